What follows belongs to an exercise in optimizing a design on an open flow for small area, a short achievable clock period and few clock cycles; a production flow would make more cautious choices.
The RTL was checked by simulation tests, not by an equivalence proof against the original design.
The runs stand in the order in which they began. Some may have run side by side, so a run need not build on the results above it, and the first need not be the original design.
The series may have gaps, and a smaller design here may also do less where the tests do not look.
Power is estimated from default activity; no workload was simulated.

==> design/flow/design.v <==
package sparcIsaPkg;
    localparam int OpLsb = 30;
    localparam int RdLsb = 25;
    localparam int Op2Lsb = 22;
    localparam int Op3Lsb = 19;
    localparam int Rs1Lsb = 14;
    localparam int IBit = 13;  
    localparam int Rs2Lsb = 0;
    localparam int RegAddrW = 5;
    localparam int Simm13W = 13;
    localparam int Imm22W = 22;
    localparam int SethiShift = 10;
    localparam logic [1:0] OpMem = 2'b11;
    localparam logic [1:0] OpFmt2 = 2'b00;  
    localparam logic [2:0] Op2Sethi = 3'b100;
    localparam logic [5:0] Op3Ldsb = 6'b001001;
    localparam logic [5:0] Op3Ldsh = 6'b001010;
    localparam logic [5:0] Op3Ld = 6'b000000;
    localparam logic [5:0] Op3Ldub = 6'b000001;
    localparam logic [5:0] Op3Lduh = 6'b000010;
    localparam logic [5:0] Op3Stb = 6'b000101;
    localparam logic [5:0] Op3Sth = 6'b000110;
    localparam logic [5:0] Op3St = 6'b000100;
    typedef enum logic [1:0] {
        SizeByte = 2'b00,
        SizeHalf = 2'b01,
        SizeWord = 2'b10
    } accessSizeT;
    typedef struct packed {
        logic memEnable;
        logic isStore;
        accessSizeT accessSize;
        logic signExtend;
        logic rfWrite;
        logic isSethi;
        logic illegal;
    } decodedCtrlT;
endpackage
package lsuCfgPkg;
    localparam int DataW = 32;
    localparam int NumRegs = 32;
    localparam int MemBytes = 512;
    localparam int MemAddrW = 9;
    localparam int ApbAddrW = 12;
    localparam logic [ApbAddrW-1:0] AddrInstr = 12'h000;
    localparam logic [ApbAddrW-1:0] AddrRegBase = 12'h080;  
    localparam logic [ApbAddrW-1:0] AddrRegLast = 12'h0FC;
endpackage
`timescale 1ns/1ps
module instrDecoder
(
    input  logic [lsuCfgPkg::DataW-1:0] instr,
    output logic                        isLoad,
    output logic                        isStore,
    output logic                        isSethi,
    output logic                        illegal,
    output sparcIsaPkg::accessSizeT     accessSize,
    output logic                        signExtend
);
    logic [1:0] op;
    logic [2:0] op2;
    logic [5:0] op3;
    assign op = instr[sparcIsaPkg::OpLsb +: 2];
    assign op2 = instr[sparcIsaPkg::Op2Lsb +: 3];
    assign op3 = instr[sparcIsaPkg::Op3Lsb +: 6];
    always_comb
    begin
        case (op3[1:0])
            2'b01: accessSize = sparcIsaPkg::SizeByte;
            2'b10: accessSize = sparcIsaPkg::SizeHalf;
            default: accessSize = sparcIsaPkg::SizeWord;
        endcase
    end
    assign signExtend = op3[3];
    always_comb
    begin
        isLoad = 1'b0;
        isStore = 1'b0;
        isSethi = 1'b0;
        illegal = 1'b0;
        case (op)
            sparcIsaPkg::OpFmt2:
            begin
                if (op2 == sparcIsaPkg::Op2Sethi)
                    isSethi = 1'b1;
                else if (instr != '0)
                    illegal = 1'b1;  
            end
            sparcIsaPkg::OpMem:
            begin
                case (op3)
                    sparcIsaPkg::Op3Ldsb, sparcIsaPkg::Op3Ldsh, sparcIsaPkg::Op3Ld,
                    sparcIsaPkg::Op3Ldub, sparcIsaPkg::Op3Lduh:
                        isLoad = 1'b1;
                    sparcIsaPkg::Op3Stb, sparcIsaPkg::Op3Sth, sparcIsaPkg::Op3St:
                        isStore = 1'b1;
                    default: illegal = 1'b1;
                endcase
            end
            default: illegal = 1'b1;  
        endcase
    end
endmodule
`timescale 1ns/1ps
module registerFile
(
    input  logic                             Clk,
    input  logic                             rst,
    input  logic [3:0]                       rs1Lo,
    input  logic [7:0]                       rs1Hi,
    input  logic [3:0]                       rs2Lo,
    input  logic [7:0]                       rs2Hi,
    input  logic [sparcIsaPkg::RegAddrW-1:0] portBAddr,
    input  logic                             wrEn,
    input  logic [sparcIsaPkg::RegAddrW-1:0] wrAddr,
    input  logic [lsuCfgPkg::DataW-1:0]      wrData,
    output logic [lsuCfgPkg::MemAddrW-1:0]   rs1Data,
    output logic [lsuCfgPkg::MemAddrW-1:0]   rs2Data,
    output logic [lsuCfgPkg::DataW-1:0]      portBData
);
    localparam int N = lsuCfgPkg::NumRegs;
    localparam int W = lsuCfgPkg::DataW;
    localparam int AW = lsuCfgPkg::MemAddrW;
    logic [N-1:1][W-1:0] regs;
    always_ff @(posedge Clk)
    begin
        for (int i = 1; i < N; i++)
            if (rst || (wrEn && wrAddr == i[sparcIsaPkg::RegAddrW-1:0]))
                regs[i] <= rst ? '0 : wrData;
    end
    always_comb
    begin
        rs1Data = '0;
        rs2Data = '0;
        portBData = '0;
        for (int i = 1; i < N; i++)
        begin
            rs1Data = rs1Data | ({AW{rs1Hi[i / 4] & rs1Lo[i % 4]}} & regs[i][AW-1:0]);
            rs2Data = rs2Data | ({AW{rs2Hi[i / 4] & rs2Lo[i % 4]}} & regs[i][AW-1:0]);
            portBData = portBData | ({W{portBAddr == i[sparcIsaPkg::RegAddrW-1:0]}} & regs[i]);
        end
    end
endmodule
`timescale 1ns/1ps
module dataMemory
(
    input  logic                             Clk,
    input  logic [lsuCfgPkg::MemAddrW-3:0]   rdWord,      
    output logic                             inSlot0,     
    output logic [lsuCfgPkg::DataW-1:0]      rdData,      
    input  logic                             stValid,     
    input  logic [lsuCfgPkg::MemAddrW-3:0]   stWord,
    input  logic [3:0]                       stByteEn,    
    input  logic [lsuCfgPkg::DataW-1:0]      stData,      
    output logic                             stDone       
);
    localparam int Pairs = lsuCfgPkg::MemBytes / 8;
    localparam int PW = lsuCfgPkg::MemAddrW - 3;
    logic phase;
    logic [Pairs-1:0][31:0] slot0;
    logic [Pairs-1:0][31:0] slot1;
    logic [Pairs-1:0][31:0] slot1Next;
    logic [Pairs-1:0] pairSel;
    logic stPairWr;
    always_ff @(posedge Clk)
        phase <= !phase;
    assign stDone = stValid && (stWord[0] == phase);
    always_comb
    begin
        for (int k = 0; k < Pairs; k++)
        begin
            stPairWr = stDone && (stWord[PW:1] == k[PW-1:0]);
            for (int j = 0; j < 4; j++)
                slot1Next[k][31 - 8 * j -: 8] = (stPairWr && stByteEn[j]) ?
                    stData[31 - 8 * j -: 8] : slot0[k][31 - 8 * j -: 8];
        end
    end
    always_ff @(posedge Clk)
    begin
        slot0 <= slot1;
        slot1 <= slot1Next;
    end
    assign inSlot0 = (rdWord[0] == phase);
    always_comb
    begin
        rdData = '0;
        for (int k = 0; k < Pairs; k++)
        begin
            pairSel[k] = (rdWord[PW:1] == k[PW-1:0]);
            rdData = rdData | ({32{pairSel[k]}} & slot0[k]);
        end
    end
endmodule
`timescale 1ns/1ps
module apbCommandPort
(
    input  logic                             Clk,
    input  logic                             rst,
    input  logic                             psel,
    input  logic                             penable,
    input  logic                             pwrite,
    input  logic [lsuCfgPkg::ApbAddrW-1:0]   paddr,
    input  logic [lsuCfgPkg::DataW-1:0]      hostRdData,
    input  logic                             illegal,
    input  logic                             stallIssue,  
    input  logic                             midWrEn,     
    input  logic [sparcIsaPkg::RegAddrW-1:0] midWrAddr,
    input  logic                             lastWrEn,    
    input  logic [sparcIsaPkg::RegAddrW-1:0] lastWrAddr,
    input  logic [lsuCfgPkg::DataW-1:0]      lastWrData,
    output logic                             pready,
    output logic [lsuCfgPkg::DataW-1:0]      prdata,
    output logic                             pslverr,
    output logic [sparcIsaPkg::RegAddrW-1:0] hostRdAddr,
    output logic                             hostWr,      
    output logic                             instrIssue   
);
    logic setup;
    logic isInstr;
    logic isReg;
    logic readyQ;
    logic errQ;
    logic [lsuCfgPkg::DataW-1:0] prdataQ;
    assign setup = psel & ~penable;
    assign isInstr = (paddr == lsuCfgPkg::AddrInstr);
    assign isReg = (paddr[lsuCfgPkg::ApbAddrW-1:7] == 5'b00001) && (paddr[1:0] == 2'b00);
    assign hostRdAddr = paddr[2 +: sparcIsaPkg::RegAddrW];  
    assign hostWr = setup & pwrite & isReg;
    assign instrIssue = setup & pwrite & isInstr;
    always_ff @(posedge Clk)
    begin
        errQ <= pwrite ? !(isReg || (isInstr && !illegal)) : !isReg;
        readyQ <= !(psel && !pwrite && midWrEn && midWrAddr == hostRdAddr) && !stallIssue;
        prdataQ <= (lastWrEn && lastWrAddr == hostRdAddr) ? lastWrData : hostRdData;
    end
    assign pready = readyQ;
    assign pslverr = errQ;
    assign prdata = prdataQ;
endmodule
`timescale 1ns/1ps
module loadStoreExec
(
    input  logic                             Clk,
    input  logic                             rst,
    input  logic                             instrIssue,
    input  logic                             hostWr,
    input  logic [sparcIsaPkg::RegAddrW-1:0] hostWrAddr,
    input  logic [lsuCfgPkg::DataW-1:0]      pwdata,
    input  logic                             dLoad,
    input  logic                             dStore,
    input  logic                             dSethi,
    input  sparcIsaPkg::accessSizeT          dSize,
    input  logic                             dSignExt,
    input  logic [lsuCfgPkg::MemAddrW-1:0]   rs1Data,
    input  logic [lsuCfgPkg::MemAddrW-1:0]   rs2Data,
    input  logic [lsuCfgPkg::DataW-1:0]      rdData,
    input  logic [lsuCfgPkg::DataW-1:0]      memRdData,   
    input  logic                             stDone,
    input  logic                             inSlot0,
    output logic [3:0]                       rs1Lo,
    output logic [7:0]                       rs1Hi,
    output logic [3:0]                       rs2Lo,
    output logic [7:0]                       rs2Hi,
    output logic [sparcIsaPkg::RegAddrW-1:0] rdAddr,
    output logic                             eStoreOut,   
    output logic                             stallIssue,  
    output logic [lsuCfgPkg::MemAddrW-3:0]   memRdWord,
    output logic                             stValid,
    output logic [lsuCfgPkg::MemAddrW-3:0]   stWord,
    output logic [3:0]                       stByteEn,
    output logic [lsuCfgPkg::DataW-1:0]      stData,
    output logic                             midWrEn,
    output logic [sparcIsaPkg::RegAddrW-1:0] midWrAddr,
    output logic                             rfWrEn,
    output logic [sparcIsaPkg::RegAddrW-1:0] rfWrAddr,
    output logic [lsuCfgPkg::DataW-1:0]      rfWrData
);
    localparam int AW = lsuCfgPkg::MemAddrW;
    localparam int RW = sparcIsaPkg::RegAddrW;
    localparam int DW = lsuCfgPkg::DataW;
    logic [DW-1:0] irQ;  
    logic eWr;
    logic [RW-1:0] eWrAddr;
    logic eLoad;
    logic eStore;
    logic eSethi;
    sparcIsaPkg::accessSizeT eSize;
    logic eSignExt;
    logic [3:0] eRs1Lo;
    logic [7:0] eRs1Hi;
    logic [3:0] eRs2Lo;
    logic [7:0] eRs2Hi;
    logic mWr;
    logic [RW-1:0] mWrAddr;
    logic mLoad;
    logic mStore;  
    logic [AW-1:0] mAddr;
    logic [3:0] mByteEn;
    logic [DW-1:0] mData;
    sparcIsaPkg::accessSizeT mSize;
    logic mSignExt;
    logic mDelay;  
    logic mSecond;  
    logic retryQ;  
    logic issue;
    logic wWr;
    logic [RW-1:0] wWrAddr;
    logic wLoad;
    logic [DW-1:0] wWord;
    logic [1:0] wLane;
    sparcIsaPkg::accessSizeT wSize;
    logic wSignExt;
    logic [RW-1:0] issueRd;
    logic [RW-1:0] rs1Idx;
    logic [RW-1:0] rs2Idx;
    logic [AW-1:0] rs1Val;
    logic [AW-1:0] rs2Val;
    logic [DW-1:0] rdVal;
    logic [AW-1:0] opB;
    logic [AW-1:0] effAddr;
    logic [AW-1:0] alignedAddr;
    logic [3:0] byteEn;
    logic [DW-1:0] eData;
    logic eAny;
    logic [DW-1:0] wbData;
    logic [7:0] byteSel;
    logic [15:0] halfSel;
    assign issueRd = hostWr ? hostWrAddr : pwdata[sparcIsaPkg::RdLsb +: RW];
    assign stallIssue = instrIssue && mDelay && mWr &&
        (pwdata[sparcIsaPkg::Rs1Lsb +: RW] == mWrAddr ||
         (!pwdata[sparcIsaPkg::IBit] && pwdata[sparcIsaPkg::Rs2Lsb +: RW] == mWrAddr) ||
         (dStore && pwdata[sparcIsaPkg::RdLsb +: RW] == mWrAddr));
    assign issue = (instrIssue && !stallIssue) || retryQ;
    always_ff @(posedge Clk)
    begin
        irQ <= pwdata;
        eWrAddr <= issueRd;
        eSize <= dSize;
        eSignExt <= dSignExt;
        eRs1Lo <= 4'b0001 << pwdata[sparcIsaPkg::Rs1Lsb +: 2];
        eRs1Hi <= 8'b00000001 << pwdata[sparcIsaPkg::Rs1Lsb + 2 +: 3];
        eRs2Lo <= 4'b0001 << pwdata[sparcIsaPkg::Rs2Lsb +: 2];
        eRs2Hi <= 8'b00000001 << pwdata[sparcIsaPkg::Rs2Lsb + 2 +: 3];
        if (rst)
        begin
            eWr <= 1'b0;
            eLoad <= 1'b0;
            eStore <= 1'b0;
            eSethi <= 1'b0;
            retryQ <= 1'b0;
        end
        else
        begin
            eWr <= (hostWr || (issue && (dLoad || dSethi))) && issueRd != '0;
            eLoad <= issue && dLoad;
            eStore <= issue && dStore;
            eSethi <= issue && dSethi;
            retryQ <= stallIssue;
        end
    end
    assign rs1Lo = eRs1Lo;
    assign rs1Hi = eRs1Hi;
    assign rs2Lo = eRs2Lo;
    assign rs2Hi = eRs2Hi;
    assign rs1Idx = irQ[sparcIsaPkg::Rs1Lsb +: RW];
    assign rs2Idx = irQ[sparcIsaPkg::Rs2Lsb +: RW];
    assign rdAddr = irQ[sparcIsaPkg::RdLsb +: RW];
    assign eStoreOut = eStore;
    assign rs1Val = (wWr && wWrAddr == rs1Idx) ? wbData[AW-1:0] : rs1Data;
    assign rs2Val = (wWr && wWrAddr == rs2Idx) ? wbData[AW-1:0] : rs2Data;
    assign rdVal = (wWr && wWrAddr == rdAddr) ? wbData : rdData;
    assign opB = irQ[sparcIsaPkg::IBit] ? irQ[AW-1:0] : rs2Val;
    always_comb
    begin
        logic [AW-1:0] g;
        logic [AW-1:0] p;
        logic [AW-1:0] gn;
        logic [AW-1:0] pn;
        g = rs1Val & opB;
        p = rs1Val ^ opB;
        for (int d = 1; d < AW; d = d * 2)
        begin
            gn = g;
            pn = p;
            for (int i = d; i < AW; i++)
            begin
                gn[i] = g[i] | (p[i] & g[i - d]);
                pn[i] = p[i] & p[i - d];
            end
            g = gn;
            p = pn;
        end
        effAddr = (rs1Val ^ opB) ^ {g[AW-2:0], 1'b0};
    end
    assign eAny = eWr || eLoad || eStore;
    always_comb
    begin
        alignedAddr = effAddr;
        if (eSize == sparcIsaPkg::SizeHalf)
            alignedAddr[0] = 1'b0;
        else if (eSize == sparcIsaPkg::SizeWord)
            alignedAddr[1:0] = 2'b00;
        case (eSize)
            sparcIsaPkg::SizeByte: byteEn = 4'b0001 << effAddr[1:0];
            sparcIsaPkg::SizeHalf: byteEn = effAddr[1] ? 4'b1100 : 4'b0011;
            default: byteEn = 4'b1111;
        endcase
        if (eStore)
        begin
            case (eSize)
                sparcIsaPkg::SizeByte: eData = {4{rdVal[7:0]}};
                sparcIsaPkg::SizeHalf: eData = {2{rdVal[15:0]}};
                default: eData = rdVal;
            endcase
        end
        else if (eSethi)
            eData = {irQ[sparcIsaPkg::Imm22W-1:0], {sparcIsaPkg::SethiShift{1'b0}}};
        else
            eData = irQ;
    end
    assign mDelay = mLoad && !mSecond;
    always_ff @(posedge Clk)
    begin
        if (rst)
        begin
            mWr <= 1'b0;
            mLoad <= 1'b0;
        end
        else if (!mDelay)
        begin
            mWr <= eWr;
            mLoad <= eLoad;
        end
        mSecond <= mDelay && !rst;
        if (eStore)
            mStore <= 1'b1;
        else if (stDone)
            mStore <= 1'b0;
        if (eAny)
        begin
            mAddr <= alignedAddr;
            mByteEn <= byteEn;
            mData <= eData;
        end
        if (!mDelay)
        begin
            mWrAddr <= eWrAddr;
            mSize <= eSize;
            mSignExt <= eSignExt;
        end
    end
    assign memRdWord = mAddr[AW-1:2];
    assign stValid = mStore;
    assign stWord = mAddr[AW-1:2];
    assign stByteEn = mByteEn;
    assign stData = mData;
    assign midWrEn = mWr;
    assign midWrAddr = mWrAddr;
    always_ff @(posedge Clk)
    begin
        if (rst)
        begin
            wWr <= 1'b0;
            wLoad <= 1'b0;
        end
        else
        begin
            wWr <= mWr && !mDelay;
            wLoad <= mLoad && !mDelay;
        end
        wWrAddr <= mWrAddr;
        if (mLoad ? inSlot0 : 1'b1)
            wWord <= mLoad ? memRdData : mData;
        wLane <= mAddr[1:0];
        wSize <= mSize;
        wSignExt <= mSignExt;
    end
    always_comb
    begin
        case (wLane)
            2'b00: byteSel = wWord[31:24];
            2'b01: byteSel = wWord[23:16];
            2'b10: byteSel = wWord[15:8];
            default: byteSel = wWord[7:0];
        endcase
        halfSel = wLane[1] ? wWord[15:0] : wWord[31:16];
        if (!wLoad)
            wbData = wWord;
        else
        begin
            case (wSize)
                sparcIsaPkg::SizeByte:
                    wbData = {{(DW - 8){wSignExt & byteSel[7]}}, byteSel};
                sparcIsaPkg::SizeHalf:
                    wbData = {{(DW - 16){wSignExt & halfSel[15]}}, halfSel};
                default:
                    wbData = wWord;
            endcase
        end
    end
    assign rfWrEn = wWr;
    assign rfWrAddr = wWrAddr;
    assign rfWrData = wbData;
endmodule
`timescale 1ns/1ps
module sparcLsuTop
(
    input  logic                           Clk,
    input  logic                           rst,
    input  logic                           psel,
    input  logic                           penable,
    input  logic                           pwrite,
    input  logic [lsuCfgPkg::ApbAddrW-1:0] paddr,
    input  logic [lsuCfgPkg::DataW-1:0]    pwdata,
    output logic                           pready,
    output logic                           pslverr,
    output logic [lsuCfgPkg::DataW-1:0]    prdata
);
    logic [sparcIsaPkg::RegAddrW-1:0] hostRdAddr;
    logic [lsuCfgPkg::DataW-1:0] hostRdData;
    logic hostWr;
    logic instrIssue;
    logic dLoad;
    logic dStore;
    logic dSethi;
    logic dIllegal;
    sparcIsaPkg::accessSizeT dSize;
    logic dSignExt;
    logic [3:0] rs1Lo;
    logic [7:0] rs1Hi;
    logic [3:0] rs2Lo;
    logic [7:0] rs2Hi;
    logic [sparcIsaPkg::RegAddrW-1:0] rdAddr;
    logic [lsuCfgPkg::MemAddrW-1:0] rs1Data;
    logic [lsuCfgPkg::MemAddrW-1:0] rs2Data;
    logic [lsuCfgPkg::DataW-1:0] rdData;
    logic eStore;
    logic [sparcIsaPkg::RegAddrW-1:0] portBAddr;
    logic [lsuCfgPkg::DataW-1:0] portBData;
    logic midWrEn;
    logic [sparcIsaPkg::RegAddrW-1:0] midWrAddr;
    logic rfWrEn;
    logic [sparcIsaPkg::RegAddrW-1:0] rfWrAddr;
    logic [lsuCfgPkg::DataW-1:0] rfWrData;
    logic [lsuCfgPkg::MemAddrW-3:0] memRdWord;
    logic [lsuCfgPkg::DataW-1:0] memRdData;
    logic stValid;
    logic [lsuCfgPkg::MemAddrW-3:0] stWord;
    logic [3:0] stByteEn;
    logic [lsuCfgPkg::DataW-1:0] stData;
    logic stDone;
    logic inSlot0;
    logic stallIssue;
    apbCommandPort u_apb
    (
        .Clk(Clk), .rst(rst), .psel(psel), .penable(penable), .pwrite(pwrite),
        .paddr(paddr), .hostRdData(hostRdData), .illegal(dIllegal), .stallIssue(stallIssue),
        .midWrEn(midWrEn), .midWrAddr(midWrAddr),
        .lastWrEn(rfWrEn), .lastWrAddr(rfWrAddr), .lastWrData(rfWrData),
        .pready(pready), .prdata(prdata), .pslverr(pslverr),
        .hostRdAddr(hostRdAddr), .hostWr(hostWr), .instrIssue(instrIssue)
    );
    instrDecoder u_decoder
    (
        .instr(pwdata), .isLoad(dLoad), .isStore(dStore), .isSethi(dSethi),
        .illegal(dIllegal), .accessSize(dSize), .signExtend(dSignExt)
    );
    loadStoreExec u_exec
    (
        .Clk(Clk), .rst(rst), .instrIssue(instrIssue), .hostWr(hostWr),
        .hostWrAddr(hostRdAddr), .pwdata(pwdata), .dLoad(dLoad), .dStore(dStore),
        .dSethi(dSethi), .dSize(dSize), .dSignExt(dSignExt),
        .rs1Data(rs1Data), .rs2Data(rs2Data), .rdData(rdData), .memRdData(memRdData),
        .stDone(stDone), .inSlot0(inSlot0), .stallIssue(stallIssue), .rs1Lo(rs1Lo), .rs1Hi(rs1Hi), .rs2Lo(rs2Lo), .rs2Hi(rs2Hi),
        .rdAddr(rdAddr), .eStoreOut(eStore), .memRdWord(memRdWord),
        .stValid(stValid), .stWord(stWord), .stByteEn(stByteEn), .stData(stData),
        .midWrEn(midWrEn), .midWrAddr(midWrAddr),
        .rfWrEn(rfWrEn), .rfWrAddr(rfWrAddr), .rfWrData(rfWrData)
    );
    assign portBAddr = eStore ? rdAddr : hostRdAddr;
    assign rdData = portBData;
    assign hostRdData = portBData;
    registerFile u_regFile
    (
        .Clk(Clk), .rst(rst), .rs1Lo(rs1Lo), .rs1Hi(rs1Hi), .rs2Lo(rs2Lo), .rs2Hi(rs2Hi),
        .portBAddr(portBAddr), .wrEn(rfWrEn), .wrAddr(rfWrAddr), .wrData(rfWrData),
        .rs1Data(rs1Data), .rs2Data(rs2Data), .portBData(portBData)
    );
    dataMemory u_dataMem
    (
        .Clk(Clk), .rdWord(memRdWord), .inSlot0(inSlot0), .rdData(memRdData), .stValid(stValid),
        .stWord(stWord), .stByteEn(stByteEn), .stData(stData), .stDone(stDone)
    );
endmodule
==> design/flow/run.sh <==
#!/bin/bash
# synth_recipe.tcl (not shown) runs the flow's synth.tcl, then flattens the netlist and writes it again
# the make line also repeats each setting of config.mk as NAME=value (left out here)
make -C /OpenROAD-flow-scripts/flow DESIGN_CONFIG=/design/flow/config.mk WORK_HOME=/design/flow/orfs CLKGATE_MAP_FILE= SYNTH_SCRIPT=/design/flow/synth_recipe.tcl finish
==> design/flow/config.mk <==
export PLATFORM = sky130hd
export DESIGN_NAME = sparcLsuTop
export DESIGN_NICKNAME = sparcLsuTop
export VERILOG_FILES = /design/flow/design.v
export SDC_FILE = /design/flow/constraint.sdc
export NUM_CORES = 4
export LEC_CHECK = 0
export CAP_MARGIN = 20
export CORE_MARGIN = 2
export CORE_UTILIZATION = 30
export GPL_ROUTABILITY_DRIVEN = 1
export PLACE_DENSITY = 0.4
export SETUP_SLACK_MARGIN = 5
export SLEW_MARGIN = 20
==> design/flow/constraint.sdc <==
create_clock -name core_clock -period 10.0 [get_ports {Clk}]
set_input_delay 2.0000 -clock core_clock [delete_from_list [all_inputs] [get_ports {Clk}]]
set_output_delay 2.0000 -clock core_clock [all_outputs]
set_load 0.01 [all_outputs]
==> flow_metrics.tcl, run 1 <==
set metrics [dict create \
    initial_core_util_pct 30.1 \
    clock_sinks 5292 \
    clock.fmax_mhz 193 \
    ys_seq_elements 5292 \
    cp-end-kind "register" \
    maxCapViolations 0 \
    overflow 0 \
    seq_area_frac_synth_pct 68.7 \
    clkTransAtPathRegs_ps 60 \
    fin_area_sq_um 203000 \
    ios 83 \
    grt_first_pass_wirelength_mm 1080 \
    layout-drive-gt1-share_pct 29.9 \
    power.density_nw_per_um2 222 \
    final_util_pct 35.9 \
    syn-num-nets 12224 \
    critical_path_required_ps 10820 \
    r2r_start "u_exec.mAddr[4]" \
    nets 12737 \
    cts_max_path_buffers 4 \
    critical_path_class "in2reg" \
    row_count 276 \
    power_mw 45.0 \
    synth-edff-count 1077 \
    instances_no_fill 20673 \
    drtPass1Iterations 10 \
    worstMarginPinSlew_ps 1270 \
    clk_latency_ps 1140 \
    core_area_sq_um 565000 \
    postCtsHoldBufs 0 \
    holdWs_ps 230 \
    irDropWorstVdd_mv 0.218 \
    place_ws_ps 2540 \
    slew_headroom_pct 15.4 \
    layout_common_cells "4207 x dfxtp_1, 2067 x mux2_2, 1077 x edfxtp_1, 993 x a22oi_1, 592 x clkbuf_16" \
    gp_congestion 0.954 \
    die_h_microns 757 \
    drc_errors 0 \
    min_period_ps 5180 \
    nFillCells 53777 \
    synth_area_sq_um 170000 \
    rsz0062_at_grt "true" \
    startpoint "paddr[2]" \
    crit_fanout 16 \
    cts-htree-levels 6 \
    die_area_sq_um 573000 \
    vias_per_cell 5.58 \
    synthArstFlopShare_pct 0 \
    min_from "u_dataMem.slot1[1768]" \
    die_x_microns 757 \
    place_inst 19575 \
    synth.top_cell.area_share_pct 49.6 \
    routed_wl_mm 827 \
    status "no timing/DRC/antenna violations" \
    post_synth.cell_area_avg_sq_um 14.0 \
    cts_tree "built" \
    min_period_over_period_pct 51.8 \
    cts-root-buf "clkbuf_16" \
    grt_pass1_vias 112145 \
    synth.area.top_cells "dfxtp_1 50%, edfxtp_1 19%, mux2_2 14%" \
    yosysWarningCount 5 \
    yosysTopAreaCell "dfxtp_1" \
    area_growth_pct 19.3 \
    antenna_found_initial 113 \
    wl_per_cell_microns 40.0 \
    setup_tns_ps 0 \
    synth_ff_type "dfxtp_1" \
    maxSlewViolCount 0 \
    worstPathArrival_ps 5990 \
    detail-route-antenna-nets 0 \
    drtIter0Drc 15414 \
    grtUsageTotal_pct 27.8 \
    synth_cell_types 103 \
    port_buffers 82 \
    grt_max_degree 66 \
    setup_viol 0 \
    final_common_cell "dfxtp_1" \
    min_path_type "reg2reg" \
    power_leakage_nw 76.3 \
    finClkSkew_ps 112 \
    dpl.hpwl_mm 529 \
    vias 115369 \
    finalWorstSetupSlack_ps 4820 \
    start_kind "primary input" \
    cts_buffers 579 \
    finalHoldViolCount 0 \
    place_area_sq_um 183000 \
    syn-instance-count 12159 \
]
-- logic make-up after synthesis --
kind of cell | synth area share, %
compound gates | 10.5
xor+xnor | 0.247
fa+ha+maj | 0.122
buf+inv | 1.96
flops | 68.7
mux | 13.9
simple gates | 4.61
-- power by group --
part | switching [mW] | leakage, nW | internal (mW)
Combinational | 0.829 | 22.0 | 0.294
Clock | 9.19 | 9.43 | 12.4
Sequential | 0.245 | 44.9 | 22.0
Total | 10.3 | 76.3 | 34.7
-- flip-flops by register name (all words and copies together) (netlist names), 2 cells and up --
register and count:
u_exec.mAddr 9, u_exec.mWrAddr 5, u_exec.eRs1Hi 8, u_exec.eRs1Lo 4
u_exec.wWord 32, u_exec.wLane 2, u_exec.eSize 2, u_exec.eWrAddr 5
u_exec.mByteEn 4, u_exec.irQ 32, u_exec.wWrAddr 5, u_exec.mSize 2
u_exec.eRs2Hi 8, u_exec.mData 32, u_dataMem.slot0 2048, u_exec.eRs2Lo 4
u_dataMem.slot1 2048, u_apb.prdataQ 32, u_regFile.regs 992, u_exec.wSize 2
-- critical path, stage by stage --
cell and delay [ps]:
clkdlybuf4s50_1 550, buf_6 320, or3_4 270, a22oi_2 260, buf_4 350, a222oi_1 700, nor4bb_4 560, nand4_1 150
buf_4 210, o21ai_4 220, o221ai_1 170, a2bb2oi_1 170
-- cell usage after synthesis, types with 20 or more instances --
cell type / n
xor2_1: 26
o211ai_1: 28
mux2i_1: 25
nand2_1: 318
buf_1: 80
nor4_1: 58
inv_1: 51
a31oi_1: 41
buf_2: 76
o221ai_1: 68
a22o_1: 306
xnor2_1: 22
mux2_2: 2067
o22ai_1: 40
a222oi_1: 90
nand3_1: 205
or4_1: 21
dfxtp_1: 4215
a21oi_1: 165
edfxtp_1: 1077
a221oi_1: 187
o21ai_0: 169
o2111ai_1: 20
clkbuf_1: 585
nand4_1: 217
a22oi_1: 1004
a32oi_1: 31
and3_1: 28
nor2_1: 469
nor3_1: 55
-- timing repair --
action | in CTS | in global routing
setup buffers | 16 | 4
pin swaps | 11 | 5
endpoints found under the setup margin | 52 | 23
gates resized for setup | 34 | 17
-- per-layer routing --
metal | GRT usage [%] | share of wire (%)
met1 | 38.6 | 44
met2 | 42.7 | 44
met3 | 5.38 | 7.8
met4 | 10.8 | 4.5
met5 | 0.109 | 0.022
-- final cells by class --
type                            count  area [sq um]  area share [%]
Timing Repair Buffer              699          5690            2.81
Multi-Input combinational cell   6047         51500            25.4
Tap cell                         7506          9390            4.63
Sequential cell                  5292        117000            57.6
Clock inverter                    213          2330            1.15
Antenna cell                       25          62.6          0.0308
Inverter                           53           203           0.100
Clock buffer                      838         16800            8.31
-- worst paths after layout --
| kind | end | cells after the start | slack [ps] |
|---|---|---|---|
| worst max register to register | u_exec.wWord[1] | 9 | 4940 |
| worst min register to register | u_dataMem.slot0[1768] | 0 | 230 |
| worst min-delay path | u_dataMem.slot0[1768] | 0 | 230 |
| worst max-delay path | u_exec.mData[24] | 12 | 4820 |
Testbench counts, summed over its fixed seeds: cycles 12,890.
==> run 2, diff against run 1 <==
==> design/flow/flow/run.sh (new file) <==
#!/bin/bash
# The standard layout, with timing repair aimed at a 4.0 ns period instead of
# stopping once 5 ns of setup slack is left. Same clock, constraints and steps.
set -euo pipefail
bash standard.sh SETUP_SLACK_MARGIN=6.0 finish > standard_flow.log 2>&1
==> design/flow/standard.sh (new file) <==
#!/bin/bash
# synth_recipe.tcl (not shown) runs the flow's synth.tcl, then flattens the netlist and writes it again
# the make line also repeats each setting of config.mk as NAME=value (left out here)
make -C /OpenROAD-flow-scripts/flow DESIGN_CONFIG=/design/flow/config.mk WORK_HOME=/design/flow/orfs CLKGATE_MAP_FILE= SYNTH_SCRIPT=/design/flow/synth_recipe.tcl "${@:-finish}"
--- a/design/flow/config.mk
+++ b/design/flow/config.mk
@@ -10,5 +10,4 @@
 export CORE_UTILIZATION = 30
 export GPL_ROUTABILITY_DRIVEN = 1
 export PLACE_DENSITY = 0.4
-export SETUP_SLACK_MARGIN = 5
 export SLEW_MARGIN = 20
removed: design/flow/run.sh
==> flow_metrics.tcl, run 2 <==
set metrics [dict create \
    dpl.hpwl_mm 538 \
    detail-route-antenna-nets 0 \
    overflow 0 \
    nFillCells 53620 \
    seq_area_frac_synth_pct 68.7 \
    syn-instance-count 12159 \
    whs_endpoint "u_dataMem.slot0[601]" \
    antenna_found_initial 69 \
    finClkSkew_ps 65.0 \
    drtIter0Drc 13240 \
    irDropWorstVdd_mv 0.187 \
    status "no timing/DRC/antenna violations" \
    place_ws_ps 2870 \
    largestRegisters "u_dataMem.slot0 (2048), u_dataMem.slot1 (2048), u_regFile.regs (992)" \
    die_h_microns 757 \
    clkTransAtPathRegs_ps 60 \
    gp_congestion 0.937 \
    synthArstFlopShare_pct 0 \
    final_common_cell "dfxtp_1" \
    critical_path_class "reg2reg" \
    reg2reg_depth 11 \
    synth_most_common_cell "dfxtp_1" \
    power.density_nw_per_um2 220 \
    synth_cell_types 103 \
    synth-edff-count 1077 \
    worstMarginPinSlew_ps 1240 \
    grt_first_pass_wirelength_mm 1100 \
    syn-num-nets 12224 \
    clock_sinks 5292 \
    nets 12929 \
    drtPass1Iterations 7 \
    reg2reg_slack_ps 5810 \
    cts_max_path_buffers 4 \
    synth.area.top_cells "dfxtp_1 50%, edfxtp_1 19%, mux2_2 14%" \
    cts-root-buf "clkbuf_16" \
    port_buffers 82 \
    min_period_ps 4190 \
    yosysTopAreaCell "dfxtp_1" \
    maxCapViolations 0 \
    reg2reg_to "u_exec.wWord[8]" \
    area_growth_pct 21.6 \
    grt_pass1_vias 113724 \
    holdPathStages 0 \
    r2r_start "u_exec.mAddr[4]" \
    start_kind "register" \
    wl_per_cell_microns 40.7 \
    cts_tree "built" \
    min_period_over_period_pct 41.9 \
    cp-end-kind "register" \
    grtUsageTotal_pct 28.6 \
    min_from "u_dataMem.slot1[601]" \
    yosysWarningCount 5 \
    finalWorstSetupSlack_ps 5810 \
    vias_per_cell 5.48 \
    finalHoldViolCount 0 \
    vias 114464 \
    critical_path_required_ps 10730 \
    rsz0062_at_grt "true" \
    power_leakage_nw 78.1 \
    synth_ff_type "dfxtp_1" \
    clk_latency_ps 1110 \
    ios 83 \
    post_synth.cell_area_avg_sq_um 14.0 \
    instances_no_fill 20874 \
    min_path_type "reg2reg" \
    synth.top_cell.area_share_pct 49.6 \
    worstPathArrival_ps 4920 \
    synth_area_sq_um 170000 \
    layout_common_cells "4164 x dfxtp_1, 2066 x mux2_2, 1077 x edfxtp_1, 981 x a22oi_1, 669 x buf_4" \
    layout-drive-gt1-share_pct 32.5 \
    die_x_microns 757 \
    routed_wl_mm 849 \
    clock.fmax_mhz 239 \
    place_inst 19568 \
    synth_common_cells "4215 x dfxtp_1, 2067 x mux2_2, 1077 x edfxtp_1, 1004 x a22oi_1, 585 x clkbuf_1" \
    die_area_sq_um 573000 \
    grt_max_degree 66 \
    setup_tns_ps 0 \
    maxSlewViolCount 0 \
    crit_fanout 16 \
    core_area_sq_um 565000 \
    row_count 276 \
    initial_core_util_pct 30.1 \
    setup_viol 0 \
    cts-htree-levels 6 \
    cts_buffers 586 \
    slew_headroom_pct 17.3 \
    ys_seq_elements 5292 \
    drc_errors 0 \
]
## run 2: where the power goes
part           switching [mW]  leakage (nW)  total, mW  internal, mW
Clock                    9.28          9.64       21.9          12.7
Combinational           0.900          23.6       1.27         0.366
Sequential              0.253          44.9       22.3          22.0
## run 2: how the worst max path moves through the flow
stage | slack, ps | start | to
global route | 5950 | paddr[2] | u_exec.mData[27]
CTS | 5890 | u_exec.mAddr[7] | u_dataMem.slot1[249]
detailed placement | 2870 | paddr[6] | u_exec.mData[25]
global placement | 2870 | paddr[6] | u_exec.mData[25]
finish | 5810 | u_exec.mAddr[4] | u_exec.wWord[8]
floorplan | 5690 | paddr[5] | u_exec.mData[26]
## run 2: timing repair
item / 4_1_cts / 5_1_grt
pin swaps: 102 / 40
gates resized for setup: 437 / 69
setup buffers: 169 / 26
hold buffers: 0 / 0
gates cloned: 14 / 3
setup endpoints to repair: 143 / 30
## run 2: metrics by stage
step | utilization, % | instance area, sq um | hold WS, ps | total power, mW
after floorplan | - | 170000 | 310 | 23.0
final | 36.6 | 207000 | 295 | 45.5
after CTS | 36.5 | 206000 | 286 | 45.8
after global routing | 36.6 | 207000 | 302 | 46.7
after global placement | 32.4 | 183000 | 310 | 23.8
after detailed placement | 32.4 | 183000 | 312 | 23.8
## run 2: cell type report
cell class	instances	area, sq um	area share (%)
well taps	7506	9390	4.54
multi-input cells	6052	52600	25.4
flip-flops and latches	5292	117000	56.5
diodes	33	82.6	0.0400
repair buffers	879	7990	3.87
clock buffers	849	17100	8.28
clock inverters	210	2480	1.20
inverters	53	210	0.102
## run 2: cell families after synthesis
family | after synthesis | share of synthesized area [%]
AND/OR/NAND/NOR | 1556 | 4.61
AO/OA/AOI/OAI | 2333 | 10.5
buffers and inverters | 820 | 1.96
adder cells (fa/ha/maj) | 16 | 0.122
multiplexers | 2094 | 13.9
flip-flops | 5292 | 68.7
XOR/XNOR | 48 | 0.247
## run 2: routing by layer
metal	vias up	global-route usage [%]	wire, microns
met5	-	0	13
met4	2	14.6	52300
met3	1702	4.53	51100
met2	5599	47.5	399000
met1	59995	36.0	346000
li1	47166	-	-
## run 2: critical path, stage by stage (launching register included)
cell	delay [ps]
edfxtp_1	360
buf_4	170
buf_4	170
buf_4	140
nand2_1	220
or3_4	240
nor2_4	50
buf_4	300
a22oi_1	610
nand4_1	330
nor4_2	800
a31oi_1	350
==> run 3, diff against run 2 <==
--- a/design/flow/design.v
+++ b/design/flow/design.v
@@ -106,10 +106,8 @@
 (
     input  logic                             Clk,
     input  logic                             rst,
-    input  logic [3:0]                       rs1Lo,
-    input  logic [7:0]                       rs1Hi,
-    input  logic [3:0]                       rs2Lo,
-    input  logic [7:0]                       rs2Hi,
+    input  logic [sparcIsaPkg::RegAddrW-1:0] rs1Addr,
+    input  logic [sparcIsaPkg::RegAddrW-1:0] rs2Addr,
     input  logic [sparcIsaPkg::RegAddrW-1:0] portBAddr,
     input  logic                             wrEn,
     input  logic [sparcIsaPkg::RegAddrW-1:0] wrAddr,
@@ -135,8 +133,8 @@
         portBData = '0;
         for (int i = 1; i < N; i++)
         begin
-            rs1Data = rs1Data | ({AW{rs1Hi[i / 4] & rs1Lo[i % 4]}} & regs[i][AW-1:0]);
-            rs2Data = rs2Data | ({AW{rs2Hi[i / 4] & rs2Lo[i % 4]}} & regs[i][AW-1:0]);
+            rs1Data = rs1Data | ({AW{rs1Addr == i[sparcIsaPkg::RegAddrW-1:0]}} & regs[i][AW-1:0]);
+            rs2Data = rs2Data | ({AW{rs2Addr == i[sparcIsaPkg::RegAddrW-1:0]}} & regs[i][AW-1:0]);
             portBData = portBData | ({W{portBAddr == i[sparcIsaPkg::RegAddrW-1:0]}} & regs[i]);
         end
     end
@@ -145,6 +143,8 @@
 module dataMemory
 (
     input  logic                             Clk,
+    input  logic [7:0]                       pairHi,      
+    input  logic [7:0]                       pairLo,      
     input  logic [lsuCfgPkg::MemAddrW-3:0]   rdWord,      
     output logic                             inSlot0,     
     output logic [lsuCfgPkg::DataW-1:0]      rdData,      
@@ -157,22 +157,33 @@
     localparam int Pairs = lsuCfgPkg::MemBytes / 8;
     localparam int PW = lsuCfgPkg::MemAddrW - 3;
     logic phase;
+    logic inv0;    
+    logic inv1;    
+    logic [lsuCfgPkg::DataW-1:0] stDataInv;
     logic [Pairs-1:0][31:0] slot0;
     logic [Pairs-1:0][31:0] slot1;
     logic [Pairs-1:0][31:0] slot1Next;
     logic [Pairs-1:0] pairSel;
     logic stPairWr;
     always_ff @(posedge Clk)
+    begin
         phase <= !phase;
+        inv0 <= inv1;
+        inv1 <= !inv0;
+    end
+    assign stDataInv = stData ^ {lsuCfgPkg::DataW{!inv0}};
     assign stDone = stValid && (stWord[0] == phase);
     always_comb
+        for (int k = 0; k < Pairs; k++)
+            pairSel[k] = pairHi[k / 8] & pairLo[k % 8];
+    always_comb
     begin
         for (int k = 0; k < Pairs; k++)
         begin
-            stPairWr = stDone && (stWord[PW:1] == k[PW-1:0]);
+            stPairWr = stDone && pairSel[k];
             for (int j = 0; j < 4; j++)
                 slot1Next[k][31 - 8 * j -: 8] = (stPairWr && stByteEn[j]) ?
-                    stData[31 - 8 * j -: 8] : slot0[k][31 - 8 * j -: 8];
+                    stDataInv[31 - 8 * j -: 8] : ~slot0[k][31 - 8 * j -: 8];
         end
     end
     always_ff @(posedge Clk)
@@ -186,9 +197,9 @@
         rdData = '0;
         for (int k = 0; k < Pairs; k++)
         begin
-            pairSel[k] = (rdWord[PW:1] == k[PW-1:0]);
             rdData = rdData | ({32{pairSel[k]}} & slot0[k]);
         end
+        rdData = rdData ^ {lsuCfgPkg::DataW{inv0}};
     end
 endmodule
 `timescale 1ns/1ps
@@ -251,20 +262,16 @@
     input  logic                             dSethi,
     input  sparcIsaPkg::accessSizeT          dSize,
     input  logic                             dSignExt,
-    input  logic [lsuCfgPkg::MemAddrW-1:0]   rs1Data,
+    input  logic [lsuCfgPkg::MemAddrW-1:0]   rs1Data,     
     input  logic [lsuCfgPkg::MemAddrW-1:0]   rs2Data,
     input  logic [lsuCfgPkg::DataW-1:0]      rdData,
     input  logic [lsuCfgPkg::DataW-1:0]      memRdData,   
     input  logic                             stDone,
     input  logic                             inSlot0,
-    output logic [3:0]                       rs1Lo,
-    output logic [7:0]                       rs1Hi,
-    output logic [3:0]                       rs2Lo,
-    output logic [7:0]                       rs2Hi,
-    output logic [sparcIsaPkg::RegAddrW-1:0] rdAddr,
-    output logic                             eStoreOut,   
     output logic                             stallIssue,  
     output logic [lsuCfgPkg::MemAddrW-3:0]   memRdWord,
+    output logic [7:0]                       memPairHi,   
+    output logic [7:0]                       memPairLo,   
     output logic                             stValid,
     output logic [lsuCfgPkg::MemAddrW-3:0]   stWord,
     output logic [3:0]                       stByteEn,
@@ -278,23 +285,25 @@
     localparam int AW = lsuCfgPkg::MemAddrW;
     localparam int RW = sparcIsaPkg::RegAddrW;
     localparam int DW = lsuCfgPkg::DataW;
-    logic [DW-1:0] irQ;  
+    logic [AW-1:0] opAQ;   
+    logic [AW-1:0] opBQ;   
+    logic [DW-1:0] dataQ;  
+    logic fwdAQ;           
+    logic fwdBQ;
+    logic fwdDQ;
     logic eWr;
     logic [RW-1:0] eWrAddr;
     logic eLoad;
     logic eStore;
-    logic eSethi;
     sparcIsaPkg::accessSizeT eSize;
     logic eSignExt;
-    logic [3:0] eRs1Lo;
-    logic [7:0] eRs1Hi;
-    logic [3:0] eRs2Lo;
-    logic [7:0] eRs2Hi;
     logic mWr;
     logic [RW-1:0] mWrAddr;
     logic mLoad;
     logic mStore;  
     logic [AW-1:0] mAddr;
+    logic [7:0] mPairHi;
+    logic [7:0] mPairLo;
     logic [3:0] mByteEn;
     logic [DW-1:0] mData;
     sparcIsaPkg::accessSizeT mSize;
@@ -303,6 +312,7 @@
     logic mSecond;  
     logic retryQ;  
     logic issue;
+    logic instrXfer;
     logic wWr;
     logic [RW-1:0] wWrAddr;
     logic wLoad;
@@ -316,6 +326,7 @@
     logic [AW-1:0] rs1Val;
     logic [AW-1:0] rs2Val;
     logic [DW-1:0] rdVal;
+    logic [AW-1:0] opA;
     logic [AW-1:0] opB;
     logic [AW-1:0] effAddr;
     logic [AW-1:0] alignedAddr;
@@ -325,28 +336,48 @@
     logic [DW-1:0] wbData;
     logic [7:0] byteSel;
     logic [15:0] halfSel;
+    logic mLate;   
+    logic hit1M, hit1W, hit2M, hit2W, hitDM, hitDW;
     assign issueRd = hostWr ? hostWrAddr : pwdata[sparcIsaPkg::RdLsb +: RW];
+    assign rs1Idx = pwdata[sparcIsaPkg::Rs1Lsb +: RW];
+    assign rs2Idx = pwdata[sparcIsaPkg::Rs2Lsb +: RW];
     assign stallIssue = instrIssue && mDelay && mWr &&
-        (pwdata[sparcIsaPkg::Rs1Lsb +: RW] == mWrAddr ||
-         (!pwdata[sparcIsaPkg::IBit] && pwdata[sparcIsaPkg::Rs2Lsb +: RW] == mWrAddr) ||
-         (dStore && pwdata[sparcIsaPkg::RdLsb +: RW] == mWrAddr));
+        (rs1Idx == mWrAddr ||
+         (!pwdata[sparcIsaPkg::IBit] && rs2Idx == mWrAddr) ||
+         (dStore && issueRd == mWrAddr));
     assign issue = (instrIssue && !stallIssue) || retryQ;
+    assign instrXfer = instrIssue || retryQ;  
+    assign mLate = mLoad && !mDelay;
+    assign hit1M = mWr && mWrAddr == rs1Idx;
+    assign hit2M = mWr && mWrAddr == rs2Idx;
+    assign hitDM = mWr && mWrAddr == issueRd;
+    assign hit1W = wWr && wWrAddr == rs1Idx;
+    assign hit2W = wWr && wWrAddr == rs2Idx;
+    assign hitDW = wWr && wWrAddr == issueRd;
+    assign rs1Val = (hit1M && !mLoad) ? mData[AW-1:0] : hit1W ? wbData[AW-1:0] : rs1Data;
+    assign rs2Val = (hit2M && !mLoad) ? mData[AW-1:0] : hit2W ? wbData[AW-1:0] : rs2Data;
+    assign rdVal = (hitDM && !mLoad) ? mData : hitDW ? wbData : rdData;
     always_ff @(posedge Clk)
     begin
-        irQ <= pwdata;
+        opAQ <= rs1Val;
+        opBQ <= pwdata[sparcIsaPkg::IBit] ? pwdata[AW-1:0] : rs2Val;
+        if (instrXfer && dStore)
+            dataQ <= rdVal;
+        else if (instrXfer && dSethi)
+            dataQ <= {pwdata[sparcIsaPkg::Imm22W-1:0], {sparcIsaPkg::SethiShift{1'b0}}};
+        else
+            dataQ <= pwdata;
+        fwdAQ <= hit1M && mLate;
+        fwdBQ <= hit2M && mLate && !pwdata[sparcIsaPkg::IBit];
+        fwdDQ <= hitDM && mLate && instrXfer && dStore;
         eWrAddr <= issueRd;
         eSize <= dSize;
         eSignExt <= dSignExt;
-        eRs1Lo <= 4'b0001 << pwdata[sparcIsaPkg::Rs1Lsb +: 2];
-        eRs1Hi <= 8'b00000001 << pwdata[sparcIsaPkg::Rs1Lsb + 2 +: 3];
-        eRs2Lo <= 4'b0001 << pwdata[sparcIsaPkg::Rs2Lsb +: 2];
-        eRs2Hi <= 8'b00000001 << pwdata[sparcIsaPkg::Rs2Lsb + 2 +: 3];
         if (rst)
         begin
             eWr <= 1'b0;
             eLoad <= 1'b0;
             eStore <= 1'b0;
-            eSethi <= 1'b0;
             retryQ <= 1'b0;
         end
         else
@@ -354,30 +385,20 @@
             eWr <= (hostWr || (issue && (dLoad || dSethi))) && issueRd != '0;
             eLoad <= issue && dLoad;
             eStore <= issue && dStore;
-            eSethi <= issue && dSethi;
             retryQ <= stallIssue;
         end
     end
-    assign rs1Lo = eRs1Lo;
-    assign rs1Hi = eRs1Hi;
-    assign rs2Lo = eRs2Lo;
-    assign rs2Hi = eRs2Hi;
-    assign rs1Idx = irQ[sparcIsaPkg::Rs1Lsb +: RW];
-    assign rs2Idx = irQ[sparcIsaPkg::Rs2Lsb +: RW];
-    assign rdAddr = irQ[sparcIsaPkg::RdLsb +: RW];
-    assign eStoreOut = eStore;
-    assign rs1Val = (wWr && wWrAddr == rs1Idx) ? wbData[AW-1:0] : rs1Data;
-    assign rs2Val = (wWr && wWrAddr == rs2Idx) ? wbData[AW-1:0] : rs2Data;
-    assign rdVal = (wWr && wWrAddr == rdAddr) ? wbData : rdData;
-    assign opB = irQ[sparcIsaPkg::IBit] ? irQ[AW-1:0] : rs2Val;
+    assign opA = fwdAQ ? wbData[AW-1:0] : opAQ;
+    assign opB = fwdBQ ? wbData[AW-1:0] : opBQ;
+    assign eData = fwdDQ ? wbData : dataQ;
     always_comb
     begin
         logic [AW-1:0] g;
         logic [AW-1:0] p;
         logic [AW-1:0] gn;
         logic [AW-1:0] pn;
-        g = rs1Val & opB;
-        p = rs1Val ^ opB;
+        g = opA & opB;
+        p = opA ^ opB;
         for (int d = 1; d < AW; d = d * 2)
         begin
             gn = g;
@@ -390,7 +411,7 @@
             g = gn;
             p = pn;
         end
-        effAddr = (rs1Val ^ opB) ^ {g[AW-2:0], 1'b0};
+        effAddr = (opA ^ opB) ^ {g[AW-2:0], 1'b0};
     end
     assign eAny = eWr || eLoad || eStore;
     always_comb
@@ -405,18 +426,6 @@
             sparcIsaPkg::SizeHalf: byteEn = effAddr[1] ? 4'b1100 : 4'b0011;
             default: byteEn = 4'b1111;
         endcase
-        if (eStore)
-        begin
-            case (eSize)
-                sparcIsaPkg::SizeByte: eData = {4{rdVal[7:0]}};
-                sparcIsaPkg::SizeHalf: eData = {2{rdVal[15:0]}};
-                default: eData = rdVal;
-            endcase
-        end
-        else if (eSethi)
-            eData = {irQ[sparcIsaPkg::Imm22W-1:0], {sparcIsaPkg::SethiShift{1'b0}}};
-        else
-            eData = irQ;
     end
     assign mDelay = mLoad && !mSecond;
     always_ff @(posedge Clk)
@@ -439,21 +448,32 @@
         if (eAny)
         begin
             mAddr <= alignedAddr;
+            mPairHi <= 8'b00000001 << alignedAddr[AW-1:AW-3];
+            mPairLo <= 8'b00000001 << alignedAddr[AW-4:3];
             mByteEn <= byteEn;
             mData <= eData;
+            mSize <= eSize;
         end
         if (!mDelay)
         begin
             mWrAddr <= eWrAddr;
-            mSize <= eSize;
             mSignExt <= eSignExt;
         end
     end
     assign memRdWord = mAddr[AW-1:2];
+    assign memPairHi = mPairHi;
+    assign memPairLo = mPairLo;
     assign stValid = mStore;
     assign stWord = mAddr[AW-1:2];
     assign stByteEn = mByteEn;
-    assign stData = mData;
+    always_comb
+    begin
+        case (mSize)
+            sparcIsaPkg::SizeByte: stData = {4{mData[7:0]}};
+            sparcIsaPkg::SizeHalf: stData = {2{mData[15:0]}};
+            default: stData = mData;
+        endcase
+    end
     assign midWrEn = mWr;
     assign midWrAddr = mWrAddr;
     always_ff @(posedge Clk)
@@ -526,15 +546,9 @@
     logic dIllegal;
     sparcIsaPkg::accessSizeT dSize;
     logic dSignExt;
-    logic [3:0] rs1Lo;
-    logic [7:0] rs1Hi;
-    logic [3:0] rs2Lo;
-    logic [7:0] rs2Hi;
-    logic [sparcIsaPkg::RegAddrW-1:0] rdAddr;
     logic [lsuCfgPkg::MemAddrW-1:0] rs1Data;
     logic [lsuCfgPkg::MemAddrW-1:0] rs2Data;
     logic [lsuCfgPkg::DataW-1:0] rdData;
-    logic eStore;
     logic [sparcIsaPkg::RegAddrW-1:0] portBAddr;
     logic [lsuCfgPkg::DataW-1:0] portBData;
     logic midWrEn;
@@ -543,6 +557,8 @@
     logic [sparcIsaPkg::RegAddrW-1:0] rfWrAddr;
     logic [lsuCfgPkg::DataW-1:0] rfWrData;
     logic [lsuCfgPkg::MemAddrW-3:0] memRdWord;
+    logic [7:0] memPairHi;
+    logic [7:0] memPairLo;
     logic [lsuCfgPkg::DataW-1:0] memRdData;
     logic stValid;
     logic [lsuCfgPkg::MemAddrW-3:0] stWord;
@@ -571,24 +587,23 @@
         .hostWrAddr(hostRdAddr), .pwdata(pwdata), .dLoad(dLoad), .dStore(dStore),
         .dSethi(dSethi), .dSize(dSize), .dSignExt(dSignExt),
         .rs1Data(rs1Data), .rs2Data(rs2Data), .rdData(rdData), .memRdData(memRdData),
-        .stDone(stDone), .inSlot0(inSlot0), .stallIssue(stallIssue), .rs1Lo(rs1Lo), .rs1Hi(rs1Hi), .rs2Lo(rs2Lo), .rs2Hi(rs2Hi),
-        .rdAddr(rdAddr), .eStoreOut(eStore), .memRdWord(memRdWord),
+        .stDone(stDone), .inSlot0(inSlot0), .stallIssue(stallIssue), .memRdWord(memRdWord), .memPairHi(memPairHi), .memPairLo(memPairLo),
         .stValid(stValid), .stWord(stWord), .stByteEn(stByteEn), .stData(stData),
         .midWrEn(midWrEn), .midWrAddr(midWrAddr),
         .rfWrEn(rfWrEn), .rfWrAddr(rfWrAddr), .rfWrData(rfWrData)
     );
-    assign portBAddr = eStore ? rdAddr : hostRdAddr;
+    assign portBAddr = pwrite ? pwdata[sparcIsaPkg::RdLsb +: sparcIsaPkg::RegAddrW] : hostRdAddr;
     assign rdData = portBData;
     assign hostRdData = portBData;
     registerFile u_regFile
     (
-        .Clk(Clk), .rst(rst), .rs1Lo(rs1Lo), .rs1Hi(rs1Hi), .rs2Lo(rs2Lo), .rs2Hi(rs2Hi),
-        .portBAddr(portBAddr), .wrEn(rfWrEn), .wrAddr(rfWrAddr), .wrData(rfWrData),
+        .Clk(Clk), .rst(rst), .rs1Addr(pwdata[sparcIsaPkg::Rs1Lsb +: sparcIsaPkg::RegAddrW]),
+        .rs2Addr(pwdata[sparcIsaPkg::Rs2Lsb +: sparcIsaPkg::RegAddrW]), .portBAddr(portBAddr), .wrEn(rfWrEn), .wrAddr(rfWrAddr), .wrData(rfWrData),
         .rs1Data(rs1Data), .rs2Data(rs2Data), .portBData(portBData)
     );
     dataMemory u_dataMem
     (
-        .Clk(Clk), .rdWord(memRdWord), .inSlot0(inSlot0), .rdData(memRdData), .stValid(stValid),
+        .Clk(Clk), .pairHi(memPairHi), .pairLo(memPairLo), .rdWord(memRdWord), .inSlot0(inSlot0), .rdData(memRdData), .stValid(stValid),
         .stWord(stWord), .stByteEn(stByteEn), .stData(stData), .stDone(stDone)
     );
 endmodule
==> design/flow/flow/run.sh (replaced) <==
#!/bin/bash
# The standard layout, with timing repair aimed at a 3.7 ns period instead of
# stopping once 5 ns of setup slack is left. Same clock, constraints and steps.
set -euo pipefail
bash standard.sh SETUP_SLACK_MARGIN=6.3 finish > standard_flow.log 2>&1
--- a/design/flow/config.mk
+++ b/design/flow/config.mk
@@ -8,6 +8,8 @@
 export CAP_MARGIN = 20
 export CORE_MARGIN = 2
 export CORE_UTILIZATION = 30
+export CTS_CLUSTER_DIAMETER = 70
+export CTS_CLUSTER_SIZE = 22
 export GPL_ROUTABILITY_DRIVEN = 1
 export PLACE_DENSITY = 0.4
 export SLEW_MARGIN = 20
==> flow_metrics.tcl, run 3 <==
set metrics [dict create \
    status "no timing/DRC/antenna violations" \
    highest_layer "met5" \
    wl_per_cell_microns 37.0 \
    start_kind "register" \
    vias_per_cell 5.54 \
    drtPass1Iterations 7 \
    syn-instance-count 14634 \
    synth_ff_type "dfxtp_1" \
    grt_first_pass_wirelength_mm 1100 \
    cts-htree-levels 5 \
    synth-xor-area-share_pct 0.498 \
    power.density_nw_per_um2 203 \
    area_growth_pct 20.1 \
    die_h_microns 754 \
    whs_endpoint "u_dataMem.slot0[928]" \
    m1WireLength_mm 390 \
    postCtsHoldBufs 0 \
    die_x_microns 754 \
    maxSlewViolCount 0 \
    cts_buffers 380 \
    synthArstFlopShare_pct 0 \
    nets 15002 \
    setup_tns_ps 0 \
    finClkSkew_ps 80.8 \
    holdPathStages 0 \
    synth_compound_area_share_pct 16.7 \
    setup_viol 0 \
    syn-num-nets 14699 \
    slew_headroom_pct 17.5 \
    synth_area_sq_um 169000 \
    yosysWarningCount 5 \
    die_area_sq_um 568000 \
    synth-edff-count 1087 \
    worstPathArrival_ps 4600 \
    clock_sinks 5301 \
    yosys.area_share.adder_pct 0.123 \
    initial_core_util_pct 30.1 \
    critical_path_class "reg2reg" \
    detail-route-antenna-nets 0 \
    clk_latency_ps 1090 \
    layout_common_cells "4176 x dfxtp_1, 2165 x nor2_1, 2158 x a21oi_1, 1087 x edfxtp_1, 656 x buf_4" \
    row_count 275 \
    cp-end-kind "register" \
    finalHoldViolCount 0 \
    crit_fanout 7 \
    synth_most_common_cell "dfxtp_1" \
    seq_area_frac_synth_pct 69.4 \
    r2r_start "u_exec.mPairHi[2]" \
    overflow 0 \
    clkTransAtPathRegs_ps 90 \
    gp_congestion 0.925 \
    post_synth.cell_area_avg_sq_um 11.5 \
    met3_length_mm 68.2 \
    antenna_found_initial 80 \
    holdWs_ps 303 \
    critical_path_required_ps 10770 \
    clock.fmax_mhz 261 \
    final_common_cell "dfxtp_1" \
    min_period_over_period_pct 38.2 \
    power_mw 41.1 \
    drc_errors 0 \
    irDropWorstVdd_mv 0.142 \
    synth_comb_area_leader "compound AO/OA/AOI/OAI gates" \
    synth_cell_types 95 \
    ys_seq_elements 5301 \
    vias 126065 \
    worstMarginPinSlew_ps 1230 \
    met2_length_mm 355 \
    reg2reg_slack_ps 6180 \
    grtUsageTotal_pct 28.3 \
    routed_wl_mm 842 \
    ios 83 \
    min_path_type "reg2reg" \
    min_from "u_dataMem.slot1[928]" \
    synth_simple_gate_area_share_pct 9.64 \
    synth.mux.area_fraction_pct 0.897 \
    layout-drive-gt1-share_pct 16.2 \
    core_area_sq_um 561000 \
    reg2reg_depth 10 \
    cts-root-buf "clkbuf_16" \
    cts_max_path_buffers 4 \
    maxCapViolations 0 \
    rsz0062_at_grt "true" \
    dpl.hpwl_mm 535 \
    cts_tree "built" \
    synth.top_cell.area_share_pct 50.0 \
    grt_max_degree 71 \
    power_leakage_nw 75.8 \
    reg2reg_to "u_exec.wWord[19]" \
    drtIter0Drc 17159 \
    synth.area.top_cells "dfxtp_1 50%, edfxtp_1 19%, a21oi_1 6.4%" \
    grt_pass1_vias 115137 \
    port_buffers 82 \
    min_period_ps 3820 \
    synth_common_cells "4214 x dfxtp_1, 2225 x nor2_1, 2166 x a21oi_1, 1087 x edfxtp_1, 835 x clkbuf_1" \
    yosysTopAreaCell "dfxtp_1" \
    largestRegisters "u_dataMem.slot0 (2048), u_dataMem.slot1 (2048), u_regFile.regs (992)" \
]
run 3: cell types whose count changed in the layout (fill, tap and decap cells not counted), moves of 90 or more:
cell | previous run | this run
a21oi_1 | 133 | 2158
nand3_1 | 202 | 301
nor2_1 | 291 | 2165
clkbuf_8 | 121 | 21
a22oi_1 | 981 | 267
clkbuf_1 | 127 | 19
o221ai_1 | 67 | 157
a22o_1 | 306 | 575
a221oi_1 | 182 | 425
clkbuf_16 | 600 | 397
mux2_2 | 2066 | 63
run 3: worst max-delay path by stage:
| stage | from | end | slack (ps) | cells past startpoint |
|---|---|---|---|---|
| 2_1_floorplan | pwrite | u_exec.dataQ[5] | 5760 | 10 |
| 3_3_place_gp | pwdata[27] | u_exec.dataQ[9] | 3690 | 9 |
| 3_5_place_dp | pwdata[27] | u_exec.dataQ[9] | 3530 | 9 |
| 4_1_cts | rst | u_regFile.regs[44] | 6100 | 6 |
| 5_1_grt | u_apb.prdataQ[28] | prdata[28] | 6170 | 1 |
| 6_report | u_exec.mPairHi[2] | u_exec.wWord[19] | 6180 | 10 |
run 3: power by group:
part | internal, mW | leakage, nW | switching (mW)
combinational | 0.470 | 22.0 | 1.02
sequential | 22.0 | 47.3 | 0.383
clock | 8.22 | 6.47 | 8.92
run 3: cell type report:
| class | instances | area [sq um] |
|---|---|---|
| clock inverter | 266 | 3480 |
| multi-input combinational | 8149 | 51700 |
| fill | 54736 | 358000 |
| timing repair buffer | 1000 | 10500 |
| tap | 7479 | 9360 |
| inverter | 105 | 398 |
| clock buffer | 423 | 9940 |
| antenna | 17 | 42.5 |
| sequential | 5301 | 117000 |
run 3: repair_timing:
| action | in CTS | in global routing |
|---|---|---|
| gates resized for setup | 915 | 313 |
| endpoints found under the hold margin | 0 | 0 |
| pin swaps | 172 | 123 |
| cloned | 38 | 15 |
| endpoints found under the setup margin | 260 | 292 |
| setup buffers | 295 | 133 |
run 3: metrics by stage:
stage	util [%]	instance area (sq um)	worst slack, ps	std cells
2_1_floorplan	-	170000	5760	14634
3_3_place_gp	32.0	179000	3690	21547
3_5_place_dp	32.0	180000	3530	21552
4_1_cts	35.6	200000	6100	22574
5_1_grt	36.1	203000	6170	22726
6_report	36.1	203000	6180	22740
run 3: cell families after synthesis:
group | Yosys count
simple gates | 3663
mux | 139
xor+xnor | 96
fa+ha+maj | 16
flops | 5301
buf+inv | 1198
compound gates | 4221
run 3: metal layers:
metal | global-route usage (%) | up-vias
li1 | - | 53897
met1 | 42.2 | 64635
met2 | 41.7 | 6327
met3 | 4.70 | 1182
met4 | 8.33 | 24
met5 | 0 | -
run 3: critical path: stages (launching register included):
cell and delay (ps):
edfxtp_1 540, and2_4 240, buf_4 140, buf_12 140, buf_4 190, a22o_1 240, a221oi_2 500, nand4_1 320
nor4_4 690, xnor2_1 210, mux2_2 320
Testbench counts for the RTL of run 3, summed over its fixed seeds: cycles 12,890.
==> run 4, diff against run 3 <==
==> design/flow/flow/run.sh (replaced) <==
#!/bin/bash
# The standard layout, with timing repair aimed at a 3.6 ns period instead of
# stopping once 5 ns of setup slack is left. Same clock, constraints and steps.
set -euo pipefail
bash standard.sh SETUP_SLACK_MARGIN=6.4 finish > standard_flow.log 2>&1
--- a/design/flow/config.mk
+++ b/design/flow/config.mk
@@ -8,8 +8,8 @@
 export CAP_MARGIN = 20
 export CORE_MARGIN = 2
 export CORE_UTILIZATION = 30
-export CTS_CLUSTER_DIAMETER = 70
-export CTS_CLUSTER_SIZE = 22
+export CTS_CLUSTER_DIAMETER = 85
+export CTS_CLUSTER_SIZE = 26
 export GPL_ROUTABILITY_DRIVEN = 1
 export PLACE_DENSITY = 0.4
 export SLEW_MARGIN = 20
==> flow_metrics.tcl, run 4 <==
set metrics [dict create \
    rsz0062_at_grt "true" \
    cts_buffers 274 \
    maxCapViolations 0 \
    synth.top_cell.area_share_pct 50.0 \
    power.density_nw_per_um2 186 \
    critical_path_class "in2reg" \
    grt_max_degree 73 \
    clock.fmax_mhz 260 \
    p_seq_share_pct 59.9 \
    p_switching_mw 9.21 \
    synth_most_common_cell "dfxtp_1" \
    r2r_start "u_exec.mPairHi[3]" \
    row_count 275 \
    cts-htree-levels 5 \
    grtUsageTotal_pct 28.6 \
    synth.area.top_cells "dfxtp_1 50%, edfxtp_1 19%, a21oi_1 6.4%" \
    layout_common_cells "4172 x dfxtp_1, 2155 x a21oi_1, 2148 x nor2_1, 1087 x edfxtp_1, 725 x buf_4" \
    detail-route-antenna-nets 0 \
    clk_latency_ps 1020 \
    critical_path_required_ps 10900 \
    maxSlewViolCount 0 \
    worstMarginPinSlew_ps 1230 \
    synth_ff_type "dfxtp_1" \
    finClkSkew_ps 98.1 \
    min_path_type "reg2reg" \
    crit_fanout 8 \
    initial_core_util_pct 30.1 \
    syn-instance-count 14634 \
    largestRegisters "u_dataMem.slot0 (2048), u_dataMem.slot1 (2048), u_regFile.regs (992)" \
    dpl.hpwl_mm 539 \
    ios 83 \
    setup_tns_ps 0 \
    vias_per_cell 5.60 \
    synth_common_cells "4214 x dfxtp_1, 2225 x nor2_1, 2166 x a21oi_1, 1087 x edfxtp_1, 835 x clkbuf_1" \
    nets 15074 \
    syn-num-nets 14699 \
    nFillCells 54734 \
    netSwitchingFraction_pct 24.6 \
    gp_congestion 0.990 \
    min_period_ps 3840 \
    drc_errors 0 \
    reg2reg_slack_ps 6200 \
    drtIter0Drc 17991 \
    holdPathStages 0 \
    power_mw 37.4 \
    routed_wl_mm 851 \
    grt_pass1_vias 114621 \
    reg2reg_to "u_exec.wWord[19]" \
    seqCellArea_sq_um 117000 \
    layout-drive-gt1-share_pct 16.8 \
    area_growth_pct 19.5 \
    synth_cell_types 95 \
    pwr-share-comb_pct 4.3 \
    min_period_over_period_pct 38.4 \
    setup_viol 0 \
    synth-edff-count 1087 \
    final_common_cell "dfxtp_1" \
    finalHoldViolCount 0 \
    wl_per_cell_microns 37.6 \
    startpoint "pwrite" \
    overflow 0 \
    crit_path_end "u_exec.dataQ[5]" \
    worstPathArrival_ps 4740 \
    p_clk_share_pct 35.7 \
    irDropWorstVdd_mv 0.121 \
    yosysTopAreaCell "dfxtp_1" \
    ys_seq_elements 5301 \
    die_x_microns 754 \
    cts_max_path_buffers 4 \
    power_leakage_nw 75.2 \
    synthArstFlopShare_pct 0 \
    start_kind "primary input" \
    drtPass1Iterations 10 \
    cts-root-buf "clkbuf_16" \
    seq_area_frac_synth_pct 69.4 \
    vias 126858 \
    core_area_sq_um 561000 \
    cp-end-kind "register" \
    die_h_microns 754 \
    multiInputGateArea_sq_um 53000 \
    synth_area_sq_um 169000 \
    post_synth.cell_area_avg_sq_um 11.5 \
    yosysWarningCount 5 \
    clkTransAtPathRegs_ps 100 \
    cts_tree "built" \
    intPower_mw 28.2 \
    die_area_sq_um 568000 \
    slew_headroom_pct 18.0 \
    grt_first_pass_wirelength_mm 1110 \
    antenna_found_initial 83 \
    port_buffers 82 \
    reg2reg_depth 10 \
    clock_sinks 5301 \
    status "no timing/DRC/antenna violations" \
]
run 4: changes by cell type in the layout (fill, tap and decap cells not counted), sizes merged, moves of 2 or more:
cell,delta
and2,+3
and3b,-2
buf,+193
bufbuf,-5
bufinv,-15
clkbuf,-126
clkdlybuf4s15,+2
clkinv,-44
clkinvlp,-24
dlygate4sd2,-8
inv,-74
o22a,-3
run 4: through the flow:
stage	setup slack (ps)	std cells	cell area [sq um]	util (%)	hold WS, ps
floorplan	5760	14634	170000	-	310
global placement	3330	21543	179000	32.0	310
detailed placement	3610	21550	180000	32.1	312
CTS	6150	22440	198000	35.3	289
global route	6170	22628	202000	36.0	301
finish	6160	22641	202000	36.0	288
run 4: cells by family (layout without fill, tap and decap cells):
kind of cell | after synthesis | in the layout | share of synthesized area [%]
multiplexers | 139 | 139 | 0.897
other | 0 | 18 | 0
AND/OR/NAND/NOR | 3663 | 3677 | 9.64
AO/OA/AOI/OAI | 4221 | 4221 | 16.7
buffers and inverters | 1198 | 1694 | 2.80
adder cells (fa/ha/maj) | 16 | 16 | 0.123
XOR/XNOR | 96 | 96 | 0.498
flip-flops | 5301 | 5301 | 69.4
run 4: routing by layer:
layer	wire, microns	GRT usage, %
met5	236	0.168
met4	32400	8.81
met3	69100	4.62
met2	362000	42.7
met1	387000	42.0
run 4: power by group through the flow:
| stage | combinational, mW | clock (mW) | sequential [mW] |
|---|---|---|---|
| finish | 1.63 | 13.4 | 22.4 |
| global placement | 1.21 | 0 | 22.9 |
| detailed placement | 1.20 | 0 | 22.9 |
| CTS | 1.46 | 13.6 | 22.4 |
| global route | 1.64 | 14.3 | 22.4 |
| floorplan | 0.539 | 0 | 22.6 |
run 4: worst min-delay path by stage:
stage	startpoint	endpoint	slack (ps)
floorplan	u_dataMem.inv1	u_dataMem.inv0	310
global placement	u_dataMem.slot1[1272]	u_dataMem.slot0[1272]	310
detailed placement	u_dataMem.slot1[105]	u_dataMem.slot0[105]	310
CTS	u_dataMem.slot1[30]	u_dataMem.slot0[30]	290
global route	u_dataMem.slot1[30]	u_dataMem.slot0[30]	300
finish	u_dataMem.slot1[30]	u_dataMem.slot0[30]	290
run 4: worst max-delay path, stage by stage:
cell       delay, ps
buf_16           130
buf_16           150
buf_8            120
and3b_2          280
buf_12           180
o22ai_4          200
buf_12           160
o2111ai_4        130
or4b_4           590
or4_4            480
o21ai_4          170
o21ai_1           80
run 4: cell type report:
| class | count | area share, % |
|---|---|---|
| timing repair buffer | 1178 | 6.45 |
| tap | 7479 | 4.64 |
| inverter | 105 | 0.195 |
| sequential | 5301 | 58.1 |
| multi-input combinational | 8149 | 26.3 |
| clock buffer | 302 | 3.58 |
| clock inverter | 109 | 0.720 |
| antenna | 18 | 0.0223 |
run 4: what timing repair did:
action                     4_1_cts  5_1_grt
resized for setup             1225      402
pin swaps                      241      218
cloned                          41       15
setup buffers                  438      165
setup endpoints to repair      431      291
hold buffers                     0        0
==> run 5, diff against run 4 <==
--- a/design/flow/config.mk
+++ b/design/flow/config.mk
@@ -7,9 +7,9 @@
 export LEC_CHECK = 0
 export CAP_MARGIN = 20
 export CORE_MARGIN = 2
-export CORE_UTILIZATION = 30
-export CTS_CLUSTER_DIAMETER = 85
-export CTS_CLUSTER_SIZE = 26
+export CORE_UTILIZATION = 35
+export CTS_CLUSTER_DIAMETER = 70
+export CTS_CLUSTER_SIZE = 22
 export GPL_ROUTABILITY_DRIVEN = 1
-export PLACE_DENSITY = 0.4
+export PLACE_DENSITY = 0.45
 export SLEW_MARGIN = 20
==> flow_metrics.tcl, run 5 <==
set metrics [dict create \
    crit_fanout 6 \
    synth-edff-count 1087 \
    synth-xor-area-share_pct 0.498 \
    maxCapViolations 0 \
    initial_core_util_pct 35.2 \
    layout_common_cells "4173 x dfxtp_1, 2159 x nor2_1, 2154 x a21oi_1, 1087 x edfxtp_1, 722 x buf_4" \
    area_growth_pct 21.0 \
    die_h_microns 698 \
    synth_ff_type "dfxtp_1" \
    clk_latency_ps 1040 \
    detail-route-antenna-nets 0 \
    power_leakage_nw 77.2 \
    irDropWorstVdd_mv 0.136 \
    nets 15181 \
    drtIter0Drc 18775 \
    grtUsageTotal_pct 31.5 \
    die_x_microns 698 \
    layout-drive-gt1-share_pct 17.9 \
    port_buffers 82 \
    largestRegisters "u_dataMem.slot0 (2048), u_dataMem.slot1 (2048), u_regFile.regs (992)" \
    min_period_ps 3880 \
    reg2reg_depth 10 \
    wl_per_cell_microns 37.1 \
    syn-num-nets 14699 \
    instances_no_fill 21801 \
    grt_max_degree 65 \
    cts-htree-levels 5 \
    postCtsHoldBufs 0 \
    final_common_cell "dfxtp_1" \
    synth.mux.area_fraction_pct 0.897 \
    r2r_start "u_exec.mPairLo[5]" \
    worstPathArrival_ps 4790 \
    grt_first_pass_wirelength_mm 1060 \
    synth_common_cells "4214 x dfxtp_1, 2225 x nor2_1, 2166 x a21oi_1, 1087 x edfxtp_1, 835 x clkbuf_1" \
    crit_path_end "u_exec.dataQ[19]" \
    synthArstFlopShare_pct 0 \
    rsz0062_at_grt "true" \
    startpoint "pwdata[26]" \
    clock_sinks 5301 \
    cts_max_path_buffers 4 \
    yosysWarningCount 5 \
    synth_area_sq_um 169000 \
    place_inst 20444 \
    cts_buffers 354 \
    ys_seq_elements 5301 \
    reg2reg_slack_ps 6260 \
    row_count 254 \
    vias 127593 \
    post_synth.cell_area_avg_sq_um 11.5 \
    finalHoldViolCount 0 \
    seq_area_frac_synth_pct 69.4 \
    min_period_over_period_pct 38.8 \
    yosys.area_share.adder_pct 0.123 \
    critical_path_class "in2reg" \
    start_kind "primary input" \
    routed_wl_mm 809 \
    synth_simple_gate_area_share_pct 9.64 \
    antenna_found_initial 71 \
    setup_tns_ps 0 \
    dpl.hpwl_mm 493 \
    vias_per_cell 5.85 \
    die_area_sq_um 488000 \
    core_area_sq_um 479000 \
    slew_headroom_pct 18.8 \
    synth_most_common_cell "dfxtp_1" \
    syn-instance-count 14634 \
    cp-end-kind "register" \
    ios 83 \
    worstMarginPinSlew_ps 1210 \
    drc_errors 0 \
    clock.fmax_mhz 257 \
    cts_tree "built" \
    min_path_type "reg2reg" \
    gp_congestion 0.990 \
    synth.top_cell.area_share_pct 50.0 \
    setup_viol 0 \
    synth_cell_types 95 \
    drtPass1Iterations 10 \
    grt_pass1_vias 114846 \
    cts-root-buf "clkbuf_16" \
    status "no timing/DRC/antenna violations" \
    finClkSkew_ps 52.3 \
    power.density_nw_per_um2 197 \
    critical_path_required_ps 10900 \
    synth_compound_area_share_pct 16.7 \
    synth.area.top_cells "dfxtp_1 50%, edfxtp_1 19%, a21oi_1 6.4%" \
    overflow 0 \
    power_mw 40.2 \
    synth_comb_area_leader "compound AO/OA/AOI/OAI gates" \
    clkTransAtPathRegs_ps 90 \
    yosysTopAreaCell "dfxtp_1" \
    maxSlewViolCount 0 \
    reg2reg_to "u_exec.wWord[19]" \
]
==> run 5: how the worst min path moves through the flow <==
stage	start	end	slack [ps]	cells past startpoint
detailed placement	u_dataMem.slot1[0]	u_dataMem.slot0[0]	310	0
CTS	u_dataMem.slot1[104]	u_dataMem.slot0[104]	300	0
global route	u_dataMem.slot1[286]	u_dataMem.slot0[286]	310	0
finish	u_dataMem.slot1[1074]	u_dataMem.slot0[1074]	310	0
floorplan	u_dataMem.inv1	u_dataMem.inv0	310	0
global placement	u_dataMem.slot1[1846]	u_dataMem.slot0[1846]	310	0
==> run 5: worst max-delay path, stage by stage <==
cell and delay, ps:
buf_16 110, buf_12 150, buf_16 150, buf_4 150
nand3b_4 110, buf_6 120, a22oi_2 90, buf_6 130
a222oi_1 660, nor4bb_2 350, buf_4 220, and3_4 290
mux2_4 170, o21ai_1 50
==> run 5: metal layers <==
metal	up-vias	wire length, microns	track usage (%)
met3	1681	80300	7.05
met5	-	476	0
li1	54207	-	-
met1	64193	345000	44.4
met2	7464	343000	46.7
met4	48	39800	12.6
==> run 5: through the flow <==
stage	util, %	setup WS (ps)	hold WS (ps)	instance area (sq um)
2_1_floorplan	-	5760	310	170000
3_3_place_gp	37.1	3610	309	178000
3_5_place_dp	37.1	3590	312	178000
4_1_cts	41.6	6160	305	199000
5_1_grt	42.6	6130	307	204000
6_report	42.6	6120	306	204000
==> run 5: final cells by class <==
cell class	instances	area, sq um
fill	44757	275000
sequential	5301	117000
multi-input combinational	8150	52800
timing repair buffer	1204	13400
clock buffer	389	9180
tap	6400	8010
clock inverter	229	3050
inverter	105	394
antenna	23	57.6
==> run 5: kinds of logic (layout without fill, tap and decap cells) <==
logic type      after synthesis  count (layout)
flops                      5301            5301
compound gates             4221            4223
simple gates               3663            3676
buf+inv                    1198            1927
mux                         139             139
xor+xnor                     96              96
fa+ha+maj                    16              16
other cells                   0              23
==> run 5: where the power goes <==
group          total [mW]  internal, mW  switching [mW]
Sequential           22.4          22.0           0.363
Combinational        1.62         0.562            1.05
Clock                16.2          7.73            8.48
Total                40.2          30.3            9.90
==> run 5: repair_timing <==
item | CTS | global route
setup buffers | 441 | 202
cloned | 46 | 25
setup endpoints to repair | 332 | 407
pin swaps | 224 | 245
gates resized for setup | 1136 | 486
==> run 6, diff against run 5 <==
==> design/flow/flow/run.sh (replaced) <==
#!/bin/bash
# The standard layout, with timing repair aimed at a 3.4 ns period instead of
# stopping once 5 ns of setup slack is left. Same clock, constraints and steps.
set -euo pipefail
bash standard.sh SETUP_SLACK_MARGIN=6.6 finish > standard_flow.log 2>&1
--- a/design/flow/config.mk
+++ b/design/flow/config.mk
@@ -7,9 +7,9 @@
 export LEC_CHECK = 0
 export CAP_MARGIN = 20
 export CORE_MARGIN = 2
-export CORE_UTILIZATION = 35
+export CORE_UTILIZATION = 30
 export CTS_CLUSTER_DIAMETER = 70
 export CTS_CLUSTER_SIZE = 22
 export GPL_ROUTABILITY_DRIVEN = 1
-export PLACE_DENSITY = 0.45
+export PLACE_DENSITY = 0.4
 export SLEW_MARGIN = 20
==> flow_metrics.tcl, run 6 <==
set metrics [dict create \
    status "no timing/DRC/antenna violations" \
    maxCapViolations 0 \
    cts_buffers 392 \
    reg2reg_depth 10 \
    cts_tree "built" \
    finalHoldViolCount 0 \
    path_common_cell "buf_12" \
    cts_max_path_buffers 4 \
    synth.area.top_cells "dfxtp_1 50%, edfxtp_1 19%, a21oi_1 6.4%" \
    r2r_start "u_exec.mPairHi[7]" \
    synth_ff_type "dfxtp_1" \
    whs_endpoint "u_dataMem.slot0[1544]" \
    synth-xor-area-share_pct 0.498 \
    clock.fmax_mhz 262 \
    p_clk_share_pct 41.5 \
    synth_most_common_cell "dfxtp_1" \
    routed_wl_mm 882 \
    die_x_microns 754 \
    finClkSkew_ps 87.2 \
    wl_per_cell_microns 37.8 \
    worst_path_max_delay_cell "or4_4" \
    min_period_over_period_pct 38.1 \
    initial_core_util_pct 30.1 \
    intPower_mw 30.9 \
    p_switching_mw 10.5 \
    detail-route-antenna-nets 0 \
    place_inst 21530 \
    min_path_type "reg2reg" \
    cp-end-kind "register" \
    synth-edff-count 1087 \
    ys_seq_elements 5301 \
    worstMarginPinSlew_ps 1220 \
    crit_fanout 15 \
    min_from "u_dataMem.slot1[1544]" \
    port_buffers 82 \
    area_growth_pct 27.1 \
    row_count 275 \
    synth_cell_types 95 \
    irDropWorstVdd_mv 0.138 \
    clock_sinks 5301 \
    grt_max_degree 65 \
    cts-htree-levels 5 \
    largestRegisters "u_dataMem.slot0 (2048), u_dataMem.slot1 (2048), u_regFile.regs (992)" \
    synth.mux.area_fraction_pct 0.897 \
    overflow 0 \
    critical_path_required_ps 10870 \
    yosys.area_share.adder_pct 0.123 \
    nets 15570 \
    holdPathStages 0 \
    p_seq_share_pct 54.1 \
    syn-instance-count 14634 \
    setup_viol 0 \
    synth_simple_gate_area_share_pct 9.64 \
    nFillCells 53651 \
    maxSlewViolCount 0 \
    layout-drive-gt1-share_pct 22.7 \
    drc_errors 0 \
    die_area_sq_um 568000 \
    finalWorstSetupSlack_ps 6190 \
    reg2reg_to "u_exec.wWord[22]" \
    instances_no_fill 23322 \
    critPathMaxStageDelay_ps 550 \
    yosysTopAreaCell "dfxtp_1" \
    vias 130021 \
    power_leakage_nw 81.1 \
    power.density_nw_per_um2 193 \
    setup_tns_ps 0 \
    netSwitchingFraction_pct 25.4 \
    synth.top_cell.area_share_pct 50.0 \
    die_h_microns 754 \
    synth_area_sq_um 169000 \
    worstPathArrival_ps 4680 \
    drtPass1Iterations 7 \
    gp_congestion 0.953 \
    antenna_found_initial 65 \
    grtUsageTotal_pct 29.6 \
    synth_comb_area_leader "compound AO/OA/AOI/OAI gates" \
    final_common_cell "dfxtp_1" \
    clk_latency_ps 1070 \
    critical_path_class "in2reg" \
    path_cells "buf_12, buf_12, buf_4, or3b_4, a22oi_2, buf_8, a222oi_1, or4b_4, or4_4, o2111ai_2, nand2_1" \
    start_kind "primary input" \
    yosysWarningCount 5 \
    rsz0062_at_grt "true" \
    pwr-share-comb_pct 4.3 \
    cts-root-buf "clkbuf_16" \
    vias_per_cell 5.58 \
    synth_common_cells "4214 x dfxtp_1, 2225 x nor2_1, 2166 x a21oi_1, 1087 x edfxtp_1, 835 x clkbuf_1" \
    seq_area_frac_synth_pct 69.4 \
    grt_first_pass_wirelength_mm 1150 \
    post_synth.cell_area_avg_sq_um 11.5 \
    reg2reg_slack_ps 6200 \
    dpl.hpwl_mm 543 \
    place_ws_ps 3160 \
    grt_pass1_vias 119067 \
    clkTransAtPathRegs_ps 70 \
    drtIter0Drc 18051 \
    ios 83 \
    syn-num-nets 14699 \
    slew_headroom_pct 18.9 \
    layout_common_cells "4174 x dfxtp_1, 2137 x a21oi_1, 2132 x nor2_1, 1087 x edfxtp_1, 851 x buf_4" \
    synthArstFlopShare_pct 0 \
    min_period_ps 3810 \
    power_mw 41.5 \
    synth_compound_area_share_pct 16.7 \
    core_area_sq_um 561000 \
]
## run 6: cell counts after synthesis
Identical to the previous run, type by type.
## run 6: area by class of cell
| type | count | area (sq um) | area share, % |
|---|---|---|---|
| inverter | 105 | 394 | 0.184 |
| antenna | 12 | 30.0 | 0.0140 |
| timing repair buffer | 1553 | 18200 | 8.47 |
| sequential | 5301 | 117000 | 54.6 |
| clock inverter | 286 | 3270 | 1.53 |
| multi-input combinational | 8152 | 55800 | 26.0 |
| tap | 7479 | 9360 | 4.36 |
| clock buffer | 434 | 10200 | 4.78 |
## run 6: power by group through the flow
stage	clock [mW]	combinational (mW)	sequential, mW
CTS	17.5	1.61	22.4
global route	18.2	1.81	22.4
floorplan	0	0.560	22.6
finish	17.2	1.79	22.4
detailed placement	0	1.21	22.9
global placement	0	1.21	22.9
## run 6: per-layer routing
layer | up-vias | GRT usage [%] | wire length [microns]
met5 | - | 0 | 250
met4 | 30 | 11.5 | 42400
met3 | 1593 | 5.33 | 74900
met2 | 6902 | 43.5 | 370000
met1 | 66332 | 43.0 | 395000
li1 | 55164 | - | -
## run 6: repair_timing
action | in CTS | in global routing
cloned | 79 | 12
pin swaps | 445 | 351
setup buffers | 738 | 227
hold buffers | 0 | 0
endpoints found under the setup margin | 1692 | 650
hold endpoints to repair | 0 | 0
gates resized for setup | 1922 | 560
## run 6: cell families after synthesis
family	after synthesis
flip-flops	5301
adder cells (fa/ha/maj)	16
AO/OA/AOI/OAI	4221
XOR/XNOR	96
multiplexers	139
buffers and inverters	1198
AND/OR/NAND/NOR	3663
## run 6: worst max-delay path, delay by kind of cell
family / cells / cell delay [ps]
AO/OA/AOI/OAI: 3 / 590
buffers and inverters: 4 / 620
AND/OR/NAND/NOR: 4 / 1390
## run 6: worst max-delay path by stage
stage | startpoint | end | slack (ps) | depth (start not counted)
global route | u_apb.prdataQ[28] | prdata[28] | 6170 | 1
detailed placement | pwdata[26] | u_exec.dataQ[9] | 3160 | 9
finish | paddr[4] | u_exec.dataQ[10] | 6190 | 11
global placement | pwdata[25] | u_exec.dataQ[9] | 3300 | 9
floorplan | pwrite | u_exec.dataQ[5] | 5760 | 10
CTS | u_apb.prdataQ[28] | prdata[28] | 6090 | 1
## run 6: through the flow
stage / instance area (sq um) / hold slack, ps / util [%]
detailed placement: 180000 / 312 / 32.0
global route: 214000 / 263 / 38.2
CTS: 209000 / 250 / 37.3
finish: 214000 / 288 / 38.2
floorplan: 170000 / 310 / -
global placement: 180000 / 309 / 32.0
==> run 7, diff against run 6 <==
--- a/design/flow/design.v
+++ b/design/flow/design.v
@@ -109,8 +109,7 @@
     input  logic [sparcIsaPkg::RegAddrW-1:0] rs1Addr,
     input  logic [sparcIsaPkg::RegAddrW-1:0] rs2Addr,
     input  logic [sparcIsaPkg::RegAddrW-1:0] portBAddr,
-    input  logic                             wrEn,
-    input  logic [sparcIsaPkg::RegAddrW-1:0] wrAddr,
+    input  logic [lsuCfgPkg::NumRegs-1:1]    wrHot,       
     input  logic [lsuCfgPkg::DataW-1:0]      wrData,
     output logic [lsuCfgPkg::MemAddrW-1:0]   rs1Data,
     output logic [lsuCfgPkg::MemAddrW-1:0]   rs2Data,
@@ -123,7 +122,7 @@
     always_ff @(posedge Clk)
     begin
         for (int i = 1; i < N; i++)
-            if (rst || (wrEn && wrAddr == i[sparcIsaPkg::RegAddrW-1:0]))
+            if (rst || wrHot[i])
                 regs[i] <= rst ? '0 : wrData;
     end
     always_comb
@@ -278,6 +277,7 @@
     output logic [lsuCfgPkg::DataW-1:0]      stData,
     output logic                             midWrEn,
     output logic [sparcIsaPkg::RegAddrW-1:0] midWrAddr,
+    output logic [lsuCfgPkg::NumRegs-1:1]    rfWrHot,     
     output logic                             rfWrEn,
     output logic [sparcIsaPkg::RegAddrW-1:0] rfWrAddr,
     output logic [lsuCfgPkg::DataW-1:0]      rfWrData
@@ -314,6 +314,7 @@
     logic issue;
     logic instrXfer;
     logic wWr;
+    logic [lsuCfgPkg::NumRegs-1:1] wWrHot;
     logic [RW-1:0] wWrAddr;
     logic wLoad;
     logic [DW-1:0] wWord;
@@ -481,11 +482,14 @@
         if (rst)
         begin
             wWr <= 1'b0;
+            wWrHot <= '0;
             wLoad <= 1'b0;
         end
         else
         begin
             wWr <= mWr && !mDelay;
+            for (int i = 1; i < lsuCfgPkg::NumRegs; i++)
+                wWrHot[i] <= mWr && !mDelay && mWrAddr == i[RW-1:0];
             wLoad <= mLoad && !mDelay;
         end
         wWrAddr <= mWrAddr;
@@ -519,6 +523,7 @@
         end
     end
     assign rfWrEn = wWr;
+    assign rfWrHot = wWrHot;
     assign rfWrAddr = wWrAddr;
     assign rfWrData = wbData;
 endmodule
@@ -554,6 +559,7 @@
     logic midWrEn;
     logic [sparcIsaPkg::RegAddrW-1:0] midWrAddr;
     logic rfWrEn;
+    logic [lsuCfgPkg::NumRegs-1:1] rfWrHot;
     logic [sparcIsaPkg::RegAddrW-1:0] rfWrAddr;
     logic [lsuCfgPkg::DataW-1:0] rfWrData;
     logic [lsuCfgPkg::MemAddrW-3:0] memRdWord;
@@ -590,7 +596,7 @@
         .stDone(stDone), .inSlot0(inSlot0), .stallIssue(stallIssue), .memRdWord(memRdWord), .memPairHi(memPairHi), .memPairLo(memPairLo),
         .stValid(stValid), .stWord(stWord), .stByteEn(stByteEn), .stData(stData),
         .midWrEn(midWrEn), .midWrAddr(midWrAddr),
-        .rfWrEn(rfWrEn), .rfWrAddr(rfWrAddr), .rfWrData(rfWrData)
+        .rfWrEn(rfWrEn), .rfWrHot(rfWrHot), .rfWrAddr(rfWrAddr), .rfWrData(rfWrData)
     );
     assign portBAddr = pwrite ? pwdata[sparcIsaPkg::RdLsb +: sparcIsaPkg::RegAddrW] : hostRdAddr;
     assign rdData = portBData;
@@ -598,7 +604,7 @@
     registerFile u_regFile
     (
         .Clk(Clk), .rst(rst), .rs1Addr(pwdata[sparcIsaPkg::Rs1Lsb +: sparcIsaPkg::RegAddrW]),
-        .rs2Addr(pwdata[sparcIsaPkg::Rs2Lsb +: sparcIsaPkg::RegAddrW]), .portBAddr(portBAddr), .wrEn(rfWrEn), .wrAddr(rfWrAddr), .wrData(rfWrData),
+        .rs2Addr(pwdata[sparcIsaPkg::Rs2Lsb +: sparcIsaPkg::RegAddrW]), .portBAddr(portBAddr), .wrHot(rfWrHot), .wrData(rfWrData),
         .rs1Data(rs1Data), .rs2Data(rs2Data), .portBData(portBData)
     );
     dataMemory u_dataMem
==> design/flow/flow/run.sh (replaced) <==
#!/bin/bash
# The standard layout, with timing repair aimed at a 3.7 ns period instead of
# stopping once 5 ns of setup slack is left. Same clock, constraints and steps.
set -euo pipefail
bash standard.sh SETUP_SLACK_MARGIN=6.3 finish > standard_flow.log 2>&1
--- a/design/flow/config.mk
+++ b/design/flow/config.mk
@@ -8,8 +8,8 @@
 export CAP_MARGIN = 20
 export CORE_MARGIN = 2
 export CORE_UTILIZATION = 30
-export CTS_CLUSTER_DIAMETER = 70
-export CTS_CLUSTER_SIZE = 22
+export CTS_CLUSTER_DIAMETER = 85
+export CTS_CLUSTER_SIZE = 26
 export GPL_ROUTABILITY_DRIVEN = 1
 export PLACE_DENSITY = 0.4
 export SLEW_MARGIN = 20
==> flow_metrics.tcl, run 7 <==
set metrics [dict create \
    status "no timing/DRC/antenna violations" \
    cts_buffers 275 \
    antenna_found_initial 97 \
    grtUsageTotal_pct 28.6 \
    die_area_sq_um 569000 \
    gp_congestion 0.972 \
    syn-num-nets 14747 \
    final_common_cell "dfxtp_1" \
    clock.fmax_mhz 257 \
    overflow 0 \
    synth.area.top_cells "dfxtp_1 50%, edfxtp_1 19%, a21oi_1 6.6%" \
    whs_endpoint "u_dataMem.slot0[599]" \
    synthArstFlopShare_pct 0 \
    synth.mux.area_fraction_pct 0.765 \
    worstMarginPinSlew_ps 1260 \
    clock_sinks 5332 \
    reg2reg_to "u_exec.wWord[25]" \
    synth_compound_area_share_pct 16.5 \
    clk_latency_ps 1000 \
    synth_cell_types 90 \
    ys_seq_elements 5332 \
    cts-htree-levels 5 \
    grt_first_pass_wirelength_mm 1110 \
    cts_tree "built" \
    synth-edff-count 1087 \
    drtPass1Iterations 7 \
    layout-drive-gt1-share_pct 15.1 \
    initial_core_util_pct 30.1 \
    yosysTopAreaCell "dfxtp_1" \
    rsz0062_at_grt "true" \
    irDropWorstVdd_mv 0.137 \
    min_from "u_dataMem.slot1[599]" \
    nets 14989 \
    reg2reg_depth 9 \
    syn-instance-count 14682 \
    detail-route-antenna-nets 0 \
    critical_path_class "reg2reg" \
    area_growth_pct 17.7 \
    synth.top_cell.area_share_pct 50.3 \
    synth_common_cells "4245 x dfxtp_1, 2256 x nor2_1, 2212 x a21oi_1, 1087 x edfxtp_1, 875 x clkbuf_1" \
    power_leakage_nw 74.3 \
    maxCapViolations 0 \
    power.density_nw_per_um2 188 \
    slew_headroom_pct 15.5 \
    min_period_over_period_pct 39.0 \
    maxSlewViolCount 0 \
    synth-xor-area-share_pct 0.539 \
    grt_max_degree 71 \
    synth_simple_gate_area_share_pct 9.70 \
    clkTransAtPathRegs_ps 100 \
    drc_errors 0 \
    synth_comb_area_leader "compound AO/OA/AOI/OAI gates" \
    worstPathArrival_ps 4630 \
    cts-root-buf "clkbuf_16" \
    die_x_microns 754 \
    largestRegisters "u_dataMem.slot0 (2048), u_dataMem.slot1 (2048), u_regFile.regs (992)" \
    reg2reg_slack_ps 6100 \
    min_path_type "reg2reg" \
    r2r_start "u_exec.mPairHi[4]" \
    setup_viol 0 \
    finClkSkew_ps 83.2 \
    yosys.area_share.adder_pct 0.123 \
    wl_per_cell_microns 37.8 \
    synth_most_common_cell "dfxtp_1" \
    yosysWarningCount 5 \
    routed_wl_mm 854 \
    post_synth.cell_area_avg_sq_um 11.5 \
    critical_path_required_ps 10730 \
    place_inst 21566 \
    grt_pass1_vias 113733 \
    synth_area_sq_um 169000 \
    cts_max_path_buffers 4 \
    row_count 275 \
    seq_area_frac_synth_pct 69.6 \
    dpl.hpwl_mm 534 \
    port_buffers 82 \
    crit_fanout 17 \
    min_period_ps 3900 \
    holdPathStages 0 \
    drtIter0Drc 18029 \
    vias 126139 \
    core_area_sq_um 561000 \
    finalHoldViolCount 0 \
    start_kind "register" \
    ios 83 \
    synth_ff_type "dfxtp_1" \
    layout_common_cells "4205 x dfxtp_1, 2212 x nor2_1, 2202 x a21oi_1, 1087 x edfxtp_1, 667 x buf_4" \
    instances_no_fill 22563 \
    cp-end-kind "register" \
    vias_per_cell 5.59 \
    die_h_microns 754 \
    setup_tns_ps 0 \
]
## run 7: timing repair
item | 4_1_cts | 5_1_grt
setup endpoints to repair | 243 | 580
pin swaps | 191 | 152
hold buffers | 0 | 0
setup buffers | 378 | 116
cloned | 55 | 10
resized for setup | 992 | 288
## run 7: report_power, final
part / switching (mW) / internal, mW
registers: 0.368 / 22.2
logic: 1.02 / 0.453
clock network: 7.72 / 5.71
total: 9.11 / 28.3
## run 7: per-stage QoR
| stage | utilization [%] | area (sq um) | setup WS, ps | power, mW | hold WS (ps) |
|---|---|---|---|---|---|
| after global routing | 35.4 | 199000 | 6100 | 38.4 | 292 |
| after global placement | 32.0 | 180000 | 3680 | 24.2 | 309 |
| after detailed placement | 32.0 | 180000 | 3600 | 24.2 | 312 |
| after CTS | 35.0 | 196000 | 6160 | 37.5 | 293 |
| after floorplan | - | 170000 | 5780 | 23.3 | 310 |
| final | 35.5 | 199000 | 6100 | 37.4 | 295 |
## run 7: cells by family (layout without fill, tap and decap cells)
family	count (synthesis)	in the layout
flip-flops	5332	5332
adder cells (fa/ha/maj)	16	16
buffers and inverters	1190	1542
XOR/XNOR	104	104
other	0	24
multiplexers	119	119
AND/OR/NAND/NOR	3710	3728
AO/OA/AOI/OAI	4211	4219
## run 7: how the worst max path moves through the flow
| stage | start | end | slack, ps | cells after the start |
|---|---|---|---|---|
| floorplan | paddr[8] | u_exec.dataQ[22] | 5780 | 10 |
| global route | u_exec.mAddr[2] | u_dataMem.slot1[364] | 6100 | 8 |
| CTS | u_exec.mPairLo[6] | u_exec.wWord[16] | 6160 | 8 |
| global placement | pwdata[26] | u_exec.dataQ[13] | 3680 | 10 |
| detailed placement | pwdata[26] | u_exec.dataQ[12] | 3600 | 10 |
| finish | u_exec.mPairHi[4] | u_exec.wWord[25] | 6100 | 9 |
## run 7: critical path, stage by stage, from the launching register on
cell,delay (ps)
edfxtp_1,540
buf_6,180
and2_4,140
buf_12,170
a22o_1,270
a221oi_2,480
nand4_1,360
nor4_4,910
xnor2_2,180
mux2_4,300
## run 7: metal layers
metal	GRT usage [%]	share of wire, %
met1	42.6	46
met2	41.9	42
met3	4.86	8.1
met4	9.05	3.9
met5	0	0.018
## run 7: final cells by class
| class | instances | area (sq um) |
|---|---|---|
| multi-input combinational | 8186 | 51600 |
| inverter | 98 | 368 |
| tap | 7479 | 9360 |
| sequential | 5332 | 118000 |
| clock buffer | 313 | 7360 |
| fill | 55191 | 362000 |
| timing repair buffer | 1031 | 11100 |
| antenna | 24 | 60.1 |
| clock inverter | 100 | 1290 |
Testbench counts for the RTL of run 7, summed over its fixed seeds: cycles 12,890.
==> run 8, diff against run 7 <==
--- a/design/flow/config.mk
+++ b/design/flow/config.mk
@@ -5,11 +5,11 @@
 export SDC_FILE = /design/flow/constraint.sdc
 export NUM_CORES = 4
 export LEC_CHECK = 0
-export CAP_MARGIN = 20
+export CAP_MARGIN = 10
 export CORE_MARGIN = 2
 export CORE_UTILIZATION = 30
 export CTS_CLUSTER_DIAMETER = 85
 export CTS_CLUSTER_SIZE = 26
 export GPL_ROUTABILITY_DRIVEN = 1
 export PLACE_DENSITY = 0.4
-export SLEW_MARGIN = 20
+export SLEW_MARGIN = 10
==> flow_metrics.tcl, run 8 <==
set metrics [dict create \
    status "no timing/DRC/antenna violations" \
    min_path_type "reg2reg" \
    reg2reg_depth 9 \
    power_mw 37.3 \
    cts_buffers 274 \
    core_area_sq_um 561000 \
    power_leakage_nw 74.2 \
    postCtsHoldBufs 0 \
    synth_ff_type "dfxtp_1" \
    finalHoldViolCount 0 \
    synth.area.top_cells "dfxtp_1 50%, edfxtp_1 19%, a21oi_1 6.6%" \
    slew_headroom_pct 16.2 \
    gp_congestion 0.972 \
    detail-route-antenna-nets 0 \
    synth_most_common_cell "dfxtp_1" \
    port_buffers 82 \
    overflow 0 \
    die_area_sq_um 569000 \
    die_h_microns 754 \
    grt_max_degree 71 \
    dpl.hpwl_mm 534 \
    crit_fanout 16 \
    min_period_ps 3880 \
    nets 14987 \
    instances_no_fill 22563 \
    synth_area_sq_um 169000 \
    cp-end-kind "register" \
    setup_tns_ps 0 \
    reg2reg_to "u_dataMem.slot1[207]" \
    clock_sinks 5332 \
    critPathMaxStageDelay_ps 930 \
    synth_cell_types 90 \
    largestRegisters "u_dataMem.slot0 (2048), u_dataMem.slot1 (2048), u_regFile.regs (992)" \
    min_period_over_period_pct 38.8 \
    wl_per_cell_microns 37.6 \
    crit_path_end "u_exec.dataQ[12]" \
    place_inst 21564 \
    path_cells "clkdlybuf4s50_1, nand3_1, o21bai_1, buf_4, a211oi_1, o22ai_1" \
    r2r_start "u_exec.mAddr[2]" \
    row_count 275 \
    synth.top_cell.area_share_pct 50.3 \
    cts_max_path_buffers 4 \
    cpLargestDelayFamily "compound AO/OA/AOI/OAI gates" \
    yosysWarningCount 5 \
    irDropWorstVdd_mv 0.153 \
    critical_path_required_ps 10860 \
    synth_common_cells "4245 x dfxtp_1, 2256 x nor2_1, 2212 x a21oi_1, 1087 x edfxtp_1, 875 x clkbuf_1" \
    cts_tree "built" \
    grt_first_pass_wirelength_mm 1100 \
    drtPass1Iterations 9 \
    final_util_pct 35.5 \
    layout-drive-gt1-share_pct 15.0 \
    clock.fmax_mhz 258 \
    worst-path-buf-inv 2 \
    worstPathArrival_ps 4740 \
    grtUsageTotal_pct 28.4 \
    drtIter0Drc 17502 \
    seq_area_frac_synth_pct 69.6 \
    ys_seq_elements 5332 \
    syn-num-nets 14747 \
    layout_common_cells "4205 x dfxtp_1, 2211 x nor2_1, 2205 x a21oi_1, 1087 x edfxtp_1, 663 x buf_4" \
    synthArstFlopShare_pct 0 \
    clkTransAtPathRegs_ps 110 \
    antenna_found_initial 102 \
    reg2reg_slack_ps 6160 \
    yosysTopAreaCell "dfxtp_1" \
    ios 83 \
    cts-htree-levels 5 \
    drc_errors 0 \
    cts-root-buf "clkbuf_16" \
    routed_wl_mm 849 \
    start_kind "primary input" \
    power.density_nw_per_um2 187 \
    die_x_microns 754 \
    clk_latency_ps 1020 \
    rsz0062_at_grt "true" \
    worst_path_max_delay_cell "a211oi_1" \
    startpoint "pwdata[24]" \
    cp_num_cells 6 \
    worstMarginPinSlew_ps 1260 \
    final_common_cell "dfxtp_1" \
    initial_core_util_pct 30.1 \
    grt_pass1_vias 113402 \
    synth-edff-count 1087 \
    maxSlewViolCount 0 \
    maxCapViolations 0 \
    setup_viol 0 \
    area_growth_pct 17.7 \
    critical_path_class "in2reg" \
    finClkSkew_ps 96.9 \
    vias_per_cell 5.58 \
    post_synth.cell_area_avg_sq_um 11.5 \
    vias 125846 \
    syn-instance-count 14682 \
]
## run 8: cell counts after synthesis
No cell type changed its count.
## run 8: area by class of cell
cell class              count  area, sq um
fillers                 55049       362000
flip-flops and latches   5332       118000
multi-input cells        8188        51700
repair buffers           1028        11100
well taps                7479         9360
clock buffers             307         7230
clock inverters           105         1230
inverters                  98          368
diodes                     26         65.1
## run 8: metrics by stage
step	setup WS [ps]	instance area, sq um	hold slack [ps]
CTS	6100	196000	285
global placement	3680	180000	309
floorplan	5780	170000	310
detailed placement	3630	180000	312
global route	6130	199000	285
finish	6120	199000	276
## run 8: timing repair
action	CTS	global route
cloned	47	11
gates resized for setup	982	347
setup buffers	346	157
pin swaps	169	170
setup endpoints to repair	291	534
## run 8: metal layers
metal  global-route usage, %  wire (microns)  vias to the layer above
met3                    4.90           68900                     1221
met2                    41.9          356000                     6528
li1                        -               -                    53602
met5                       0             212                        -
met1                    42.1          390000                    64461
met4                    9.26           33700                       34
## run 8: worst min path at each step
stage                                     start               endpoint  slack, ps  cells after the start
after CTS                  u_dataMem.slot1[133]   u_dataMem.slot0[133]        290                      0
after detailed placement         u_dataMem.inv1         u_dataMem.inv0        310                      0
after global routing       u_dataMem.slot1[875]   u_dataMem.slot0[875]        280                      0
final                      u_dataMem.slot1[875]   u_dataMem.slot0[875]        280                      0
after floorplan                  u_dataMem.inv1         u_dataMem.inv0        310                      0
after global placement    u_dataMem.slot1[1995]  u_dataMem.slot0[1995]        310                      0
## run 8: cells by family (layout without fill, tap and decap cells)
family	after synthesis	in the layout	share of synthesized area (%)
xor gates and xnor gates	104	104	0.539
buffers and inverters	1190	1538	2.72
adders and majority gates	16	16	0.123
muxes	119	119	0.765
and+or+nand+nor	3710	3730	9.70
AOI/OAI and AO/OA	4211	4219	16.5
DFF	5332	5332	69.6
other	0	26	0
## run 8: worst reg2reg max path, delay by kind of cell, from the launching register on
family,cells,cell delay (ps)
flip-flops,1,410
AO/OA/AOI/OAI,1,60
buffers and inverters,3,1580
XOR/XNOR,1,180
AND/OR/NAND/NOR,4,1480
## run 8: power breakdown
part / switching (mW) / internal (mW)
combinational: 1.02 / 0.451
clock: 7.72 / 5.52
sequential: 0.371 / 22.2
total: 9.11 / 28.1
==> run 9, diff against run 8 <==
--- a/design/flow/design.v
+++ b/design/flow/design.v
@@ -147,6 +147,7 @@
     input  logic [lsuCfgPkg::MemAddrW-3:0]   rdWord,      
     output logic                             inSlot0,     
     output logic [lsuCfgPkg::DataW-1:0]      rdData,      
+    output logic                             rdInv,       
     input  logic                             stValid,     
     input  logic [lsuCfgPkg::MemAddrW-3:0]   stWord,
     input  logic [3:0]                       stByteEn,    
@@ -170,6 +171,7 @@
         inv0 <= inv1;
         inv1 <= !inv0;
     end
+    assign rdInv = inv0;
     assign stDataInv = stData ^ {lsuCfgPkg::DataW{!inv0}};
     assign stDone = stValid && (stWord[0] == phase);
     always_comb
@@ -198,7 +200,6 @@
         begin
             rdData = rdData | ({32{pairSel[k]}} & slot0[k]);
         end
-        rdData = rdData ^ {lsuCfgPkg::DataW{inv0}};
     end
 endmodule
 `timescale 1ns/1ps
@@ -265,6 +266,7 @@
     input  logic [lsuCfgPkg::MemAddrW-1:0]   rs2Data,
     input  logic [lsuCfgPkg::DataW-1:0]      rdData,
     input  logic [lsuCfgPkg::DataW-1:0]      memRdData,   
+    input  logic                             memRdInv,
     input  logic                             stDone,
     input  logic                             inSlot0,
     output logic                             stallIssue,  
@@ -318,6 +320,8 @@
     logic [RW-1:0] wWrAddr;
     logic wLoad;
     logic [DW-1:0] wWord;
+    logic wInv;    
+    logic [DW-1:0] wTrue;
     logic [1:0] wLane;
     sparcIsaPkg::accessSizeT wSize;
     logic wSignExt;
@@ -494,22 +498,26 @@
         end
         wWrAddr <= mWrAddr;
         if (mLoad ? inSlot0 : 1'b1)
+        begin
             wWord <= mLoad ? memRdData : mData;
+            wInv <= mLoad && memRdInv;
+        end
         wLane <= mAddr[1:0];
         wSize <= mSize;
         wSignExt <= mSignExt;
     end
+    assign wTrue = wWord ^ {DW{wInv}};
     always_comb
     begin
         case (wLane)
-            2'b00: byteSel = wWord[31:24];
-            2'b01: byteSel = wWord[23:16];
-            2'b10: byteSel = wWord[15:8];
-            default: byteSel = wWord[7:0];
+            2'b00: byteSel = wTrue[31:24];
+            2'b01: byteSel = wTrue[23:16];
+            2'b10: byteSel = wTrue[15:8];
+            default: byteSel = wTrue[7:0];
         endcase
-        halfSel = wLane[1] ? wWord[15:0] : wWord[31:16];
+        halfSel = wLane[1] ? wTrue[15:0] : wTrue[31:16];
         if (!wLoad)
-            wbData = wWord;
+            wbData = wTrue;
         else
         begin
             case (wSize)
@@ -518,7 +526,7 @@
                 sparcIsaPkg::SizeHalf:
                     wbData = {{(DW - 16){wSignExt & halfSel[15]}}, halfSel};
                 default:
-                    wbData = wWord;
+                    wbData = wTrue;
             endcase
         end
     end
@@ -566,6 +574,7 @@
     logic [7:0] memPairHi;
     logic [7:0] memPairLo;
     logic [lsuCfgPkg::DataW-1:0] memRdData;
+    logic memRdInv;
     logic stValid;
     logic [lsuCfgPkg::MemAddrW-3:0] stWord;
     logic [3:0] stByteEn;
@@ -592,7 +601,7 @@
         .Clk(Clk), .rst(rst), .instrIssue(instrIssue), .hostWr(hostWr),
         .hostWrAddr(hostRdAddr), .pwdata(pwdata), .dLoad(dLoad), .dStore(dStore),
         .dSethi(dSethi), .dSize(dSize), .dSignExt(dSignExt),
-        .rs1Data(rs1Data), .rs2Data(rs2Data), .rdData(rdData), .memRdData(memRdData),
+        .rs1Data(rs1Data), .rs2Data(rs2Data), .rdData(rdData), .memRdData(memRdData), .memRdInv(memRdInv),
         .stDone(stDone), .inSlot0(inSlot0), .stallIssue(stallIssue), .memRdWord(memRdWord), .memPairHi(memPairHi), .memPairLo(memPairLo),
         .stValid(stValid), .stWord(stWord), .stByteEn(stByteEn), .stData(stData),
         .midWrEn(midWrEn), .midWrAddr(midWrAddr),
@@ -609,7 +618,7 @@
     );
     dataMemory u_dataMem
     (
-        .Clk(Clk), .pairHi(memPairHi), .pairLo(memPairLo), .rdWord(memRdWord), .inSlot0(inSlot0), .rdData(memRdData), .stValid(stValid),
+        .Clk(Clk), .pairHi(memPairHi), .pairLo(memPairLo), .rdWord(memRdWord), .inSlot0(inSlot0), .rdData(memRdData), .rdInv(memRdInv), .stValid(stValid),
         .stWord(stWord), .stByteEn(stByteEn), .stData(stData), .stDone(stDone)
     );
 endmodule
--- a/design/flow/config.mk
+++ b/design/flow/config.mk
@@ -5,11 +5,11 @@
 export SDC_FILE = /design/flow/constraint.sdc
 export NUM_CORES = 4
 export LEC_CHECK = 0
-export CAP_MARGIN = 10
+export CAP_MARGIN = 20
 export CORE_MARGIN = 2
 export CORE_UTILIZATION = 30
 export CTS_CLUSTER_DIAMETER = 85
 export CTS_CLUSTER_SIZE = 26
 export GPL_ROUTABILITY_DRIVEN = 1
 export PLACE_DENSITY = 0.4
-export SLEW_MARGIN = 10
+export SLEW_MARGIN = 20
==> flow_metrics.tcl, run 9 <==
set metrics [dict create \
    start_kind "primary input" \
    final_util_pct 34.3 \
    place_inst 21245 \
    drtIter0Drc 17305 \
    maxSlewViolCount 0 \
    rsz0062_at_grt "true" \
    clk_latency_ps 1070 \
    cts_max_path_buffers 4 \
    dpl.hpwl_mm 513 \
    postCtsHoldBufs 0 \
    post_synth.cell_area_avg_sq_um 11.5 \
    crit_fanout 11 \
    clock.fmax_mhz 265 \
    drc_errors 0 \
    initial_core_util_pct 30.2 \
    port_buffers 82 \
    wl_per_cell_microns 37.3 \
    ys_seq_elements 5333 \
    drtPass1Iterations 8 \
    synth-edff-count 1088 \
    routed_wl_mm 817 \
    power_leakage_nw 69.9 \
    nets 14567 \
    power.density_nw_per_um2 188 \
    finClkSkew_ps 87.2 \
    grt_pass1_vias 109596 \
    die_h_microns 750 \
    seq_area_frac_synth_pct 70.5 \
    largestRegisters "u_dataMem.slot0 (2048), u_dataMem.slot1 (2048), u_regFile.regs (992)" \
    min_period_ps 3780 \
    grt_first_pass_wirelength_mm 1070 \
    gp_congestion 0.965 \
    core_area_sq_um 553000 \
    antenna_found_initial 81 \
    worstMarginPinSlew_ps 1210 \
    min_path_type "reg2reg" \
    layout_common_cells "4204 x dfxtp_1, 2235 x nor2_1, 2220 x a21oi_1, 1088 x edfxtp_1, 1022 x a22oi_1" \
    worstPathArrival_ps 4720 \
    critical_path_class "in2reg" \
    slew_headroom_pct 19.4 \
    nFillCells 54749 \
    synth_common_cells "4245 x dfxtp_1, 2317 x nor2_1, 2230 x a21oi_1, 1088 x edfxtp_1, 1053 x a22oi_1" \
    maxCapViolations 0 \
    reg2reg_slack_ps 6220 \
    syn-num-nets 14521 \
    die_x_microns 750 \
    synth_cell_types 103 \
    setup_tns_ps 0 \
    cts_tree "built" \
    status "no timing/DRC/antenna violations" \
    die_area_sq_um 562000 \
    final_common_cell "dfxtp_1" \
    synth.area.top_cells "dfxtp_1 51%, edfxtp_1 20%, a21oi_1 6.7%" \
    synthArstFlopShare_pct 0 \
    clkTransAtPathRegs_ps 110 \
    row_count 273 \
    synth.top_cell.area_share_pct 50.9 \
    cp-end-kind "register" \
    min_period_over_period_pct 37.8 \
    yosysTopAreaCell "dfxtp_1" \
    synth_ff_type "dfxtp_1" \
    clock_sinks 5333 \
    syn-instance-count 14456 \
    synth_most_common_cell "dfxtp_1" \
    synth_area_sq_um 167000 \
    vias 120303 \
    fin_area_sq_um 190000 \
    cts-htree-levels 4 \
    grtUsageTotal_pct 27.9 \
    instances_no_fill 21892 \
    grt_max_degree 65 \
    irDropWorstVdd_mv 0.194 \
    yosysWarningCount 5 \
    ios 83 \
    critical_path_required_ps 10940 \
    area_growth_pct 13.7 \
    finalHoldViolCount 0 \
    place_area_sq_um 177000 \
    layout-drive-gt1-share_pct 11.4 \
    detail-route-antenna-nets 0 \
    vias_per_cell 5.50 \
    cts-root-buf "clkbuf_16" \
    cts_buffers 239 \
    overflow 0 \
    setup_viol 0 \
]
==> run 9: changes by cell type in the layout (fill, tap and decap cells not counted), sizes merged, moves of 29 or more <==
cell,before,now
a221oi,539,309
nand2,384,509
mux2,71,15
a22oi,335,1061
a22o,577,299
inv,151,69
nor2,2256,2319
o2111ai,41,12
a222oi,25,60
buf,973,729
nand3,359,175
o221ai,185,41
==> run 9: per-layer routing <==
layer / vias to the layer above / routed length (microns) / track usage, %
met1: 61062 / 359000 / 39.0
met4: 26 / 34100 / 9.44
met2: 6037 / 357000 / 43.0
li1: 51879 / - / -
met5: - / 483 / 0.144
met3: 1299 / 66400 / 5.22
==> run 9: report_power, final <==
part / internal (mW) / total, mW / switching [mW]
logic: 0.371 / 1.21 / 0.838
registers: 22.2 / 22.5 / 0.283
clock network: 4.63 / 11.9 / 7.28
total: 27.2 / 35.6 / 8.40
==> run 9: repair_timing <==
action | in CTS | in global routing
cloned | 28 | 6
hold endpoints to repair | 0 | 0
resized for setup | 683 | 161
pin swaps | 85 | 72
setup endpoints to repair | 251 | 471
setup buffers | 185 | 83
==> run 9: critical path, stage by stage <==
cell	delay, ps
buf_2	160
bufbuf_16	310
and4b_1	240
nor2_2	550
o21ai_1	320
a221oi_1	580
nand4_1	240
mux2_4	310
==> run 9: cell type report <==
type	instances	area (sq um)	area share [%]
Sequential cell	5333	118000	62.1
Tap cell	7287	9120	4.81
Inverter	47	180	0.0950
Clock buffer	288	6270	3.30
Timing Repair Buffer	780	7600	4.01
Clock inverter	44	672	0.354
Multi-Input combinational cell	8101	48000	25.3
Antenna cell	12	30.0	0.0158
==> run 9: logic make-up (layout without fill, tap and decap cells) <==
group | count (synthesis) | in the layout | share of synthesized area (%)
simple gates | 3659 | 3662 | 9.50
compound gates | 4245 | 4251 | 16.4
mux | 69 | 69 | 0.433
fa+ha+maj | 16 | 16 | 0.124
xor+xnor | 103 | 103 | 0.545
flops | 5333 | 5333 | 70.5
other cells | 0 | 12 | 0
buf+inv | 1031 | 1159 | 2.50
==> run 9: path summary, 6_finish.rpt <==
kind | startpoint | to | depth (start not counted)
worst max-delay path | paddr[3] | u_apb.prdataQ[2] | 8
worst min-delay path | u_dataMem.slot1[451] | u_dataMem.slot0[451] | 0
worst max register to register | u_exec.mPairHi[0] | u_exec.wWord[17] | 8
worst min register to register | u_dataMem.slot1[451] | u_dataMem.slot0[451] | 0
==> run 9: per-stage QoR <==
stage                     worst slack, ps  hold WS (ps)  power [mW]
final                                6220           291        35.6
after global routing                 6260           274        36.5
after CTS                            6180           269        35.7
after detailed placement             3580           312        24.0
after global placement               3680           309        24.0
after floorplan                      5890           310        23.2
Testbench counts for the RTL of run 9, summed over its fixed seeds: cycles 12,890.
==> run 10, diff against run 9 <==
--- a/design/flow/config.mk
+++ b/design/flow/config.mk
@@ -8,8 +8,8 @@
 export CAP_MARGIN = 20
 export CORE_MARGIN = 2
 export CORE_UTILIZATION = 30
-export CTS_CLUSTER_DIAMETER = 85
-export CTS_CLUSTER_SIZE = 26
+export CTS_CLUSTER_DIAMETER = 70
+export CTS_CLUSTER_SIZE = 22
 export GPL_ROUTABILITY_DRIVEN = 1
 export PLACE_DENSITY = 0.4
 export SLEW_MARGIN = 20
==> flow_metrics.tcl, run 10 <==
set metrics [dict create \
    synth.area.top_cells "dfxtp_1 51%, edfxtp_1 20%, a21oi_1 6.7%" \
    post_synth.cell_area_avg_sq_um 11.5 \
    synth_comb_area_leader "compound AO/OA/AOI/OAI gates" \
    drtPass1Iterations 10 \
    min_period_over_period_pct 38.2 \
    grt_first_pass_wirelength_mm 1070 \
    synth_area_sq_um 167000 \
    wl_per_cell_microns 37.1 \
    layout-drive-gt1-share_pct 13.3 \
    die_area_sq_um 562000 \
    cp-end-kind "register" \
    vias_per_cell 5.50 \
    critical_path_class "in2reg" \
    slew_headroom_pct 18.1 \
    worst-path-buf-inv 2 \
    reg2reg_slack_ps 6220 \
    postCtsHoldBufs 0 \
    antenna_found_initial 87 \
    clock_sinks 5333 \
    synth-edff-count 1088 \
    detail-route-antenna-nets 0 \
    grt_max_degree 65 \
    port_buffers 82 \
    drc_errors 0 \
    cts-root-buf "clkbuf_16" \
    synth.top_cell.area_share_pct 50.9 \
    power_leakage_nw 72.6 \
    synth_simple_gate_area_share_pct 9.50 \
    yosys.area_share.adder_pct 0.124 \
    met3_usage_pct 5.38 \
    yosysWarningCount 5 \
    min_period_ps 3820 \
    dpl.hpwl_mm 513 \
    path_cells "buf_4, bufbuf_16, and4bb_4, nor2_1, o21ai_1, nor4_1, and3_1, mux2_2, o21ai_1" \
    start_kind "primary input" \
    path_common_cell "o21ai_1" \
    die_x_microns 750 \
    min_path_type "reg2reg" \
    worstPathArrival_ps 4730 \
    grt_use_met1_pct 39.2 \
    maxSlewViolCount 0 \
    finalWorstSetupSlack_ps 6180 \
    synth_compound_area_share_pct 16.4 \
    layout_common_cells "4205 x dfxtp_1, 2238 x nor2_1, 2219 x a21oi_1, 1088 x edfxtp_1, 1024 x a22oi_1" \
    worst_path_max_delay_cell "nor2_1" \
    final_common_cell "dfxtp_1" \
    maxCapViolations 0 \
    syn-instance-count 14456 \
    place_ws_ps 3580 \
    area_growth_pct 16.9 \
    die_h_microns 750 \
    cpLargestDelayFamily "simple AND/OR/NAND/NOR gates" \
    row_count 273 \
    synth_most_common_cell "dfxtp_1" \
    synth_ff_type "dfxtp_1" \
    clkTransAtPathRegs_ps 90 \
    irDropWorstVdd_mv 0.153 \
    nets 14685 \
    cts-htree-levels 5 \
    yosysTopAreaCell "dfxtp_1" \
    synthArstFlopShare_pct 0 \
    gp_congestion 0.965 \
    cts_tree "built" \
    critPathMaxStageDelay_ps 820 \
    finClkSkew_ps 75.3 \
    finalHoldViolCount 0 \
    clock.fmax_mhz 262 \
    drtIter0Drc 17451 \
    crit_fanout 10 \
    synth-xor-area-share_pct 0.545 \
    globalRoute.busiestLayer "met2" \
    power.density_nw_per_um2 205 \
    syn-num-nets 14521 \
    cts_buffers 363 \
    initial_core_util_pct 30.2 \
    core_area_sq_um 553000 \
    ys_seq_elements 5333 \
    rsz0062_at_grt "true" \
    synth_cell_types 103 \
    grtUsageTotal_pct 28.0 \
    critical_path_required_ps 10910 \
    worstMarginPinSlew_ps 1230 \
    power_mw 40.0 \
    setup_viol 0 \
    vias 122059 \
    synth_common_cells "4245 x dfxtp_1, 2317 x nor2_1, 2230 x a21oi_1, 1088 x edfxtp_1, 1053 x a22oi_1" \
    synth.mux.area_fraction_pct 0.433 \
    setup_tns_ps 0 \
    ios 83 \
    met2_usage_pct 43.0 \
    grt_pass1_vias 110646 \
    cts_max_path_buffers 4 \
    overflow 0 \
    largestRegisters "u_dataMem.slot0 (2048), u_dataMem.slot1 (2048), u_regFile.regs (992)" \
    clk_latency_ps 1070 \
    seq_area_frac_synth_pct 70.5 \
    status "no timing/DRC/antenna violations" \
    routed_wl_mm 824 \
]
==> run 10: repair_timing <==
item | CTS | global route
pin swaps | 67 | 80
hold endpoints to repair | 0 | 0
endpoints found under the setup margin | 262 | 453
setup buffers | 160 | 95
gates cloned | 26 | 15
resized for setup | 646 | 188
==> run 10: power by group <==
group	switching, mW	leakage [nW]	internal (mW)
registers	0.284	47.6	22.2
logic	0.850	19.0	0.365
clock network	8.71	6.03	7.67
total	9.84	72.6	30.2
==> run 10: final timing paths <==
check,from,end,cells after the start
worst max register to register,u_exec.mPairHi[6],u_exec.wWord[21],6
worst max-delay path,pwdata[26],u_exec.dataQ[5],9
worst min register to register,u_dataMem.slot1[863],u_dataMem.slot0[863],0
worst min-delay path,u_dataMem.slot1[863],u_dataMem.slot0[863],0
==> run 10: metrics by stage <==
stage | std cells | utilization (%) | hold slack (ps) | area (sq um)
3_5_place_dp | 21245 | 32.0 | 312 | 177000
4_1_cts | 22072 | 34.9 | 272 | 193000
5_1_grt | 22193 | 35.3 | 292 | 195000
3_3_place_gp | 21239 | 32.0 | 309 | 177000
2_1_floorplan | 14456 | - | 310 | 168000
6_report | 22204 | 35.3 | 282 | 195000
==> run 10: layout make-up <==
class	count	area, sq um
clock inverters	240	2860
multi-input cells	8102	48000
fillers	54354	358000
diodes	21	52.6
well taps	7287	9120
flip-flops and latches	5333	118000
inverters	47	180
repair buffers	773	7590
clock buffers	401	9560
==> run 10: routing by layer <==
layer	wire length (microns)	up-vias
li1	-	52448
met4	34100	34
met3	69000	1444
met1	360000	61807
met5	301	-
met2	360000	6326
==> run 10: cell families (layout without fill, tap and decap cells) <==
group,after synthesis,after routing
compound gates,4245,4251
xor+xnor,103,103
fa+ha+maj,16,16
buf+inv,1031,1461
flops,5333,5333
mux,69,69
other cells,0,21
simple gates,3659,3663
==> run 11, diff against run 10 <==
==> design/flow/flow/run.sh (replaced) <==
#!/bin/bash
# The standard layout, with timing repair aimed at a 3.6 ns period instead of
# stopping once 5 ns of setup slack is left. Same clock, constraints and steps.
set -euo pipefail
bash standard.sh SETUP_SLACK_MARGIN=6.4 finish > standard_flow.log 2>&1
--- a/design/flow/config.mk
+++ b/design/flow/config.mk
@@ -8,8 +8,8 @@
 export CAP_MARGIN = 20
 export CORE_MARGIN = 2
 export CORE_UTILIZATION = 30
-export CTS_CLUSTER_DIAMETER = 70
-export CTS_CLUSTER_SIZE = 22
+export CTS_CLUSTER_DIAMETER = 85
+export CTS_CLUSTER_SIZE = 26
 export GPL_ROUTABILITY_DRIVEN = 1
 export PLACE_DENSITY = 0.4
 export SLEW_MARGIN = 20
==> flow_metrics.tcl, run 11 <==
set metrics [dict create \
    synth_most_common_cell "dfxtp_1" \
    syn-instance-count 14456 \
    grt_first_pass_wirelength_mm 1060 \
    holdPathStages 0 \
    setup_viol 0 \
    overflow 0 \
    critical_path_required_ps 10740 \
    synth.area.top_cells "dfxtp_1 51%, edfxtp_1 20%, a21oi_1 6.7%" \
    finalHoldViolCount 0 \
    place_area_sq_um 177000 \
    status "no timing/DRC/antenna violations" \
    yosysWarningCount 5 \
    detail-route-antenna-nets 0 \
    dpl.hpwl_mm 503 \
    core_area_sq_um 553000 \
    synth_area_sq_um 167000 \
    postCtsHoldBufs 0 \
    initial_core_util_pct 30.2 \
    critPathMaxStageDelay_ps 750 \
    clk_latency_ps 1010 \
    cts_tree "built" \
    finClkSkew_ps 76.9 \
    cts-root-buf "clkbuf_16" \
    die_x_microns 750 \
    layout-drive-gt1-share_pct 14.5 \
    synth_cell_types 103 \
    synth-edff-count 1088 \
    clock.fmax_mhz 257 \
    synth.top_cell.area_share_pct 50.9 \
    vias 122512 \
    cts_buffers 274 \
    reg2reg_to "u_exec.wWord[7]" \
    r2r_start "u_exec.mPairHi[1]" \
    slew_headroom_pct 15.2 \
    cts-htree-levels 5 \
    port_buffers 82 \
    worstPathArrival_ps 4630 \
    reg2reg_slack_ps 6110 \
    rsz0062_at_grt "true" \
    nets 14824 \
    power_leakage_nw 72.6 \
    routed_wl_mm 812 \
    setup_tns_ps 0 \
    instances_no_fill 22197 \
    cts_max_path_buffers 4 \
    seq_area_frac_synth_pct 70.5 \
    maxCapViolations 0 \
    synth_common_cells "4245 x dfxtp_1, 2317 x nor2_1, 2230 x a21oi_1, 1088 x edfxtp_1, 1053 x a22oi_1" \
    irDropWorstVdd_mv 0.130 \
    die_h_microns 750 \
    critical_path_class "reg2reg" \
    maxSlewViolCount 0 \
    ys_seq_elements 5333 \
    synthArstFlopShare_pct 0 \
    drtIter0Drc 17811 \
    place_inst 21266 \
    grt_max_degree 65 \
    worst-path-buf-inv 3 \
    ios 83 \
    worst_path_max_delay_cell "nand4_1" \
    area_growth_pct 17.1 \
    vias_per_cell 5.52 \
    cp_num_cells 9 \
    cp-end-kind "register" \
    grtUsageTotal_pct 27.6 \
    layout_common_cells "4203 x dfxtp_1, 2228 x nor2_1, 2212 x a21oi_1, 1088 x edfxtp_1, 993 x a22oi_1" \
    min_period_over_period_pct 38.9 \
    die_area_sq_um 562000 \
    antenna_found_initial 82 \
    worstMarginPinSlew_ps 1270 \
    yosysTopAreaCell "dfxtp_1" \
    synth_ff_type "dfxtp_1" \
    grt_pass1_vias 109906 \
    min_from "u_dataMem.slot1[627]" \
    wl_per_cell_microns 36.6 \
    gp_congestion 0.953 \
    crit_fanout 3 \
    drtPass1Iterations 8 \
    final_util_pct 35.3 \
    path_cells "buf_6, buf_6, and2_4, buf_4, a22oi_2, nand4_1, nor4_4, nand4_1, o32a_4" \
    row_count 273 \
    whs_endpoint "u_dataMem.slot0[627]" \
    final_common_cell "dfxtp_1" \
    finalWorstSetupSlack_ps 6110 \
    clock_sinks 5333 \
    reg2reg_depth 9 \
    cpLargestDelayFamily "simple AND/OR/NAND/NOR gates" \
    fin_area_sq_um 195000 \
    clkTransAtPathRegs_ps 100 \
    syn-num-nets 14521 \
    power.density_nw_per_um2 191 \
    min_period_ps 3890 \
    place_ws_ps 3740 \
    drc_errors 0 \
    min_path_type "reg2reg" \
    post_synth.cell_area_avg_sq_um 11.5 \
    largestRegisters "u_dataMem.slot0 (2048), u_dataMem.slot1 (2048), u_regFile.regs (992)" \
    start_kind "register" \
]
-- run 11: cell counts after synthesis --
No cell type changed its count.
-- run 11: layout make-up --
class	count	area, sq um
Fill cell	54511	358000
Sequential cell	5333	118000
Multi-Input combinational cell	8107	49200
Timing Repair Buffer	996	10400
Tap cell	7287	9120
Clock buffer	309	7250
Clock inverter	104	1380
Inverter	47	180
Antenna cell	14	35.0
-- run 11: cell families (layout without fill, tap and decap cells) --
kind of cell	after synthesis	in the layout	share of synthesized area, %
multiplexers	69	69	0.433
other	0	14	0
AO/OA/AOI/OAI	4245	4251	16.4
adder cells (fa/ha/maj)	16	16	0.124
AND/OR/NAND/NOR	3659	3668	9.50
flip-flops	5333	5333	70.5
XOR/XNOR	103	103	0.545
buffers and inverters	1031	1456	2.50
-- run 11: worst reg2reg max path: cells and delay by family, from the launching register on --
family / cells / cell delay [ps]
DFF: 1 / 470
and+or+nand+nor: 4 / 1790
AOI/OAI and AO/OA: 2 / 940
buffers and inverters: 3 / 430
-- run 11: how the worst max path moves through the flow --
stage / startpoint / end / slack, ps
4_1_cts: u_exec.mPairHi[5] / u_exec.wWord[15] / 6170
3_3_place_gp: paddr[6] / u_exec.dataQ[21] / 3790
2_1_floorplan: pwrite / u_exec.dataQ[30] / 5890
5_1_grt: pwdata[27] / u_exec.dataQ[15] / 6210
3_5_place_dp: paddr[6] / u_exec.dataQ[21] / 3740
6_report: u_exec.mPairHi[1] / u_exec.wWord[7] / 6110
-- run 11: power breakdown --
part | internal, mW | switching, mW | total, mW
Combinational | 0.513 | 1.01 | 1.53
Sequential | 22.2 | 0.292 | 22.5
Clock | 5.67 | 7.70 | 13.4
Total | 28.4 | 9.01 | 37.4
-- run 11: layer usage --
metal | track usage (%) | wire, microns
met1 | 41.6 | 376000
met3 | 4.64 | 67500
met5 | 0 | 52
met4 | 8.72 | 33100
met2 | 40.0 | 335000
-- run 11: stage by stage --
stage / power, mW / hold slack, ps
after floorplan: 23.2 / 310
after global placement: 24.1 / 310
after detailed placement: 24.1 / 312
after CTS: 37.4 / 290
after global routing: 38.3 / 295
final: 37.4 / 296
-- run 11: repair_timing --
item / 4_1_cts / 5_1_grt
pin swaps: 166 / 166
setup endpoints to repair: 1234 / 209
setup buffers: 333 / 121
resized for setup: 965 / 277
gates cloned: 38 / 9

-- afterwards: timing with drivers on the ports --
How much do the figures lean on ideal ports? The routed layouts below were timed once more, with nothing changed but the port constraints.
Step 1: set_driving_cell puts a clkbuf_16 on Clk and a buf_2 on each other input, an assumption about the parent block.
Step 2, shift: input delay + t, output delay - t, t = (earliest + latest rising clock arrival at the registers) / 2. This alone moves slack from input paths to output paths.
Three values: ideal, step 1, step 2; two values: the first two.
| run | shift t [ns] | setup WS [ns] | worst setup path at the end | worst register clock-pin slew, ns |
|---|---|---|---|---|
| run 1 | 1.213 | 4.823 / 4.927 / 3.714 | input to register | 0.08 / 0.08 |
| run 2 | 1.207 | 5.808 / 5.808 / 4.788 | input to register | 0.07 / 0.07 |
| run 3 | 1.175 | 6.176 / 6.062 / 5.024 | input to register | 0.10 / 0.10 |
| run 4 | 1.114 | 6.158 / 6.059 / 4.945 | input to register | 0.11 / 0.11 |
| run 5 | 1.148 | 6.116 / 5.867 / 4.718 | input to register | 0.10 / 0.10 |
| run 6 | 1.155 | 6.190 / 5.978 / 4.823 | input to register | 0.10 / 0.10 |
| run 7 | 1.103 | 6.104 / 6.104 / 5.027 | input to register | 0.11 / 0.11 |
| run 8 | 1.102 | 6.119 / 6.143 / 5.042 | input to register | 0.11 / 0.11 |
| run 9 | 1.144 | 6.223 / 6.183 / 5.114 | input to register | 0.12 / 0.12 |
| run 10 | 1.147 | 6.181 / 6.203 / 5.109 | input to register | 0.10 / 0.10 |
| run 11 | 1.126 | 6.115 / 6.115 / 5.153 | input to register | 0.11 / 0.11 |
After both steps setup and hold are still met in every run listed. For run 5, which loses most, drivers alone change the setup slack by -0.249 ns; drivers and shift together by -1.398 ns.
